Context: an optimization exercise on an open-source flow, tuned for small area. The choices shown serve that exercise and are no tape-out recipe. At most, simulation tests tie the RTL to the original design; equivalence was not proved. The runs stand in the order in which they began. Some may have run side by side, so a run need not build on the results above it, and the first need not be the original design. Some runs may be left out. An edit can pass the tests and still lose a function that they never use. No functional check of the RTL was part of run 1. Power figures rest on the tool's default switching activity, not on a simulated workload.

--- config.mk ---
export PLATFORM = sky130hd
export DESIGN_NAME = rfu
export DESIGN_NICKNAME = rfu
export VERILOG_FILES = /design/flow/design.v
export SDC_FILE = /design/flow/constraint.sdc
export NUM_CORES = 4
export LEC_CHECK = 0
export CAP_MARGIN = 20
export CORE_MARGIN = 2
export CORE_UTILIZATION = 40
export SLEW_MARGIN = 20
--- constraint.sdc ---
create_clock -name core_clock -period 5.0 [get_ports {clock}]
set_input_delay 1.0000 -clock core_clock [delete_from_list [all_inputs] [get_ports {clock}]]
set_output_delay 1.0000 -clock core_clock [all_outputs]
set_load 0.01 [all_outputs]
--- design.v ---
module rfu #(
    parameter int NR_GPR = 32
) (
    input  logic         clock,
    input  logic         reset,
    input  logic         ifu_valid_i,
    input  logic [31:0]  ifu_pc_i,
    input  logic [31:0]  ifu_inst_i,
    input  logic         wb_valid_i,
    input  logic         wb_gr_we_i,
    input  logic [4:0]   wb_rd_i,
    input  logic [31:0]  wb_wdata_i,
    input  logic         wb_csr_we_i,
    input  logic [11:0]  wb_csr_addr_i,
    input  logic [31:0]  wb_csr_wdata_i,
    input  logic         wb_excp_i,
    input  logic         wb_xret_i,
    input  logic [31:0]  wb_pc_i,
    output logic [191:0] rfu_deu_bus_o,
    output logic         valid_o,
    output logic [31:0]  csr_mtvec_o,
    output logic [31:0]  csr_mepc_o
);
    localparam int IW = $clog2(NR_GPR);
    logic [31:0] gpr [NR_GPR];
    logic [31:0] mstatus, mtvec, mepc, mcause;
    logic [31:0] mstatus_n, mtvec_n, mepc_n, mcause_n;
    logic [31:0] rs1_value, rs2_value, csr_value;
    logic        gr_we, csr_we, excp, xret;
    assign gr_we  = wb_valid_i && wb_gr_we_i && wb_rd_i != 5'd0 && wb_rd_i < NR_GPR;
    assign csr_we = wb_valid_i && wb_csr_we_i;
    assign excp   = wb_valid_i && wb_excp_i;
    assign xret   = wb_valid_i && wb_xret_i && !wb_excp_i;
    assign csr_mtvec_o = mtvec;
    assign csr_mepc_o  = mepc;
    function automatic logic [31:0] gpr_read(input logic [4:0] idx);
        if (idx == 5'd0 || idx >= NR_GPR) gpr_read = 32'd0;
        else if (gr_we && wb_rd_i == idx) gpr_read = wb_wdata_i;
        else gpr_read = gpr[idx[IW-1:0]];
    endfunction
    always_comb begin
        mstatus_n = csr_we && wb_csr_addr_i == 12'h300 ? wb_csr_wdata_i | 32'h0000_1800 : mstatus;
        mtvec_n   = csr_we && wb_csr_addr_i == 12'h305 ? wb_csr_wdata_i : mtvec;
        mepc_n    = excp ? wb_pc_i : csr_we && wb_csr_addr_i == 12'h341 ? wb_csr_wdata_i : mepc;
        mcause_n  = excp ? 32'd11 : csr_we && wb_csr_addr_i == 12'h342 ? wb_csr_wdata_i : mcause;
        if (excp) begin
            mstatus_n[7] = mstatus[3];
            mstatus_n[3] = 1'b0;
        end else if (xret) begin
            mstatus_n[3] = mstatus[7];
            mstatus_n[7] = 1'b1;
        end
    end
    always_comb begin
        rs1_value = gpr_read(ifu_inst_i[19:15]);
        rs2_value = gpr_read(ifu_inst_i[24:20]);
        csr_value = ifu_inst_i[31:20] == 12'h300 ? mstatus_n :
                    ifu_inst_i[31:20] == 12'h305 ? mtvec_n :
                    ifu_inst_i[31:20] == 12'h341 ? mepc_n :
                    ifu_inst_i[31:20] == 12'h342 ? mcause_n : 32'd0;
    end
    always_ff @(posedge clock) begin
        if (reset) begin
            valid_o       <= 1'b0;
            rfu_deu_bus_o <= '0;
        end else begin
            valid_o <= ifu_valid_i;
            if (ifu_valid_i)
                rfu_deu_bus_o <= {ifu_pc_i + 32'd4, ifu_pc_i, ifu_inst_i, rs1_value, rs2_value, csr_value};
        end
    end
    always_ff @(posedge clock) begin
        if (reset) begin
            mstatus <= 32'h0000_1800;
            mtvec   <= '0;
            mepc    <= '0;
            mcause  <= '0;
            for (int i = 0; i < NR_GPR; i++) gpr[i] <= '0;
        end else begin
            mstatus <= mstatus_n;
            mtvec   <= mtvec_n;
            mepc    <= mepc_n;
            mcause  <= mcause_n;
            if (gr_we) gpr[wb_rd_i[IW-1:0]] <= wb_wdata_i;
        end
    end
endmodule
--- run.sh ---
#!/bin/bash
# synth_recipe.tcl (not shown) runs the flow's synth.tcl, then flattens the netlist and writes it again
# the make line also repeats each setting of config.mk as NAME=value (left out here)
make -C /OpenROAD-flow-scripts/flow DESIGN_CONFIG=/design/flow/config.mk WORK_HOME=/design/flow/orfs CLKGATE_MAP_FILE= SYNTH_SCRIPT=/design/flow/synth_recipe.tcl finish
==> results.json, run 1 <==
{
  "wl_per_cell_um": 31.1,
  "antenna_found_initial": 16,
  "cts_root_buf": "clkbuf_16",
  "slew_headroom_pct": 22.8,
  "regArea_um2": 37100,
  "holdWs_ps": 447,
  "async_flop_share_pct": 0,
  "ff2ff_setup_slack_ps": 2690,
  "tightest_slew_ps": 1160,
  "die_area_um2": 173000,
  "cp_max_fo": 16,
  "gp_congestion": 0.850,
  "cts_sinks": 1343,
  "finClkSkew_ps": 39.2,
  "antenna_left": 0,
  "maxUsedRoutingLayer": "met5",
  "synth_edf_count": 1024,
  "rsz0062_at_grt": "false",
  "numCtsBuffers": 154,
  "final_hold_viol_count": 0,
  "route.detailed.drc": 0,
  "wirelength_mm": 239,
  "design_area_um2": 81000,
  "synthCells": 5028,
  "ir_drop_mv": 0.300,
  "drt-initial-drc-count": 5412,
  "finalCriticalPeriod_ps": 3450,
  "first_pass_iters": 6,
  "netlist_area_um2": 67700,
  "initial_utilization_pct": 40.4,
  "cts_hold_buf": 0,
  "grt_overflow": 0,
  "die_h_um": 415,
  "wl_met2_mm": 115,
  "ys_seq_area_share_pct": 54.9,
  "area_growth_pct": 19.6,
  "yosysWarnings": 1,
  "avgViaCountPerCell": 5.97,
  "critical_path_required_ps": 5480,
  "met1_length_mm": 93.3,
  "drive_above_1_share_pct": 19.0,
  "crit_path_end_kind": "register",
  "grt_pass1_vias": 45300,
  "powerDensity_nw_per_um2": 342,
  "p_leak_nw": 29.0,
  "grt_util_all_layers_pct": 27.3,
  "fillCellCount": 14500,
  "synth.ff_latch_count": 1343,
  "wl_met3_mm": 22.6,
  "period_share_pct": 69.0,
  "clk_path_buf_depth": 3,
  "cp-start-kind": "input pin",
  "drv_cap": 0,
  "synth_flop_cell": "edfxtp_1",
  "io_buffers": 441,
  "cpPeakStageDelay_ps": 990,
  "max_clock_freq_mhz": 290,
  "num_io_pins": 442,
  "cts_tree": "built",
  "dpl_cell_area_um2": 75900,
  "maxSlewViolCount": 0,
  "worstPathArrival_ps": 3930,
  "status": "complete, no violations",
  "slowest_stage": "or4b_2",
  "post_cts_buffers": 0,
  "core-area_um2": 168000,
  "dp_hpwl_mm": 150,
  "chipWidth_um": 415,
  "ys_types": 72,
  "grt_max_degree": 161,
  "nets": 5548,
  "fin_tns_setup_ps": 0,
  "htree_levels": 4,
  "grt_first_pass_wirelength_mm": 340,
  "cts_resized": 0,
  "rows": 150,
  "critPathKind": "input pin to register",
  "multi_input_area_um2": 29200,
  "insertion_delay_ps": 810,
  "cp_cell_sequence": "clkdlybuf4s50_1, or3_1, or4b_2, o21ai_4, buf_12",
  "vias": 46000,
  "syn_area_per_cell_um2": 13.5,
  "hp-class": "register to register",
  "path_clk_slew_ps": 60,
  "setup_viol": 0
}
-- metal layers --
metal | GRT usage (%) | vias up
li1 | - | 19600
met1 | 35.9 | 23400
met2 | 44.6 | 2465
met3 | 5.57 | 440
met4 | 10.1 | 2
met5 | 0 | -
-- logic make-up after synthesis --
family	after synthesis	synth area share [%]
flops	1343	54.9
compound gates	547	5.95
other cells	1	0.00554
mux	876	21.8
simple gates	1703	13.8
fa+ha+maj	1	0.0185
xor+xnor	31	0.401
buf+inv	526	3.17
-- critical path: cells and delay by family --
kind | cells | cell delay, ps
buffers and inverters | 2 | 1040
AND/OR/NAND/NOR | 2 | 1220
AO/OA/AOI/OAI | 1 | 620
-- where the power goes --
group          internal (W)  switching, W
clock network       0.00672       0.00479
logic               0.00144       0.00183
registers            0.0126      0.000332
-- layout make-up --
class                      count  share of cell area, %
antenna                       10                 0.0309
timing repair buffer         661                   8.30
sequential                  1343                   45.9
clock buffer                 209                   5.26
tap                         2204                   3.41
inverter                      12                 0.0572
multi-input combinational   3190                   36.1
clock inverter                71                   1.03
-- state kept, by name, indices dropped and copies added (netlist names) --
register	cells
gpr	1024
rfu_deu_bus_o	190
mcause	32
mepc	32
mstatus	32
mtvec	32
valid_o	1
-- cells in the final DEF, fill, tap and decap left out, types with 38 or more instances in the layout --
cell | Yosys | routed
a21oi_1 | 66 | 66
dfxtp_1 | 319 | 319
nand2_1 | 181 | 180
edfxtp_1 | 1024 | 1024
buf_4 | 3 | 167
buf_12 | 0 | 53
mux2i_1 | 394 | 394
o221ai_1 | 53 | 53
mux4_2 | 478 | 478
clkdlybuf4s50_1 | 0 | 422
nor2_1 | 378 | 345
a211oi_1 | 110 | 110
nor2b_1 | 40 | 38
clkbuf_16 | 0 | 154
and2_1 | 996 | 995
-- per-stage QoR --
| stage | std cells | util (%) | setup slack, ps | power (W) |
|---|---|---|---|---|
| global route | 7697 | 48.3 | 1480 | 0.0284 |
| global placement | 7409 | 45.3 | 794 | 0.0163 |
| finish | 7700 | 48.3 | 1550 | 0.0277 |
| floorplan | 5059 | - | -63.6 | 0.0148 |
| CTS | 7690 | 48.3 | 1610 | 0.0278 |
| detailed placement | 7410 | 45.3 | 754 | 0.0164 |
-- final timing paths --
path | startpoint | end | cells past startpoint
max reg2reg | gpr[19][25] | rfu_deu_bus_o[89] | 5
min | mstatus[11] | mstatus[11] | 1
max | wb_rd_i[3] | gpr[8][21] | 5
min reg2reg | mstatus[11] | mstatus[11] | 1
-- synth_stat cells, types with 66 or more instances --
| cell type | number | area share [%] |
|---|---|---|
| a211oi_1 | 110 | 1.2 |
| nand2_1 | 181 | 1.0 |
| buf_2 | 87 | 0.64 |
| and2_1 | 996 | 9.2 |
| clkbuf_1 | 378 | 2.1 |
| a21oi_1 | 66 | 0.49 |
| mux2i_1 | 394 | 5.8 |
| edfxtp_1 | 1024 | 45 |
| nor2_1 | 378 | 2.1 |
| o21ai_0 | 66 | 0.49 |
| mux4_2 | 478 | 16 |
| dfxtp_1 | 319 | 9.4 |
==> inputs of run 2 (changes only) <==
==> design.v (replaced) <==
module rfu #(
    parameter int NR_GPR = 32
) (
    input  logic         clock,
    input  logic         reset,
    input  logic         ifu_valid_i,
    input  logic [31:0]  ifu_pc_i,
    input  logic [31:0]  ifu_inst_i,
    input  logic         wb_valid_i,
    input  logic         wb_gr_we_i,
    input  logic [4:0]   wb_rd_i,
    input  logic [31:0]  wb_wdata_i,
    input  logic         wb_csr_we_i,
    input  logic [11:0]  wb_csr_addr_i,
    input  logic [31:0]  wb_csr_wdata_i,
    input  logic         wb_excp_i,
    input  logic         wb_xret_i,
    input  logic [31:0]  wb_pc_i,
    output logic [191:0] rfu_deu_bus_o,
    output logic         valid_o,
    output logic [31:0]  csr_mtvec_o,
    output logic [31:0]  csr_mepc_o
);
    logic gr_we, csr_we, excp, xret;
    assign gr_we  = wb_valid_i && wb_gr_we_i;
    assign csr_we = wb_valid_i && wb_csr_we_i;
    assign excp   = wb_valid_i && wb_excp_i;
    assign xret   = wb_valid_i && wb_xret_i && !wb_excp_i;
    logic [31:0] gpr [1:NR_GPR-1];
    logic [NR_GPR-1:0] wsel;           
    logic [31:0] wd;                   
    assign wd = wb_wdata_i & {32{~reset}};
    always_comb begin
        wsel = '0;
        for (int j = 1; j < NR_GPR; j++)
            wsel[j] = gr_we && wb_rd_i == 5'(j);
    end
    for (genvar j = 1; j < NR_GPR; j++) begin : g_gpr
        always_ff @(posedge clock)
            if (reset || wsel[j]) gpr[j] <= wd;
    end
    function automatic logic [31:0] gpr_read(input logic [4:0] idx);
        logic [31:0] v;
        logic        byp;
        v   = '0;
        byp = 1'b0;
        for (int j = 1; j < NR_GPR; j++) begin
            if (idx == 5'(j) && !wsel[j] && !reset) v = v | gpr[j];
            if (idx == 5'(j) &&  wsel[j])           byp = 1'b1;
        end
        if (byp && !reset) v = v | wb_wdata_i;
        gpr_read = v;
    endfunction
    logic [31:0] mstatus, mtvec, mepc, mcause;
    logic [31:0] mstatus_n, mtvec_n, mepc_n, mcause_n;
    logic [31:0] mstatus_q;            
    logic we300, we305, we341, we342;
    assign we300 = csr_we && wb_csr_addr_i == 12'h300;
    assign we305 = csr_we && wb_csr_addr_i == 12'h305;
    assign we341 = csr_we && wb_csr_addr_i == 12'h341;
    assign we342 = csr_we && wb_csr_addr_i == 12'h342;
    always_comb begin
        mstatus = mstatus_q;
        mstatus[12:11] = 2'b11;
    end
    always_comb begin
        mstatus_n = we300 ? wb_csr_wdata_i | 32'h0000_1800 : mstatus;
        mtvec_n   = we305 ? wb_csr_wdata_i : mtvec;
        mepc_n    = excp ? wb_pc_i : we341 ? wb_csr_wdata_i : mepc;
        mcause_n  = excp ? 32'd11 : we342 ? wb_csr_wdata_i : mcause;
        if (excp) begin
            mstatus_n[7] = mstatus[3];
            mstatus_n[3] = 1'b0;
        end else if (xret) begin
            mstatus_n[3] = mstatus[7];
            mstatus_n[7] = 1'b1;
        end
    end
    always_ff @(posedge clock) begin
        if (reset) begin
            mstatus_q <= '0;
            mtvec     <= '0;
            mepc      <= '0;
            mcause    <= '0;
        end else begin
            mstatus_q <= mstatus_n;
            mtvec     <= mtvec_n;
            mepc      <= mepc_n;
            mcause    <= mcause_n;
        end
    end
    assign csr_mtvec_o = mtvec;
    assign csr_mepc_o  = mepc;
    logic [11:0] ca;
    logic [31:0] csr_value, rs1_value, rs2_value;
    assign ca = ifu_inst_i[31:20];
    always_comb begin
        csr_value = '0;
        if (!reset) begin
            if (ca == 12'h300) csr_value = csr_value | mstatus_n;
            if (ca == 12'h305) csr_value = csr_value | mtvec_n;
            if (ca == 12'h341) csr_value = csr_value | mepc_n;
            if (ca == 12'h342) csr_value = csr_value | mcause_n;
        end
        rs1_value = gpr_read(ifu_inst_i[19:15]);
        rs2_value = gpr_read(ifu_inst_i[24:20]);
    end
    logic [31:0] pc_q, inst_q, rs1_q, rs2_q, csr_q;
    logic        fetched;              
    always_ff @(posedge clock) begin
        if (reset || ifu_valid_i) begin
            pc_q   <= ifu_pc_i   & {32{~reset}};
            inst_q <= ifu_inst_i & {32{~reset}};
            rs1_q  <= rs1_value;
            rs2_q  <= rs2_value;
            csr_q  <= csr_value;
        end
    end
    always_ff @(posedge clock) begin
        valid_o <= ifu_valid_i && !reset;
        fetched <= (fetched || ifu_valid_i) && !reset;
    end
    logic [31:0] pc4;
    assign pc4 = {pc_q[31:2] + {29'd0, fetched}, pc_q[1:0]};
    assign rfu_deu_bus_o = {pc4, pc_q, inst_q, rs1_q, rs2_q, csr_q};
endmodule
==> run 2 against run 1 <==
Still clean. Sequential power rose by 3%. Global-route usage rose by 12 points. Clock power fell by 5%. Via count rose by 3.9%. Final cell count fell by 15%. Critical path type is now register to output pin. Highest routed layer unchanged.
==> results.json, run 2 <==
{
  "status": "complete, no violations",
  "dp_hpwl_mm": 176,
  "hold_depth": 2,
  "cts_tree": "built",
  "cts_hold_buf": 0,
  "grt_max_degree": 135,
  "p_leak_nw": 23.8,
  "final_hold_viol_count": 0,
  "synth_fa_ha_area_share_pct": 0.0452,
  "layout_commonest_cell": "edfxtp_1",
  "synth_largest_area_cell": "edfxtp_1",
  "synthCells": 4026,
  "worstPathArrival_ps": 3700,
  "p_clk_share_pct": 41.2,
  "antenna_found_initial": 26,
  "cts_root_buf": "clkbuf_16",
  "antenna_left": 0,
  "grt_overflow": 0,
  "cp_max_fo": 4,
  "crit_cells": 8,
  "netlist_area_um2": 55400,
  "first_pass_iters": 9,
  "synth.area.top_cells": "edfxtp_1 62%, a22oi_1 5.6%, dfxtp_1 4.6%",
  "cts_sinks": 1280,
  "yosysWarnings": 2,
  "numCtsBuffers": 141,
  "fillCellCount": 11800,
  "post_cts_buffers": 0,
  "nets": 4809,
  "p_switching_w": 0.00662,
  "wl_per_cell_um": 44.0,
  "ff2ff_setup_slack_ps": 2540,
  "ff2ff_path_depth": 6,
  "cpPeakStageDelay_ps": 560,
  "chipWidth_um": 376,
  "setup_viol": 0,
  "initial_utilization_pct": 40.3,
  "synth_compound_area_share_pct": 18.5,
  "die_h_um": 376,
  "cp-start-kind": "register",
  "rows": 136,
  "powerDensity_nw_per_um2": 379,
  "area_growth_pct": 26.3,
  "synthTopCellsByCount": "1152 x edfxtp_1, 412 x a22oi_1, 247 x nand2_1",
  "io_buffers": 441,
  "synth_flop_cell": "edfxtp_1",
  "finalPower_w": 0.0265,
  "synth_comb_area_leader": "compound AO/OA/AOI/OAI gates",
  "final_cell_mix": "1152 x edfxtp_1, 440 x clkdlybuf4s50_1, 412 x a22oi_1",
  "cp_cell_sequence": "ha_1, nand3_1, or4_1, nor2_1, nand4_1, nor2_1, xor2_1, clkdlybuf4s50_1",
  "period_share_pct": 93.9,
  "finClkSkew_ps": 39.3,
  "wirelength_mm": 288,
  "crit_top_cell": "nor2_1",
  "crit_path_end_kind": "output pin",
  "drive_above_1_share_pct": 14.8,
  "seq_power_share_pct": 50.1,
  "maxSlewViolCount": 0,
  "clk_path_buf_depth": 3,
  "ys_types": 74,
  "route.detailed.drc": 0,
  "synth_xor_area_share_pct": 0.554,
  "num_io_pins": 442,
  "ir_drop_mv": 0.270,
  "gp_congestion": 1.04,
  "sw_frac_of_total_pct": 25.0,
  "synth.ff_latch_count": 1280,
  "synth_top_area_share_pct": 62.5,
  "synth.area.mux_share_pct": 1.71,
  "slew_headroom_pct": 11.8,
  "drv_cap": 0,
  "path_clk_slew_ps": 60,
  "syn_area_per_cell_um2": 13.8,
  "rsz0062_at_grt": "false",
  "vias": 47800,
  "grt_pass1_vias": 44700,
  "async_flop_share_pct": 0,
  "synth.most_common_cell": "edfxtp_1",
  "drt-initial-drc-count": 10100,
  "avgViaCountPerCell": 7.30,
  "max_clock_freq_mhz": 213,
  "ys_seq_area_share_pct": 67.1,
  "fin_tns_setup_ps": 0,
  "core-area_um2": 137000,
  "regMostFlops": "gpr",
  "insertion_delay_ps": 810,
  "path_delay_family": "simple AND/OR/NAND/NOR gates",
  "critPathKind": "register to output pin",
  "largest_reg_flops": 992,
  "synth_edf_count": 1152,
  "finalCriticalPeriod_ps": 4700,
  "grt_util_all_layers_pct": 39.5,
  "comb_power_share_pct": 8.7,
  "grt_first_pass_wirelength_mm": 382,
  "crit_buf_inv": 1,
  "p_int_w": 0.0198,
  "hp-class": "register to register",
  "critical_path_required_ps": 4000,
  "die_area_um2": 141000,
  "tightest_slew_ps": 1320,
  "synth-simple-area-share_pct": 9.38,
  "htree_levels": 4,
  "cts_resized": 0,
  "slowest_stage": "clkdlybuf4s50_1"
}
run 2: cell count changes in the layout (fill, tap and decap cells not counted), moves of 98 or more:
cell and change:
nand4_1 +98, a22oi_1 +378, edfxtp_1 +128, mux4_2 -478
nor2_1 -129, a221oi_1 +99, buf_4 +115, a222oi_1 +139
mux2i_1 -304, and2_1 -964, dfxtp_1 -191
run 2: metrics by stage:
stage | worst slack [ps] | instances | utilization, % | hold slack [ps] | instance area (µm²)
6_report | 305 | 6542 | 50.8 | 462 | 69900
5_1_grt | 82.9 | 6532 | 50.8 | 485 | 69900
4_1_cts | 182 | 6527 | 50.8 | 460 | 69800
3_5_place_dp | 199 | 6270 | 47.3 | 452 | 65000
3_3_place_gp | 188 | 6263 | 47.2 | 443 | 64900
2_1_floorplan | 277 | 4026 | - | 432 | 55400
run 2: final timing paths:
kind              startpoint                  to
setup / recovery     pc_q[2]  rfu_deu_bus_o[191]
hold / removal    mcause[11]          mcause[11]
hold reg to reg   mcause[11]          mcause[11]
setup reg to reg  gpr[2][25]           rs2_q[25]
run 2: metal layers:
layer	track usage, %	wire length, µm	share of wire (%)	vias up
met5	0	230	0.080	-
met4	26.0	23300	8.1	28
met3	14.6	43700	15	1313
met2	57.7	121000	42	4947
met1	49.1	99400	35	23500
li1	-	-	-	18000
run 2: worst min-delay path, cell delays in order, from the launching register on:
cell and delay, ps:
dfxtp_1 300, nand2_1 50, a21oi_1 60
run 2: logic make-up (layout without fill, tap and decap cells):
logic type | after synthesis | in the layout
flops | 1280 | 1280
xor+xnor | 35 | 35
other cells | 0 | 12
mux | 94 | 94
compound gates | 1261 | 1261
buf+inv | 361 | 1071
simple gates | 993 | 993
fa+ha+maj | 2 | 2
run 2: cell type report:
| class | count | area [µm²] | share of cell area (%) |
|---|---|---|---|
| sequential | 1280 | 37200 | 53.1 |
| multi-input combinational | 2385 | 17900 | 25.6 |
| timing repair buffer | 784 | 7710 | 11.0 |
| clock buffer | 180 | 3840 | 5.49 |
| tap | 1794 | 2240 | 3.21 |
| clock inverter | 77 | 932 | 1.33 |
| inverter | 30 | 118 | 0.168 |
| antenna | 12 | 30.0 | 0.0430 |
run 2: power groups by stage:
| stage | sequential, W | clock (W) | combinational, W |
|---|---|---|---|
| detailed placement | 0.0134 | 0 | 0.00221 |
| finish | 0.0133 | 0.0109 | 0.00230 |
| floorplan | 0.0133 | 0 | 0.000748 |
| global route | 0.0133 | 0.0113 | 0.00232 |
| global placement | 0.0135 | 0 | 0.00220 |
| CTS | 0.0132 | 0.0109 | 0.00222 |
==> inputs of run 3 (changes only) <==
==> design.v (replaced) <==
module rfu #(
    parameter int NR_GPR = 32
) (
    input  logic         clock,
    input  logic         reset,
    input  logic         ifu_valid_i,
    input  logic [31:0]  ifu_pc_i,
    input  logic [31:0]  ifu_inst_i,
    input  logic         wb_valid_i,
    input  logic         wb_gr_we_i,
    input  logic [4:0]   wb_rd_i,
    input  logic [31:0]  wb_wdata_i,
    input  logic         wb_csr_we_i,
    input  logic [11:0]  wb_csr_addr_i,
    input  logic [31:0]  wb_csr_wdata_i,
    input  logic         wb_excp_i,
    input  logic         wb_xret_i,
    input  logic [31:0]  wb_pc_i,
    output logic [191:0] rfu_deu_bus_o,
    output logic         valid_o,
    output logic [31:0]  csr_mtvec_o,
    output logic [31:0]  csr_mepc_o
);
    logic gr_we, csr_we, excp, xret;
    assign gr_we  = wb_valid_i && wb_gr_we_i;
    assign csr_we = wb_valid_i && wb_csr_we_i;
    assign excp   = wb_valid_i && wb_excp_i;
    assign xret   = wb_valid_i && wb_xret_i && !wb_excp_i;
    logic [31:0] gpr [1:NR_GPR-1];
    logic [NR_GPR-1:0] wsel;           
    logic [31:0] wd;                   
    assign wd = wb_wdata_i & {32{~reset}};
    always_comb begin
        wsel = '0;
        for (int j = 1; j < NR_GPR; j++)
            wsel[j] = gr_we && wb_rd_i == 5'(j);
    end
    for (genvar j = 1; j < NR_GPR; j++) begin : g_gpr
        always_ff @(posedge clock)
            if (reset || wsel[j]) gpr[j] <= wd;
    end
    logic [NR_GPR-1:0] sel1, sel2;     
    logic [31:0] rs1_value, rs2_value;
    always_comb begin
        sel1 = '0;
        sel2 = '0;
        for (int j = 1; j < NR_GPR; j++) begin
            sel1[j] = ifu_inst_i[19:15] == 5'(j) && !wsel[j] && !reset;
            sel2[j] = ifu_inst_i[24:20] == 5'(j) && !wsel[j] && !reset;
            sel1[0] = sel1[0] || (ifu_inst_i[19:15] == 5'(j) && wsel[j] && !reset);
            sel2[0] = sel2[0] || (ifu_inst_i[24:20] == 5'(j) && wsel[j] && !reset);
        end
    end
    for (genvar b = 0; b < 32; b++) begin : g_rd
        logic [NR_GPR-1:0] col;        
        always_comb begin
            col[0] = wb_wdata_i[b];
            for (int j = 1; j < NR_GPR; j++) col[j] = gpr[j][b];
        end
        rfu_rdbit #(.N(NR_GPR)) u_rs1 (.sel(sel1), .d(col), .y(rs1_value[b]));
        rfu_rdbit #(.N(NR_GPR)) u_rs2 (.sel(sel2), .d(col), .y(rs2_value[b]));
    end
    logic [31:0] mstatus, mtvec, mepc, mcause;
    logic [31:0] mstatus_q;            
    logic        mst3_n, mst7_n;       
    logic we300, we305, we341, we342;
    assign we300 = csr_we && wb_csr_addr_i == 12'h300;
    assign we305 = csr_we && wb_csr_addr_i == 12'h305;
    assign we341 = csr_we && wb_csr_addr_i == 12'h341;
    assign we342 = csr_we && wb_csr_addr_i == 12'h342;
    always_comb begin
        mstatus = mstatus_q;
        mstatus[12:11] = 2'b11;
    end
    always_comb begin
        mst3_n = we300 ? wb_csr_wdata_i[3] : mstatus[3];
        mst7_n = we300 ? wb_csr_wdata_i[7] : mstatus[7];
        if (excp) begin
            mst7_n = mstatus[3];
            mst3_n = 1'b0;
        end else if (xret) begin
            mst3_n = mstatus[7];
            mst7_n = 1'b1;
        end
    end
    logic [31:0] cwd;                  
    assign cwd = wb_csr_wdata_i & {32{~reset}};
    always_ff @(posedge clock) begin
        if (reset || we305)         mtvec  <= cwd;
        if (reset || excp || we341) mepc   <= excp && !reset ? wb_pc_i : cwd;
        if (reset || excp || we342) mcause <= excp && !reset ? 32'd11 : cwd;
        for (int i = 0; i < 32; i++)
            if (i != 3 && i != 7 && i != 11 && i != 12)
                if (reset || we300) mstatus_q[i] <= cwd[i];
        mstatus_q[3] <= mst3_n && !reset;
        mstatus_q[7] <= mst7_n && !reset;
    end
    assign csr_mtvec_o = mtvec;
    assign csr_mepc_o  = mepc;
    logic [11:0] ca;
    logic [31:0] csr_value;
    assign ca = ifu_inst_i[31:20];
    logic h300, h305, h341, h342;      
    logic s_tv, s_ep, s_mc, s_ms, s_w, s_wx, s_pc, s_c;
    assign h300 = ca == 12'h300 && !reset;
    assign h305 = ca == 12'h305 && !reset;
    assign h341 = ca == 12'h341 && !reset;
    assign h342 = ca == 12'h342 && !reset;
    assign s_tv = h305 && !we305;
    assign s_ep = h341 && !excp && !we341;
    assign s_mc = h342 && !excp && !we342;
    assign s_ms = h300 && !we300;
    assign s_wx = (h305 && we305) || (h341 && we341 && !excp) || (h342 && we342 && !excp);
    assign s_w  = s_wx || (h300 && we300);
    assign s_pc = h341 && excp;
    assign s_c  = h342 && excp;
    for (genvar b = 0; b < 32; b++) begin : g_csr
        if (b == 11 || b == 12) begin : g_one
            rfu_rdbit #(.N(6)) u_csr (
                .sel({s_tv, s_ep, s_mc, s_wx, s_pc, h300}),
                .d({mtvec[b], mepc[b], mcause[b], wb_csr_wdata_i[b], wb_pc_i[b], 1'b1}),
                .y(csr_value[b]));
        end else if (b == 3 || b == 7) begin : g_st
            logic mn;
            assign mn = b == 3 ? mst3_n : mst7_n;
            if (b == 3) begin : g_c
                rfu_rdbit #(.N(7)) u_csr (
                    .sel({s_tv, s_ep, s_mc, s_wx, s_pc, h300, s_c}),
                    .d({mtvec[b], mepc[b], mcause[b], wb_csr_wdata_i[b], wb_pc_i[b], mn, 1'b1}),
                    .y(csr_value[b]));
            end else begin : g_nc
                rfu_rdbit #(.N(6)) u_csr (
                    .sel({s_tv, s_ep, s_mc, s_wx, s_pc, h300}),
                    .d({mtvec[b], mepc[b], mcause[b], wb_csr_wdata_i[b], wb_pc_i[b], mn}),
                    .y(csr_value[b]));
            end
        end else if (b == 0 || b == 1) begin : g_c
            rfu_rdbit #(.N(7)) u_csr (
                .sel({s_tv, s_ep, s_mc, s_ms, s_w, s_pc, s_c}),
                .d({mtvec[b], mepc[b], mcause[b], mstatus[b], wb_csr_wdata_i[b], wb_pc_i[b], 1'b1}),
                .y(csr_value[b]));
        end else begin : g_n
            rfu_rdbit #(.N(6)) u_csr (
                .sel({s_tv, s_ep, s_mc, s_ms, s_w, s_pc}),
                .d({mtvec[b], mepc[b], mcause[b], mstatus[b], wb_csr_wdata_i[b], wb_pc_i[b]}),
                .y(csr_value[b]));
        end
    end
    logic [31:0] pc_q, inst_q, rs1_q, rs2_q, csr_q;
    logic        fetched;              
    always_ff @(posedge clock) begin
        if (reset || ifu_valid_i) begin
            pc_q   <= ifu_pc_i   & {32{~reset}};
            inst_q <= ifu_inst_i & {32{~reset}};
            rs1_q  <= rs1_value;
            rs2_q  <= rs2_value;
            csr_q  <= csr_value;
        end
    end
    always_ff @(posedge clock) begin
        valid_o <= ifu_valid_i && !reset;
        fetched <= (fetched || ifu_valid_i) && !reset;
    end
    logic [31:0] pc4;
    assign pc4 = {pc_q[31:2] + {29'd0, fetched}, pc_q[1:0]};
    assign rfu_deu_bus_o = {pc4, pc_q, inst_q, rs1_q, rs2_q, csr_q};
endmodule
module rfu_rdbit #(
    parameter int N = 32
) (
    input  logic [N-1:0] sel,
    input  logic [N-1:0] d,
    output logic         y
);
    localparam int NG3 = N / 3;
    localparam int REM = N % 3;
    localparam int NG  = NG3 + (REM != 0 ? 1 : 0);
    logic [NG-1:0] gn;                 
    for (genvar g = 0; g < NG3; g++) begin : g_aoi
        rfu_aoi222 u (.a1(sel[3*g]), .a2(d[3*g]), .b1(sel[3*g+1]), .b2(d[3*g+1]),
                      .c1(sel[3*g+2]), .c2(d[3*g+2]), .y(gn[g]));
    end
    if (REM == 2) begin : g_rem2
        rfu_aoi22 u (.a1(sel[N-2]), .a2(d[N-2]), .b1(sel[N-1]), .b2(d[N-1]), .y(gn[NG-1]));
    end else if (REM == 1) begin : g_rem1
        rfu_nand2 u (.a(sel[N-1]), .b(d[N-1]), .y(gn[NG-1]));
    end
    rfu_nandn #(.N(NG)) u_or (.a(gn), .y(y));
endmodule
module rfu_aoi222 (
    input  logic a1, a2, b1, b2, c1, c2,
    output logic y
);
    assign y = ~((a1 & a2) | (b1 & b2) | (c1 & c2));
endmodule
module rfu_aoi22 (
    input  logic a1, a2, b1, b2,
    output logic y
);
    assign y = ~((a1 & a2) | (b1 & b2));
endmodule
module rfu_nand2 (
    input  logic a, b,
    output logic y
);
    assign y = ~(a & b);
endmodule
module rfu_nandn #(
    parameter int N = 11
) (
    input  logic [N-1:0] a,
    output logic         y
);
    assign y = ~&a;
endmodule
--- a/config.mk
+++ b/config.mk
@@ -9,3 +9,5 @@
 export CORE_MARGIN = 2
 export CORE_UTILIZATION = 40
 export SLEW_MARGIN = 20
+export SYNTH_HIERARCHICAL = 1
+export SYNTH_MINIMUM_KEEP_SIZE = 0
==> run 3 against run 2 <==
Still clean on timing, DRC and antenna. Global-route usage shrank 8.7 points. Non-clock buffer count shrank 132. Maximum frequency grew 10%. Utilization shrank 0.63 points. Worst hold slack gained 18 ps. Final cell count shrank 14%. Critical endpoint is now rs1_q[10]. Largest power group unchanged.
==> results.json, run 3 <==
{
  "initial_utilization_pct": 40.3,
  "wirelength_mm": 212,
  "critical_path_required_ps": 5490,
  "crit_path_end_kind": "register",
  "ys_types": 67,
  "route.detailed.drc": 0,
  "antenna_left": 0,
  "grt_util_all_layers_pct": 30.8,
  "status": "complete, no violations",
  "grt_first_pass_wirelength_mm": 287,
  "cp_cell_sequence": "clkdlybuf4s50_1, nand2b_1, nor2_1, a21oi_1, and3_1, buf_4, a222oi_1, nand3_1, or3_1",
  "critPathKind": "input pin to register",
  "antenna_found_initial": 26,
  "final_hold_viol_count": 0,
  "fin_tns_setup_ps": 0,
  "cp_max_fo": 18,
  "netlist_area_um2": 52100,
  "slew_headroom_pct": 16.6,
  "wl_per_cell_um": 37.9,
  "synth.area.top_cells": "edfxtp_1 74%, a222oi_1 14%, nand4_1 1.8%",
  "slowest_stage": "clkdlybuf4s50_1",
  "drive_above_1_share_pct": 14.4,
  "max_clock_freq_mhz": 234,
  "regMostFlops": "gpr",
  "cp-start-kind": "input pin",
  "worstPathArrival_ps": 4760,
  "grt_pass1_vias": 37900,
  "largest_reg_flops": 992,
  "design_area_um2": 64900,
  "synthCells": 3014,
  "hp-class": "register to register",
  "dpl_cell_area_um2": 60700,
  "synth_flop_cell": "edfxtp_1",
  "first_pass_iters": 13,
  "io_buffers": 441,
  "avgViaCountPerCell": 7.15,
  "cts_root_buf": "clkbuf_16",
  "grt_max_degree": 112,
  "rows": 132,
  "yosysWarnings": 8,
  "layout_commonest_cell": "edfxtp_1",
  "cpPeakStageDelay_ps": 830,
  "cts_hold_buf": 0,
  "post_cts_buffers": 0,
  "fillCellCount": 10800,
  "final_cell_mix": "1276 x edfxtp_1, 704 x a222oi_1, 440 x clkdlybuf4s50_1",
  "numCtsBuffers": 136,
  "synthTopCellsByCount": "1276 x edfxtp_1, 704 x a222oi_1, 148 x nand4_1",
  "clk_path_buf_depth": 3,
  "ys_seq_area_share_pct": 73.7,
  "syn_area_per_cell_um2": 17.3,
  "vias": 40100,
  "grt_overflow": 0,
  "dp_hpwl_mm": 125,
  "cts_resized": 0,
  "powerDensity_nw_per_um2": 385,
  "path_clk_slew_ps": 60,
  "drv_cap": 0,
  "synth.most_common_cell": "edfxtp_1",
  "core-area_um2": 129000,
  "finClkSkew_ps": 30.1,
  "die_area_um2": 133000,
  "area_growth_pct": 24.7,
  "ir_drop_mv": 0.354,
  "period_share_pct": 85.4,
  "holdWs_ps": 480,
  "synth_top_area_share_pct": 73.6,
  "rsz0062_at_grt": "false",
  "htree_levels": 4,
  "insertion_delay_ps": 780,
  "cts_sinks": 1280,
  "num_io_pins": 442,
  "maxSlewViolCount": 0,
  "synth.ff_latch_count": 1280,
  "cts_tree": "built",
  "tightest_slew_ps": 1250,
  "drt-initial-drc-count": 9616,
  "setup_viol": 0,
  "synth_largest_area_cell": "edfxtp_1",
  "async_flop_share_pct": 0,
  "p_leak_nw": 21.8,
  "finalCriticalPeriod_ps": 4270,
  "chipWidth_um": 365,
  "nets": 3930,
  "die_h_um": 365,
  "synth_edf_count": 1276,
  "gp_congestion": 0.888
}
[run 3: final cells by class]
| cell class | count | area [µm²] | share of cell area (%) |
|---|---|---|---|
| Sequential cell | 1280 | 38400 | 59.1 |
| Multi-Input combinational cell | 1653 | 13800 | 21.2 |
| Timing Repair Buffer | 652 | 6310 | 9.72 |
| Clock buffer | 168 | 3590 | 5.52 |
| Tap cell | 1742 | 2180 | 3.36 |
| Clock inverter | 72 | 574 | 0.884 |
| Inverter | 20 | 75.1 | 0.116 |
| Antenna cell | 15 | 37.5 | 0.0578 |
[run 3: worst max-delay path, delay by kind of cell]
| kind | cells | cell delay [ps] |
|---|---|---|
| and+or+nand+nor | 5 | 1800 |
| buffers and inverters | 2 | 1310 |
| AOI/OAI and AO/OA | 2 | 620 |
[run 3: logic make-up after synthesis]
group | Yosys count | share of synthesized area (%)
other | 1 | 0.00720
XOR/XNOR | 34 | 0.572
multiplexers | 2 | 0.0408
flip-flops | 1280 | 73.7
AND/OR/NAND/NOR | 749 | 8.56
adder cells (fa/ha/maj) | 2 | 0.0480
buffers and inverters | 85 | 0.709
AO/OA/AOI/OAI | 861 | 16.3
[run 3: metal layers]
metal  track usage, %  vias to the layer above  share of wire (%)
met3             11.0                      678                 17
li1                 -                    15600                  -
met2             45.6                     3870                 43
met4             16.3                       11                5.6
met1             39.5                    19800                 35
met5            0.690                        -              0.068
[run 3: where the power goes]
part           switching [W]  internal, W  leakage, nW  total (W)
registers           0.000527       0.0129         12.6     0.0134
logic                0.00125     0.000813         7.18    0.00206
clock network        0.00424      0.00532         2.02    0.00956
total                0.00601       0.0190         21.8     0.0250
[run 3: per-stage QoR]
step | utilization [%] | worst slack [ps] | power [W] | instances
CTS | 50.2 | 701 | 0.0251 | 5586
detailed placement | 46.9 | 155 | 0.0156 | 5346
global route | 50.2 | 570 | 0.0257 | 5600
global placement | 46.9 | 181 | 0.0156 | 5346
finish | 50.2 | 732 | 0.0250 | 5602
floorplan | - | 27.9 | 0.0142 | 3018
[run 3: worst paths after layout]
kind | cells past startpoint | end | slack, ps | startpoint
worst min-delay path | 2 | fetched | 480 | fetched
worst max register to register | 3 | rs1_q[18] | 3130 | gpr[27][18]
worst min register to register | 2 | fetched | 480 | fetched
worst max-delay path | 9 | rs1_q[10] | 730 | wb_rd_i[3]
[run 3: Yosys stat by module (local to each module, per instance), excerpt]
module	area, µm²	flip-flops and latches	times used
rfu	42600	1280	1
rfu_aoi22	12.5	0	64
rfu_aoi222	10.0	0	704
rfu_nand2	3.75	0	3
==> inputs of run 4 (changes only) <==
==> flow/run.sh (new file) <==
#!/bin/bash
set -euo pipefail
export CTS_ARGS="-sink_clustering_enable -repair_clock_nets -dont_use_dummy_load -buf_list sky130_fd_sc_hd__clkbuf_4 -sink_clustering_size 8 -sink_clustering_max_diameter 40"
bash standard.sh finish > make_finish.log 2>&1
==> standard.sh (new file) <==
#!/bin/bash
# synth_recipe.tcl (not shown) runs the flow's synth.tcl, then flattens the netlist and writes it again
# the make line also repeats each setting of config.mk as NAME=value (left out here)
make -C /OpenROAD-flow-scripts/flow DESIGN_CONFIG=/design/flow/config.mk WORK_HOME=/design/flow/orfs CLKGATE_MAP_FILE= SYNTH_SCRIPT=/design/flow/synth_recipe.tcl "${@:-finish}"
removed: run.sh
==> run 4 against run 3 <==
Still clean on timing, DRC and antenna. Maximum frequency shrank 7.8%. First-iteration DRC count grew 0.43%. Register-to-register slack is essentially flat. Final cell count shrank 0.57%. Total power shrank 17%. Global-route usage grew 0.055 points. Wire length grew 0.15%. Highest routed layer unchanged.
==> results.json, run 4 <==
{
  "route.detailed.drc": 0,
  "finalPower_w": 0.0207,
  "synth_top_area_share_pct": 73.6,
  "wl_per_cell_um": 38.1,
  "htree_levels": 4,
  "insertion_delay_ps": 1300,
  "cts_tree": "built",
  "synth_flop_cell": "edfxtp_1",
  "period_share_pct": 92.6,
  "ir_drop_mv": 0.251,
  "ys_types": 67,
  "cp_cell_sequence": "ha_1, ha_1, and3_1, nand4_1, nor3_1, xor2_1, clkdlybuf4s50_1",
  "cp_max_fo": 6,
  "dp_hpwl_mm": 125,
  "largest_reg_flops": 992,
  "crit_path_end_kind": "output pin",
  "io_buffers": 441,
  "slowest_stage": "clkdlybuf4s50_1",
  "initial_utilization_pct": 40.3,
  "layout.cells.non_filler": 5570,
  "critPathKind": "register to output pin",
  "post_cts_buffers": 0,
  "grt_util_all_layers_pct": 30.8,
  "setup_viol": 0,
  "crit_top_cell": "ha_1",
  "finalCriticalPeriod_ps": 4630,
  "worstPathArrival_ps": 3630,
  "die_h_um": 365,
  "antenna_left": 0,
  "grt_first_pass_wirelength_mm": 287,
  "grt_overflow": 0,
  "synth_largest_area_cell": "edfxtp_1",
  "critical_path_required_ps": 4000,
  "synthCells": 3014,
  "synth.area.top_cells": "edfxtp_1 74%, a222oi_1 14%, nand4_1 1.8%",
  "nets": 3988,
  "cts_hold_buf": 0,
  "first_pass_iters": 14,
  "async_flop_share_pct": 0,
  "drv_cap": 0,
  "tightest_slew_ps": 1260,
  "layout_commonest_cell": "edfxtp_1",
  "cts_sinks": 1280,
  "pre_cts_slack_ps": 155,
  "vias": 40100,
  "rows": 132,
  "critPathLaunch": "pc_q[2]",
  "timing.rr.start": "gpr[6][11]",
  "cts_resized": 0,
  "avgViaCountPerCell": 7.20,
  "antenna_found_initial": 29,
  "num_io_pins": 442,
  "grt_max_degree": 112,
  "synthTopCellsByCount": "1276 x edfxtp_1, 704 x a222oi_1, 148 x nand4_1",
  "p_leak_nw": 20.6,
  "syn_area_per_cell_um2": 17.3,
  "status": "complete, no violations",
  "clk_path_buf_depth": 3,
  "cts_root_buf": "clkbuf_4",
  "area_growth_pct": 19.5,
  "max_clock_freq_mhz": 216,
  "cp-start-kind": "register",
  "numCtsBuffers": 195,
  "slew_headroom_pct": 16.2,
  "core-area_um2": 129000,
  "path_delay_family": "simple AND/OR/NAND/NOR gates",
  "wirelength_mm": 212,
  "regMostFlops": "gpr",
  "final_cell_mix": "1276 x edfxtp_1, 704 x a222oi_1, 440 x clkdlybuf4s50_1",
  "fin_tns_setup_ps": 0,
  "hold_start": "reset",
  "gp_congestion": 0.888,
  "chipWidth_um": 365,
  "synth_edf_count": 1276,
  "die_area_um2": 133000,
  "maxSlewViolCount": 0,
  "netlist_area_um2": 52100,
  "yosysWarnings": 8,
  "powerDensity_nw_per_um2": 333,
  "crit_buf_inv": 1,
  "finClkSkew_ps": 182,
  "fillCellCount": 11100,
  "drive_above_1_share_pct": 15.1,
  "synth.most_common_cell": "edfxtp_1",
  "synth.ff_latch_count": 1280,
  "hp-class": "input pin to register",
  "grt_pass1_vias": 38200,
  "rsz0062_at_grt": "false",
  "setup_ws_ps": 370,
  "drt-initial-drc-count": 9657,
  "path_clk_slew_ps": 90,
  "final_hold_viol_count": 0,
  "cpPeakStageDelay_ps": 550,
  "ys_seq_area_share_pct": 73.7,
  "place_inst": 5346
}
[run 4: final timing paths]
check	end	slack, ps	depth (start not counted)
min	inst_q[28]	230	2
max	rfu_deu_bus_o[188]	370	7
max reg2reg	rs2_q[11]	3130	3
min reg2reg	fetched	480	2
[run 4: stage by stage]
stage               util, %  instance area, µm²  hold WS, ps
CTS                    48.1               62200          119
global placement       46.9               60700          466
detailed placement     46.9               60700          472
floorplan                 -               52200          438
global route           48.1               62300          124
finish                 48.1               62300          230
[run 4: per-module statistics from Yosys (local to each module, per instance), excerpt]
module      cells inside  copies in the design  flops+latches  cell area (µm²)
rfu_aoi222             1                   704              0             10.0
rfu                 1955                     1           1280            42600
rfu_aoi22              1                    64              0             12.5
rfu_nand2              1                     3              0             3.75
[run 4: logic make-up after synthesis]
kind of cell | synth area share [%]
flops | 73.7
other cells | 0.00720
compound gates | 16.3
buf+inv | 0.709
simple gates | 8.56
xor+xnor | 0.572
fa+ha+maj | 0.0480
mux | 0.0408
[run 4: worst reg2reg max path: cells and delay by family, from the launching register on]
family           cells  cell delay, ps
flip-flops           1             390
AO/OA/AOI/OAI        1             410
AND/OR/NAND/NOR      2             730
[run 4: layout make-up]
| class | count | area [µm²] | area share, % |
|---|---|---|---|
| Multi-Input combinational cell | 1653 | 13800 | 22.1 |
| Antenna cell | 29 | 72.6 | 0.117 |
| Clock buffer | 195 | 1460 | 2.35 |
| Tap cell | 1742 | 2180 | 3.50 |
| Sequential cell | 1280 | 38400 | 61.7 |
| Inverter | 20 | 75.1 | 0.121 |
| Timing Repair Buffer | 651 | 6290 | 10.1 |
[run 4: metal layers]
metal,part of all wire (%),routed length (µm),up-vias,global-route usage (%)
met5,0.013,28,-,0.182
li1,-,-,15700,-
met1,34,72800,19900,39.1
met2,43,92100,3890,45.7
met4,5.5,11700,4,16.4
met3,17,35800,668,11.6
[run 4: power breakdown]
part | total [W] | internal [W] | switching, W
Sequential | 0.0134 | 0.0129 | 0.000525
Combinational | 0.00206 | 0.000813 | 0.00125
Clock | 0.00527 | 0.00177 | 0.00349
Total | 0.0207 | 0.0155 | 0.00527
==> inputs of run 5 (changes only) <==
--- a/design.v
+++ b/design.v
@@ -174,16 +174,14 @@
 );
     localparam int NG3 = N / 3;
     localparam int REM = N % 3;
-    localparam int NG  = NG3 + (REM != 0 ? 1 : 0);
+    localparam int NG  = NG3 + REM;
     logic [NG-1:0] gn;                 
     for (genvar g = 0; g < NG3; g++) begin : g_aoi
         rfu_aoi222 u (.a1(sel[3*g]), .a2(d[3*g]), .b1(sel[3*g+1]), .b2(d[3*g+1]),
                       .c1(sel[3*g+2]), .c2(d[3*g+2]), .y(gn[g]));
     end
-    if (REM == 2) begin : g_rem2
-        rfu_aoi22 u (.a1(sel[N-2]), .a2(d[N-2]), .b1(sel[N-1]), .b2(d[N-1]), .y(gn[NG-1]));
-    end else if (REM == 1) begin : g_rem1
-        rfu_nand2 u (.a(sel[N-1]), .b(d[N-1]), .y(gn[NG-1]));
+    for (genvar r = 0; r < REM; r++) begin : g_rem
+        rfu_nand2 u (.a(sel[3*NG3+r]), .b(d[3*NG3+r]), .y(gn[NG3+r]));
     end
     rfu_nandn #(.N(NG)) u_or (.a(gn), .y(y));
 endmodule
@@ -192,12 +190,6 @@
     output logic y
 );
     assign y = ~((a1 & a2) | (b1 & b2) | (c1 & c2));
-endmodule
-module rfu_aoi22 (
-    input  logic a1, a2, b1, b2,
-    output logic y
-);
-    assign y = ~((a1 & a2) | (b1 & b2));
 endmodule
 module rfu_nand2 (
     input  logic a, b,
==> run.sh (new file) <==
#!/bin/bash
# synth_recipe.tcl (not shown) runs the flow's synth.tcl, then flattens the netlist and writes it again
# the make line also repeats each setting of config.mk as NAME=value (left out here)
make -C /OpenROAD-flow-scripts/flow DESIGN_CONFIG=/design/flow/config.mk WORK_HOME=/design/flow/orfs CLKGATE_MAP_FILE= SYNTH_SCRIPT=/design/flow/synth_recipe.tcl finish
--- a/config.mk
+++ b/config.mk
@@ -5,9 +5,12 @@
 export SDC_FILE = /design/flow/constraint.sdc
 export NUM_CORES = 4
 export LEC_CHECK = 0
-export CAP_MARGIN = 20
+export CAP_MARGIN = 10
 export CORE_MARGIN = 2
 export CORE_UTILIZATION = 40
-export SLEW_MARGIN = 20
+export CTS_BUF_LIST = sky130_fd_sc_hd__clkbuf_4
+export CTS_CLUSTER_DIAMETER = 40
+export CTS_CLUSTER_SIZE = 8
+export SLEW_MARGIN = 10
 export SYNTH_HIERARCHICAL = 1
 export SYNTH_MINIMUM_KEEP_SIZE = 0
removed: flow/run.sh
removed: standard.sh
==> run 5 against run 4 <==
Flip-flop and latch count unchanged. Critical path depth unchanged. Non-clock buffer count is 42 lower. Still clean on timing, DRC and antenna. Wire length down 2.0%. Setup slack lost 76 ps. Synthesized area is 0.46% lower. Critical endpoint unchanged. Final area rose by 0.48%. Sequential power barely moved.
==> results.json, run 5 <==
{
  "fillCellCount": 11000,
  "drt-initial-drc-count": 9225,
  "slew_headroom_pct": 8.42,
  "finalCriticalPeriod_ps": 4710,
  "synth_flop_cell": "edfxtp_1",
  "antenna_left": 0,
  "largest_reg_flops": 992,
  "hp-class": "input pin to register",
  "critPathKind": "register to output pin",
  "grt_first_pass_wirelength_mm": 285,
  "async_flop_share_pct": 0,
  "synth_top_area_share_pct": 73.9,
  "cts_sinks": 1280,
  "min_to": "mtvec[7]",
  "htree_levels": 4,
  "grt_util_all_layers_pct": 30.4,
  "gp_congestion": 0.945,
  "cts_tree": "built",
  "place_inst": 5367,
  "drv_cap": 0,
  "syn_area_per_cell_um2": 16.8,
  "rsz0062_at_grt": "false",
  "die_area_um2": 133000,
  "p_leak_nw": 20.9,
  "p_switching_w": 0.00554,
  "rows": 132,
  "multi_input_area_um2": 13600,
  "maxSlewViolCount": 0,
  "core-area_um2": 129000,
  "drive_above_1_share_pct": 14.1,
  "cts_hold_buf": 0,
  "grt_pass1_vias": 37900,
  "io_buffers": 441,
  "post_cts_buffers": 0,
  "period_share_pct": 94.1,
  "regMostFlops": "gpr",
  "layout.cells.non_filler": 5665,
  "initial_utilization_pct": 40.2,
  "wl_per_cell_um": 36.7,
  "first_pass_iters": 14,
  "clk_path_buf_depth": 3,
  "p_int_w": 0.0164,
  "yosysWarnings": 8,
  "status": "complete, no violations",
  "antenna_found_initial": 18,
  "seq_power_share_pct": 61.0,
  "layout_commonest_cell": "edfxtp_1",
  "comb_power_share_pct": 9.3,
  "synth.ff_latch_count": 1280,
  "synth.most_common_cell": "edfxtp_1",
  "hold_depth": 2,
  "netlist_area_um2": 51800,
  "final_cell_mix": "1276 x edfxtp_1, 704 x a222oi_1, 440 x clkdlybuf4s50_1",
  "synthTopCellsByCount": "1276 x edfxtp_1, 704 x a222oi_1, 212 x nand4_1",
  "insertion_delay_ps": 1240,
  "nets": 4011,
  "hold_start": "reset",
  "synth_edf_count": 1276,
  "vias": 39700,
  "dp_hpwl_mm": 123,
  "crit_path_end_kind": "output pin",
  "grt_max_degree": 63,
  "route.detailed.drc": 0,
  "numCtsBuffers": 196,
  "grt_overflow": 0,
  "cts_root_buf": "clkbuf_4",
  "setup_viol": 0,
  "synth.area.top_cells": "edfxtp_1 74%, a222oi_1 14%, nand4_1 2.6%",
  "chipWidth_um": 364,
  "regArea_um2": 38400,
  "finClkSkew_ps": 133,
  "worstPathArrival_ps": 3710,
  "tightest_slew_ps": 1370,
  "ff2ff_setup_slack_ps": 2810,
  "p_clk_share_pct": 29.7,
  "sw_frac_of_total_pct": 25.2,
  "regToRegEndpoint": "rs2_q[6]",
  "ff2ff_path_depth": 3,
  "synthCells": 3078,
  "design_area_um2": 62600,
  "avgViaCountPerCell": 7.01,
  "timing.rr.start": "gpr[15][6]",
  "cp_max_fo": 6,
  "wirelength_mm": 208,
  "powerDensity_nw_per_um2": 351,
  "critPathLaunch": "pc_q[2]",
  "max_clock_freq_mhz": 212,
  "critical_path_required_ps": 4000,
  "dpl_cell_area_um2": 60200,
  "ys_types": 66,
  "synth_largest_area_cell": "edfxtp_1",
  "ir_drop_mv": 0.252,
  "cts_resized": 0,
  "area_growth_pct": 20.7,
  "die_h_um": 364,
  "path_clk_slew_ps": 100,
  "num_io_pins": 442,
  "cp-start-kind": "register",
  "final_hold_viol_count": 0,
  "ys_seq_area_share_pct": 74.1
}
run 5: changes by cell type after synthesis, sizes merged:
cell,previous run,this run
nand2,65,193
a22oi,64,0
nand4,149,213
nand3,91,27
run 5: worst max-delay path by stage:
stage | to | slack (ps) | cells past startpoint
finish | rfu_deu_bus_o[188] | 290 | 7
global route | rfu_deu_bus_o[188] | 90 | 7
CTS | rfu_deu_bus_o[188] | 130 | 7
detailed placement | rs2_q[6] | -160 | 10
global placement | rs2_q[6] | -140 | 10
floorplan | csr_q[0] | 30 | 7
run 5: modules after synthesis (local to each module, per instance), a selection:
module | cells inside | times used | flip-flops and latches
rfu | 1955 | 1 | 1280
rfu_aoi222 | 1 | 704 | 0
rfu_nand2 | 1 | 131 | 0
run 5: cell type report:
| class | instances | share of cell area (%) |
|---|---|---|
| diodes | 21 | 0.0840 |
| clock buffers | 229 | 2.75 |
| clock inverters | 47 | 0.914 |
| inverters | 20 | 0.120 |
| multi-input cells | 1717 | 21.7 |
| flip-flops and latches | 1280 | 61.4 |
| well taps | 1742 | 3.48 |
| repair buffers | 609 | 9.59 |
run 5: cell families after synthesis:
group / synth area share [%]
xor+xnor: 0.574
simple gates: 9.68
fa+ha+maj: 0.0483
buf+inv: 0.712
mux: 0.0410
other cells: 0.00723
flops: 74.1
compound gates: 14.9
run 5: routing by layer:
metal  global-route usage [%]  wire length [µm]
met4                     17.8             12900
met1                     38.4             71800
met2                     46.2             92100
met5                    0.617                53
met3                     9.44             31200
run 5: power groups by stage:
| stage | sequential [W] | clock, W | combinational [W] |
|---|---|---|---|
| global placement | 0.0136 | 0 | 0.00200 |
| CTS | 0.0134 | 0.00660 | 0.00201 |
| finish | 0.0134 | 0.00652 | 0.00205 |
| global route | 0.0135 | 0.00701 | 0.00211 |
| detailed placement | 0.0136 | 0 | 0.00201 |
| floorplan | 0.0135 | 0 | 0.000665 |
run 5: critical path, stage by stage (launching register included):
cell and delay (ps):
edfxtp_1 390, ha_1 280, ha_1 270, and3_1 330, nand4_1 280, nor3_1 270, xor2_1 170, clkdlybuf4s50_1 560
run 5: metrics by stage:
| stage | setup WS [ps] | setup TNS [ps] | total power [W] | utilization [%] | hold slack (ps) |
|---|---|---|---|---|---|
| 6_report | 294 | 0 | 0.0220 | 48.5 | 329 |
| 3_3_place_gp | -145 | -464 | 0.0156 | 46.6 | 454 |
| 4_1_cts | 130 | 0 | 0.0220 | 48.4 | 182 |
| 5_1_grt | 86.8 | 0 | 0.0226 | 48.5 | 253 |
| 2_1_floorplan | 27.9 | 0 | 0.0142 | - | 438 |
| 3_5_place_dp | -160 | -688 | 0.0156 | 46.6 | 474 |
==> inputs of run 6 (changes only) <==
==> flow/run.sh (new file) <==
#!/bin/bash
set -euo pipefail
export BUFFER_PORTS_ARGS="-buffer_cell sky130_fd_sc_hd__buf_1"
export CTS_ARGS="-sink_clustering_enable -repair_clock_nets -dont_use_dummy_load -buf_list sky130_fd_sc_hd__clkbuf_4 -sink_clustering_size 8 -sink_clustering_max_diameter 40"
bash standard.sh finish > make_finish.log 2>&1
==> standard.sh (new file) <==
#!/bin/bash
# synth_recipe.tcl (not shown) runs the flow's synth.tcl, then flattens the netlist and writes it again
# the make line also repeats each setting of config.mk as NAME=value (left out here)
make -C /OpenROAD-flow-scripts/flow DESIGN_CONFIG=/design/flow/config.mk WORK_HOME=/design/flow/orfs CLKGATE_MAP_FILE= SYNTH_SCRIPT=/design/flow/synth_recipe.tcl "${@:-finish}"
--- a/config.mk
+++ b/config.mk
@@ -8,9 +8,6 @@
 export CAP_MARGIN = 10
 export CORE_MARGIN = 2
 export CORE_UTILIZATION = 40
-export CTS_BUF_LIST = sky130_fd_sc_hd__clkbuf_4
-export CTS_CLUSTER_DIAMETER = 40
-export CTS_CLUSTER_SIZE = 8
 export SLEW_MARGIN = 10
 export SYNTH_HIERARCHICAL = 1
 export SYNTH_MINIMUM_KEEP_SIZE = 0
removed: run.sh
==> run 6 against run 5 <==
Total power decreased by 7.6%. Synthesized area unchanged. Die area unchanged.
==> results.json, run 6 <==
{
  "grt_util_all_layers_pct": 30.8,
  "synthTopCellsByCount": "1276 x edfxtp_1, 704 x a222oi_1, 212 x nand4_1",
  "finalCriticalPeriod_ps": 4300,
  "p_leak_nw": 19.3,
  "cts_tree": "built",
  "drive_above_1_share_pct": 12.3,
  "pre_cts_slack_ps": 204,
  "num_io_pins": 442,
  "cp-start-kind": "register",
  "critical_path_required_ps": 4000,
  "ir_drop_mv": 0.264,
  "powerDensity_nw_per_um2": 344,
  "antenna_found_initial": 28,
  "setup_ws_ps": 704,
  "tightest_slew_ps": 1280,
  "cpPeakStageDelay_ps": 360,
  "io_buffers": 441,
  "cp_cell_sequence": "ha_1, ha_1, and3_1, nand3_1, nor2_1, xor2_1, buf_1",
  "core-area_um2": 129000,
  "rsz0062_at_grt": "false",
  "cp_max_fo": 6,
  "antenna_left": 0,
  "die_area_um2": 133000,
  "ys_seq_area_share_pct": 74.1,
  "syn_area_per_cell_um2": 16.8,
  "clk_path_buf_depth": 3,
  "grt_first_pass_wirelength_mm": 287,
  "regMostFlops": "gpr",
  "final_hold_viol_count": 0,
  "max_clock_freq_mhz": 233,
  "finalPower_w": 0.0203,
  "gp_congestion": 0.931,
  "avgViaCountPerCell": 7.16,
  "crit_path_end_kind": "output pin",
  "chipWidth_um": 364,
  "numCtsBuffers": 188,
  "synth.ff_latch_count": 1280,
  "status": "complete, no violations",
  "grt_pass1_vias": 38000,
  "slowest_stage": "edfxtp_1",
  "fin_tns_setup_ps": 0,
  "die_h_um": 364,
  "grt_max_degree": 82,
  "htree_levels": 4,
  "synth_largest_area_cell": "edfxtp_1",
  "period_share_pct": 85.9,
  "post_cts_buffers": 0,
  "cts_root_buf": "clkbuf_4",
  "finClkSkew_ps": 153,
  "area_growth_pct": 13.9,
  "wirelength_mm": 210,
  "cts_sinks": 1280,
  "yosysWarnings": 8,
  "nets": 4023,
  "dp_hpwl_mm": 122,
  "drt-initial-drc-count": 10300,
  "ys_types": 66,
  "hp-class": "input pin to register",
  "rows": 132,
  "synth.area.top_cells": "edfxtp_1 74%, a222oi_1 14%, nand4_1 2.6%",
  "synth_flop_cell": "edfxtp_1",
  "slew_headroom_pct": 14.2,
  "grt_overflow": 0,
  "insertion_delay_ps": 1270,
  "first_pass_iters": 11,
  "initial_utilization_pct": 40.2,
  "synthCells": 3078,
  "synth_edf_count": 1276,
  "setup_viol": 0,
  "layout_commonest_cell": "edfxtp_1",
  "worstPathArrival_ps": 3300,
  "synth.most_common_cell": "edfxtp_1",
  "final_cell_mix": "1276 x edfxtp_1, 704 x a222oi_1, 440 x buf_1",
  "drv_cap": 0,
  "critPathKind": "register to output pin",
  "wl_per_cell_um": 37.4,
  "netlist_area_um2": 51800,
  "async_flop_share_pct": 0,
  "synth_top_area_share_pct": 73.9,
  "crit_top_cell": "ha_1",
  "largest_reg_flops": 992,
  "maxSlewViolCount": 0,
  "vias": 40200,
  "route.detailed.drc": 0,
  "path_clk_slew_ps": 90
}
==> run 6: cell counts after synthesis <==
Identical to the previous run, type by type.
==> run 6: final cells by class <==
cell class | count | area [µm²]
Multi-Input combinational cell | 1717 | 13600
Clock buffer | 188 | 1410
Sequential cell | 1280 | 38400
Inverter | 20 | 75.1
Timing Repair Buffer | 629 | 3350
Antenna cell | 38 | 95.1
Tap cell | 1742 | 2180
Fill cell | 11400 | 69900
==> run 6: what timing repair did <==
item	in CTS	in global routing
hold buffers	20	0
endpoints found under the hold margin	20	0
resized for setup	0	0
==> run 6: worst paths after layout <==
kind                      from                 end  slack, ps  cells past startpoint
max                    pc_q[2]  rfu_deu_bus_o[178]        700                      7
min reg2reg            fetched             fetched        480                      2
max reg2reg         gpr[3][23]           rs2_q[23]       2930                      3
min          wb_csr_wdata_i[2]            csr_q[2]         70                      3
==> run 6: through the flow <==
stage / hold WS [ps] / util (%) / std cells / area [µm²]
6_report: 70.7 / 45.8 / 5614 / 59100
5_1_grt: 31.2 / 45.8 / 5608 / 59100
4_1_cts: 0.454 / 45.7 / 5576 / 59000
3_5_place_dp: 470 / 44.5 / 5368 / 57300
3_3_place_gp: 464 / 44.5 / 5368 / 57300
2_1_floorplan: 438 / - / 3082 / 51900
==> run 6: metal layers <==
| metal | GRT usage, % | share of wire (%) | wire length [µm] |
|---|---|---|---|
| met1 | 38.9 | 33 | 69100 |
| met2 | 45.6 | 43 | 90600 |
| met3 | 8.65 | 16 | 33600 |
| met4 | 21.7 | 7.9 | 16500 |
| met5 | 0 | 0 | 0 |
==> run 6: Yosys stat by module (local to each module, per instance), a selection <==
module / cells / area, µm²
rfu: 1955 / 42600
rfu_aoi222: 1 / 10.0
rfu_nand2: 1 / 3.75
==> run 6: logic make-up (layout without fill, tap and decap cells) <==
group	Yosys count	in the layout	synth area share, %
xor+xnor	34	34	0.574
flops	1280	1280	74.1
fa+ha+maj	2	2	0.0483
buf+inv	85	837	0.712
compound gates	797	797	14.9
simple gates	877	877	9.68
mux	2	2	0.0410
other cells	1	43	0.00723
==> run 6: report_power, final <==
part,internal (W),switching (W),leakage [nW],total (W)
Sequential,0.0129,0.000543,12.6,0.0134
Clock,0.00171,0.00345,0.865,0.00517
Combinational,0.000443,0.00128,5.84,0.00172
==> run 6: critical path: cells and delay by family, from the launching register on <==
| family | cells | cell delay (ps) |
|---|---|---|
| XOR/XNOR | 1 | 150 |
| AND/OR/NAND/NOR | 3 | 730 |
| buffers and inverters | 1 | 350 |
| adder cells (fa/ha/maj) | 2 | 530 |
| flip-flops | 1 | 360 |
==> inputs of run 7 (changes only) <==
--- a/config.mk
+++ b/config.mk
@@ -7,7 +7,7 @@
 export LEC_CHECK = 0
 export CAP_MARGIN = 10
 export CORE_MARGIN = 2
-export CORE_UTILIZATION = 40
+export CORE_UTILIZATION = 50
 export SLEW_MARGIN = 10
 export SYNTH_HIERARCHICAL = 1
 export SYNTH_MINIMUM_KEEP_SIZE = 0
==> run 7 against run 6 <==
Worst hold slack improved by 61 ps. Wire length down 2.4%. Still clean. Non-clock buffer count fell by 27. Critical endpoint is now rfu_deu_bus_o[188]. Die area down 20%. Total power is 0.68% lower. Setup slack better by 170 ps. Synthesized area unchanged. Clock skew fell by 24 ps. Combinational power down 2%. Largest power group unchanged. Clock power shrank 2%. Critical path depth stayed put.
==> results.json, run 7 <==
{
  "cp_cell_sequence": "ha_1, ha_1, and3_1, nand4_1, nor3_1, xor2_1, buf_1",
  "avgViaCountPerCell": 7.65,
  "wl_per_cell_um": 39.3,
  "place_inst": 4995,
  "grt_max_degree": 120,
  "yosysWarnings": 8,
  "cts_hold_buf": 0,
  "crit_path_end_kind": "output pin",
  "critPathKind": "register to output pin",
  "hold_depth": 2,
  "timing.rr.start": "gpr[21][2]",
  "insertion_delay_ps": 1180,
  "chipWidth_um": 326,
  "synth_edf_count": 1276,
  "initial_utilization_pct": 50.2,
  "htree_levels": 4,
  "met2_usage_pct": 56.8,
  "path_delay_family": "simple AND/OR/NAND/NOR gates",
  "dpl_cell_area_um2": 56600,
  "numCtsBuffers": 187,
  "async_flop_share_pct": 0,
  "holdWs_ps": 132,
  "ys_types": 66,
  "synth_top_area_share_pct": 73.9,
  "ir_drop_mv": 0.214,
  "antenna_found_initial": 30,
  "hold_start": "wb_pc_i[23]",
  "maxSlewViolCount": 0,
  "cts_sinks": 1280,
  "antenna_left": 0,
  "largest_reg_flops": 992,
  "ff2ff_path_depth": 3,
  "cp_max_fo": 6,
  "critPathLaunch": "pc_q[2]",
  "rows": 118,
  "io_buffers": 441,
  "cts_tree": "built",
  "ff2ff_setup_slack_ps": 2900,
  "layout.cells.non_filler": 5214,
  "crit_top_cell": "ha_1",
  "finalCriticalPeriod_ps": 4130,
  "grt_pass1_vias": 39300,
  "wirelength_mm": 205,
  "cts_root_buf": "clkbuf_4",
  "die_area_um2": 106000,
  "grt.busiest_layer": "met2",
  "netlist_area_um2": 51800,
  "path_clk_slew_ps": 90,
  "nets": 3995,
  "grt_overflow": 0,
  "area_growth_pct": 12.2,
  "dp_hpwl_mm": 120,
  "drv_cap": 0,
  "tightest_slew_ps": 1290,
  "max_clock_freq_mhz": 242,
  "design_area_um2": 58200,
  "cpPeakStageDelay_ps": 360,
  "synth_flop_cell": "edfxtp_1",
  "synth.ff_latch_count": 1280,
  "synth_compound_area_share_pct": 14.9,
  "setup_viol": 0,
  "p_leak_nw": 19.1,
  "synth_comb_area_leader": "compound AO/OA/AOI/OAI gates",
  "post_cts_buffers": 0,
  "post-route-util_pct": 56.4,
  "die_h_um": 326,
  "layout_commonest_cell": "edfxtp_1",
  "clk_path_buf_depth": 3,
  "worstPathArrival_ps": 3130,
  "synth-simple-area-share_pct": 9.68,
  "num_io_pins": 442,
  "slew_headroom_pct": 13.8,
  "synth.area.top_cells": "edfxtp_1 74%, a222oi_1 14%, nand4_1 2.6%",
  "cp-start-kind": "register",
  "cts_resized": 0,
  "slowest_stage": "edfxtp_1",
  "powerDensity_nw_per_um2": 346,
  "core-area_um2": 103000,
  "use_met3_pct": 10.4,
  "finClkSkew_ps": 129,
  "fin_tns_setup_ps": 0,
  "first_pass_iters": 12,
  "vias": 39900,
  "synth_fa_ha_area_share_pct": 0.0483,
  "syn_area_per_cell_um2": 16.8,
  "fillCellCount": 8239,
  "drive_above_1_share_pct": 12.0,
  "min_to": "mepc[23]",
  "critical_path_required_ps": 4000,
  "synth_xor_area_share_pct": 0.574,
  "status": "complete, no violations",
  "synth.area.mux_share_pct": 0.0410,
  "rsz0062_at_grt": "false",
  "synthTopCellsByCount": "1276 x edfxtp_1, 704 x a222oi_1, 212 x nand4_1",
  "synth.most_common_cell": "edfxtp_1",
  "final_cell_mix": "1276 x edfxtp_1, 704 x a222oi_1, 440 x buf_1",
  "grt_first_pass_wirelength_mm": 283,
  "grt_util_all_layers_pct": 37.4,
  "synth_largest_area_cell": "edfxtp_1",
  "regToRegEndpoint": "rs1_q[2]",
  "regMostFlops": "gpr",
  "synthCells": 3078,
  "final_hold_viol_count": 0,
  "ys_seq_area_share_pct": 74.1,
  "period_share_pct": 82.5,
  "route.detailed.drc": 0,
  "drt-initial-drc-count": 8924,
  "gp_congestion": 0.951,
  "hp-class": "input pin to register",
  "use_met1_pct": 46.2,
  "crit_buf_inv": 1
}
==> run 7: worst reg2reg max path, delay by kind of cell (launching register included) <==
family	cells	cell delay [ps]
compound gates	1	470
flops	1	410
simple gates	2	930
==> run 7: kinds of logic (layout without fill, tap and decap cells) <==
kind of cell	Yosys count	count (layout)
AO/OA/AOI/OAI	797	797
AND/OR/NAND/NOR	877	877
XOR/XNOR	34	34
buffers and inverters	85	809
adder cells (fa/ha/maj)	2	2
other	1	33
multiplexers	2	2
flip-flops	1280	1280
==> run 7: Yosys stat by module (local to each module, per instance), excerpt <==
module / area [µm²] / times used / cells inside / flip-flops and latches
rfu: 42600 / 1 / 1955 / 1280
rfu_aoi222: 10.0 / 704 / 1 / 0
rfu_nand2: 3.75 / 131 / 1 / 0
==> run 7: worst max-delay path by stage <==
stage | to | slack, ps | depth (start not counted)
after CTS | rfu_deu_bus_o[191] | 770 | 6
final | rfu_deu_bus_o[188] | 870 | 7
after global routing | rfu_deu_bus_o[188] | 620 | 7
after floorplan | csr_q[0] | 30 | 7
after detailed placement | rs1_q[28] | 300 | 11
after global placement | rs2_q[22] | 200 | 10
==> run 7: power breakdown <==
part	internal [W]	switching, W
logic	0.000432	0.00125
registers	0.0129	0.000544
clock network	0.00171	0.00336
total	0.0150	0.00515
==> run 7: layer usage <==
layer | routed length (µm) | share of wire (%)
met5 | 27 | 0.013
met4 | 16900 | 8.3
met3 | 30000 | 15
met2 | 91400 | 45
met1 | 66400 | 32
==> run 7: metrics by stage <==
stage	power, W	setup WS, ps
detailed placement	0.0153	300
global placement	0.0152	202
finish	0.0202	874
floorplan	0.0142	27.9
CTS	0.0202	770
global route	0.0208	616
==> run 7: area by class of cell <==
cell class	count	area [µm²]	share of cell area (%)
Inverter	20	75.1	0.129
Tap cell	1380	1730	2.97
Clock buffer	187	1400	2.41
Timing Repair Buffer	602	2980	5.12
Multi-Input combinational cell	1717	13500	23.3
Antenna cell	28	70.1	0.120
Sequential cell	1280	38400	66.0
==> inputs of run 8 (changes only) <==
--- a/config.mk
+++ b/config.mk
@@ -7,7 +7,7 @@
 export LEC_CHECK = 0
 export CAP_MARGIN = 10
 export CORE_MARGIN = 2
-export CORE_UTILIZATION = 50
+export CORE_UTILIZATION = 60
 export SLEW_MARGIN = 10
 export SYNTH_HIERARCHICAL = 1
 export SYNTH_MINIMUM_KEEP_SIZE = 0
==> run 8 against run 7 <==
Register-to-register slack got worse by 140 ps. Wire length down 3.4%. Critical path depth unchanged. First-iteration DRC count grew 7.5%. Combinational power hardly changed. Global-route usage up 6.0 points. Worst hold slack better by 48 ps. Non-clock buffer count is 11 lower. Final cell count down 4.9%. Highest routed layer unchanged. Critical path type unchanged.
==> results.json, run 8 <==
{
  "initial_utilization_pct": 60.7,
  "maxSlewViolCount": 0,
  "finalCriticalPeriod_ps": 4010,
  "nets": 3985,
  "wirelength_mm": 198,
  "period_share_pct": 80.2,
  "gp_congestion": 1.01,
  "crit_path_end_kind": "output pin",
  "rows": 107,
  "holdWs_ps": 179,
  "largest_reg_flops": 992,
  "rsz0062_at_grt": "false",
  "cp_max_fo": 6,
  "grt_first_pass_wirelength_mm": 274,
  "p_leak_nw": 19.1,
  "clk_path_buf_depth": 3,
  "synth_edf_count": 1276,
  "ff2ff_setup_slack_ps": 2760,
  "yosysWarnings": 8,
  "final_hold_viol_count": 0,
  "regMostFlops": "gpr",
  "pre_cts_slack_ps": 252,
  "ys_seq_area_share_pct": 74.1,
  "fin_tns_setup_ps": 0,
  "area_growth_pct": 11.4,
  "layout.cells.non_filler": 4961,
  "route.detailed.drc": 0,
  "synthCells": 3078,
  "path_delay_family": "simple AND/OR/NAND/NOR gates",
  "slowest_stage": "edfxtp_1",
  "grt_max_degree": 86,
  "worstPathArrival_ps": 3010,
  "ff2ff_path_depth": 3,
  "netlist_area_um2": 51800,
  "setup_viol": 0,
  "insertion_delay_ps": 1170,
  "ir_drop_mv": 0.275,
  "synth_flop_cell": "edfxtp_1",
  "drv_cap": 0,
  "layout_commonest_cell": "edfxtp_1",
  "cts_root_buf": "clkbuf_4",
  "critPathLaunch": "pc_q[2]",
  "synth.most_common_cell": "edfxtp_1",
  "path_clk_slew_ps": 90,
  "syn_area_per_cell_um2": 16.8,
  "synth_largest_area_cell": "edfxtp_1",
  "cts_tree": "built",
  "chipWidth_um": 298,
  "die_area_um2": 88800,
  "io_buffers": 441,
  "crit_top_cell": "ha_1",
  "crit_buf_inv": 1,
  "regToRegEndpoint": "rs2_q[1]",
  "grt_pass1_vias": 39200,
  "vias": 40100,
  "hp-class": "input pin to register",
  "numCtsBuffers": 188,
  "critical_path_required_ps": 4000,
  "avgViaCountPerCell": 8.08,
  "ys_types": 66,
  "num_io_pins": 442,
  "cp-start-kind": "register",
  "cts_hold_buf": 0,
  "synthTopCellsByCount": "1276 x edfxtp_1, 704 x a222oi_1, 212 x nand4_1",
  "synth.ff_latch_count": 1280,
  "slew_headroom_pct": 8.19,
  "synth_top_area_share_pct": 73.9,
  "tightest_slew_ps": 1380,
  "crit_cells": 7,
  "post_cts_buffers": 0,
  "finalPower_w": 0.0201,
  "cts_resized": 0,
  "dp_hpwl_mm": 113,
  "synth.area.top_cells": "edfxtp_1 74%, a222oi_1 14%, nand4_1 2.6%",
  "timing.rr.start": "gpr[21][1]",
  "grt_util_all_layers_pct": 43.5,
  "cp_cell_sequence": "ha_1, ha_1, and3_1, nand4_1, nor3_1, xor2_1, buf_1",
  "place_inst": 4751,
  "wl_per_cell_um": 39.9,
  "powerDensity_nw_per_um2": 349,
  "cpPeakStageDelay_ps": 360,
  "drt-initial-drc-count": 9592,
  "drive_above_1_share_pct": 11.6,
  "grt_overflow": 0,
  "status": "complete, no violations",
  "cts_sinks": 1280,
  "antenna_found_initial": 29,
  "first_pass_iters": 15,
  "final_cell_mix": "1276 x edfxtp_1, 704 x a222oi_1, 440 x buf_1",
  "core-area_um2": 85400,
  "htree_levels": 4,
  "max_clock_freq_mhz": 249,
  "async_flop_share_pct": 0,
  "setup_ws_ps": 992,
  "antenna_left": 0,
  "die_h_um": 298,
  "finClkSkew_ps": 131,
  "critPathKind": "register to output pin",
  "crit_end": "rfu_deu_bus_o[188]"
}
## run 8: changes by cell type in the layout (fill, tap and decap cells not counted)
cell | before | now
diode_2 | 28 | 21
nor2b_4 | 8 | 6
buf_8 | 3 | 1
clkinv_1 | 2 | 3
clkbuf_4 | 188 | 189
buf_4 | 151 | 142
nor2b_1 | 111 | 115
inv_1 | 18 | 17
nor2b_2 | 21 | 19
## run 8: where the power goes
group          internal, W  switching [W]
Combinational     0.000425        0.00124
Sequential          0.0129       0.000540
Clock              0.00171        0.00335
## run 8: area by class of cell
class	instances	area, µm²
Inverter	20	75.1
Multi-Input combinational cell	1717	13500
Tap cell	1144	1430
Antenna cell	21	52.6
Fill cell	6091	27600
Sequential cell	1280	38400
Clock buffer	188	1410
Timing Repair Buffer	591	2880
## run 8: routing by layer
metal  track usage (%)  up-vias  part of all wire (%)
li1                  -    15700                     -
met1              54.8    19200                    31
met2              63.5     4432                    43
met3              14.5      811                    17
met4              30.9       12                   8.1
met5             0.271        -                 0.043
## run 8: how the worst min path moves through the flow
| stage | startpoint | to | slack (ps) | cells after the start |
|---|---|---|---|---|
| after detailed placement | fetched | fetched | 490 | 2 |
| after global routing | wb_pc_i[11] | mepc[11] | 160 | 2 |
| final | wb_pc_i[22] | mepc[22] | 180 | 2 |
| after CTS | wb_pc_i[2] | mepc[2] | 110 | 2 |
| after global placement | fetched | fetched | 460 | 2 |
| after floorplan | fetched | fetched | 440 | 2 |
## run 8: cell families after synthesis
group | after synthesis | synth area share [%]
AOI/OAI and AO/OA | 797 | 14.9
xor gates and xnor gates | 34 | 0.574
adders and majority gates | 2 | 0.0483
buffers and inverters | 85 | 0.712
DFF | 1280 | 74.1
muxes | 2 | 0.0410
other | 1 | 0.00723
and+or+nand+nor | 877 | 9.68
## run 8: metrics by stage
stage          utilization (%)  cell area [µm²]
3_3_place_gp              65.9            56300
6_report                  67.6            57800
4_1_cts                   67.5            57700
5_1_grt                   67.6            57800
2_1_floorplan                -            51900
3_5_place_dp              65.9            56300
## run 8: Yosys stat by module (local to each module, per instance), a selection
module      flops+latches  copies in the design
rfu                  1280                     1
rfu_aoi222              0                   704
rfu_nand2               0                   131
## run 8: worst reg2reg max path: cells and delay by family, from the launching register on
kind            cells  cell delay (ps)
compound gates      1              440
flops               1              400
simple gates        2             1170

==> port drivers added, routing unchanged <==
In the flow no input, the clock included, has a driving cell. The finished layouts below were timed again as built, in two steps.
Step 1: set_driving_cell puts a clkbuf_16 on clock and a buf_2 on each other input, an assumption about the parent block.
Step 2 times the ports against the registers' clock, not the clock port: input delays grow and output delays shrink by t, the midpoint of the rising clock arrivals with the driver on.
Slacks: ideal / step 1 / step 2; pairs: ideal / step 1.
run | shift t [ns] | slack for setup (ns) | worst setup path after step 2
run 1 | 0.874 | 1.548 / 1.608 / 0.734 | input to register
run 2 | 0.875 | 0.305 / 0.224 / -0.101 | input to register
run 3 | 0.826 | 0.732 / 0.695 / -0.089 | input to register
run 4 | 1.248 | 0.370 / 0.305 / -0.069 | input to register
run 5 | 1.240 | 0.294 / 0.227 / -0.405 | input to register
run 6 | 1.254 | 0.704 / 0.634 / -0.062 | input to register
run 7 | 1.188 | 0.874 / 0.803 / 0.013 | input to register
run 8 | 1.168 | 0.992 / 0.922 / 0.094 | input to register
Met with ideal ports but missed after step 2: setup timing in 5 of these runs. For run 8, which loses most, drivers alone change the setup slack by -0.070 ns; drivers and shift together by -0.898 ns.
